From an optimization exercise on the open Yosys and OpenROAD flow, aimed at small area; shortcuts taken in it are not production practice.
Where RTL was checked, it was by simulation tests only, not by an equivalence proof against the original.
Order is by start time. A run may have started before the one above it ended, and the first run may already hold edits.
Some runs may be left out. An edit can pass the tests and still lose a function that they never use.
No functional check of the RTL was part of run 1.
Power and IR drop assume default switching activity.

## design/flow/design.v

```verilog
module dwconv_bias_buffer_pp #(
  parameter int CH = 32,
  parameter int DW = 16
) (
  input  logic                    clk,
  input  logic                    rst_n,
  input  logic                    load_en,
  input  logic                    in_valid,
  input  logic [DW-1:0]           in_data,
  output logic                    in_ready,
  input  logic                    reload,
  output logic                    load_done,
  input  logic                    r_en,
  output logic [CH*DW-1:0]        bias_out,
  output logic                    bias_valid,
  input  logic                    swap,
  output logic                    active_bank
);
  localparam int CW = $clog2(CH);
  localparam int NB = 2;
  localparam logic [1:0] S_IDLE = 2'd0;
  localparam logic [1:0] S_LOAD = 2'd1;
  localparam logic [1:0] S_FULL = 2'd2;
  localparam logic [CW-1:0] LAST_IDX = CW'(CH - 1);
  logic [1:0]       r_state;
  logic [CW-1:0]    r_idx;
  logic [DW-1:0]    r_mem [NB][CH];
  logic [CH*DW-1:0] r_bias_out;
  logic             r_bias_valid;
  logic             w_accept;
  logic             w_swap_go;
  logic             w_wbank;
  logic             w_rbank;
  assign w_accept = (r_state == S_LOAD) && in_valid && !reload;
  logic r_active_bank;
  assign w_swap_go = swap && (r_state == S_FULL) && !reload;
  assign w_wbank   = ~r_active_bank;
  assign w_rbank   = r_active_bank;
  always_ff @(posedge clk or posedge rst_n) begin
    if (rst_n) begin
      r_active_bank <= 1'b0;
    end else if (w_swap_go) begin
      r_active_bank <= ~r_active_bank;
    end
  end
  always_ff @(posedge clk or posedge rst_n) begin
    if (rst_n) begin
      r_state <= S_IDLE;
      r_idx   <= '0;
    end else if (reload) begin
      r_state <= S_IDLE;
      r_idx   <= '0;
    end else begin
      case (r_state)
        S_IDLE: begin
          r_idx <= '0;
          if (load_en) r_state <= S_LOAD;
        end
        S_LOAD: begin
          if (w_accept) begin
            if (r_idx == LAST_IDX) begin
              r_idx   <= '0;
              r_state <= S_FULL;
            end else begin
              r_idx <= r_idx + CW'(1);
            end
          end
        end
        S_FULL: begin
          if (w_swap_go) r_state <= S_IDLE;
        end
        default: r_state <= S_IDLE;
      endcase
    end
  end
  always_ff @(posedge clk or posedge rst_n) begin
    if (rst_n) begin
      for (int b = 0; b < NB; b++) begin
        for (int i = 0; i < CH; i++) begin
          r_mem[b][i] <= '0;
        end
      end
    end else if (w_accept) begin
      r_mem[w_wbank][r_idx] <= in_data;
    end
  end
  always_ff @(posedge clk or posedge rst_n) begin
    if (rst_n) begin
      r_bias_out   <= '0;
      r_bias_valid <= 1'b0;
    end else begin
      r_bias_valid <= r_en;
      if (r_en) begin
        for (int i = 0; i < CH; i++) begin
          r_bias_out[DW*i +: DW] <= r_mem[w_rbank][i];
        end
      end
    end
  end
  assign in_ready    = (r_state == S_LOAD);
  assign load_done   = (r_state == S_FULL);
  assign bias_out    = r_bias_out;
  assign bias_valid  = r_bias_valid;
  assign active_bank = w_rbank;
endmodule
```

## design/flow/constraint.sdc

```tcl
create_clock -name core_clock -period 4.0 [get_ports {clk}]
set_input_delay 0.8000 -clock core_clock [delete_from_list [all_inputs] [get_ports {clk}]]
set_output_delay 0.8000 -clock core_clock [all_outputs]
set_load 0.01 [all_outputs]
```

## design/flow/config.mk

```make
export PLATFORM = sky130hd
export DESIGN_NAME = dwconv_bias_buffer_pp
export DESIGN_NICKNAME = dwconv_bias_buffer_pp
export VERILOG_FILES = /design/flow/design.v
export SDC_FILE = /design/flow/constraint.sdc
export NUM_CORES = 4
export LEC_CHECK = 0
export CAP_MARGIN = 20
export CORE_MARGIN = 2
export CORE_UTILIZATION = 40
export SLEW_MARGIN = 20
```

## design/flow/run.sh

```bash
#!/bin/bash
# synth_recipe.tcl (not shown) runs the flow's synth.tcl, then flattens the netlist and writes it again
# the make line also repeats each setting of config.mk as NAME=value (left out here)
make -C /OpenROAD-flow-scripts/flow DESIGN_CONFIG=/design/flow/config.mk WORK_HOME=/design/flow/orfs CLKGATE_MAP_FILE= SYNTH_SCRIPT=/design/flow/synth_recipe.tcl finish
```

==> results of run 1 <==
cells in the final DEF, fill, tap and decap left out, types with 20 or more instances in the layout:
master           count
clkbuf_16          168
clkbuf_8            62
clkinv_2            20
buf_12              36
a21oi_1            514
mux2_2             933
dfrtp_1           1544
clkdlybuf4s50_1    521
clkbuf_1            29
nor2_1             519
nor2_2              24
mux2_1              91
buf_4              122
mux2i_1            512
flip-flops by register name (all words and copies together), names as in the netlist:
| register | count |
|---|---|
| r_state | 2 |
| r_idx | 5 |
| r_mem | 1024 |
| r_bias_valid | 1 |
| r_bias_out | 512 |
| r_active_bank | 1 |
synthesized netlist by cell type, types with 2 or more instances:
cell,count,area (um2)
nor2_1,519,1950
buf_6,10,113
mux2i_1,512,5120
nand3_4,11,193
mux2_1,91,1020
ha_1,5,62.6
nor2_8,9,180
mux2_2,933,10500
buf_4,31,233
nand2_1,5,18.8
inv_1,7,26.3
a21oi_1,514,2570
nand2b_1,4,25.0
buf_1,17,63.8
nand4_1,4,25.0
clkbuf_1,217,815
nor3_4,2,32.5
nor2_2,24,150
nand3_1,15,75.1
dfrtp_1,1545,38700
o21ai_0,3,15.0
nor2b_1,6,37.5
buf_2,92,460
nand2_2,9,56.3
nor3_1,2,10.0
layout make-up:
class	instances	area, um2	area share, %
Clock inverter	42	489	0.643
Tap cell	2058	2570	3.38
Timing Repair Buffer	682	6890	9.05
Clock buffer	259	5170	6.79
Sequential cell	1545	38700	50.8
Multi-Input combinational cell	2687	22300	29.3
Inverter	7	30.0	0.0395
Antenna cell	2	5.00	0.00658
worst max-delay path, stage by stage, from the launching register on:
cell and delay, ns:
dfrtp_1 0.53, nor2b_1 0.44, clkdlybuf4s50_1 0.78
metrics by stage:
stage	setup slack [ns]	area (um2)	utilization, %	std cells	hold WS, ns
floorplan	-18.20	62700	-	4607	0.464
global placement	0.506	70400	45.2	6979	0.473
detailed placement	0.502	70400	45.2	6979	0.481
CTS	0.649	76100	48.8	7280	0.493
global route	0.556	76100	48.8	7280	0.500
finish	0.668	76100	48.8	7282	0.490
per-layer routing:
layer	GRT usage (%)	share of wire (%)
met5	0	0
met4	5.53	2.1
met3	3.58	4.4
met2	33.4	47
met1	30.9	47
worst paths after layout:
kind                                                   to                startpoint  slack (ns)  cells past startpoint
max in group asynchronous       r_active_bank$_DFFE_PP0P_                     rst_n        2.24                      4
worst min-delay path             r_mem[37][4]$_DFFE_PP0P_  r_mem[37][4]$_DFFE_PP0P_        0.49                      1
worst max register to register       r_idx[2]$_DFFE_PP0P_      r_idx[0]$_DFFE_PP0P_        0.87                      8
min in group asynchronous       r_mem[22][13]$_DFFE_PP0P_                     rst_n        0.56                      2
worst max-delay path                             in_ready    r_state[0]$_DFFE_PP0P_        0.67                      2
worst min register to register   r_mem[37][4]$_DFFE_PP0P_  r_mem[37][4]$_DFFE_PP0P_        0.49                      1
logic make-up (layout without fill, tap and decap cells):
kind of cell / count (synthesis) / in the layout / synth area share [%]
AND/OR/NAND/NOR: 623 / 623 / 4.64
AO/OA/AOI/OAI: 522 / 522 / 4.20
adder cells (fa/ha/maj): 5 / 5 / 0.0999
multiplexers: 1536 / 1536 / 26.6
flip-flops: 1545 / 1545 / 61.7
other: 0 / 2 / 0
XOR/XNOR: 1 / 1 / 0.0140
buffers and inverters: 375 / 990 / 2.75
power groups by stage:
| stage | clock network, W | logic, W | registers [W] |
|---|---|---|---|
| after floorplan | 0 | 0.00119 | 0.0169 |
| after global routing | 0.0167 | 0.00295 | 0.0166 |
| after CTS | 0.0160 | 0.00276 | 0.0165 |
| after detailed placement | 0 | 0.00274 | 0.0168 |
| final | 0.0157 | 0.00271 | 0.0165 |
| after global placement | 0 | 0.00271 | 0.0168 |
==> impl_summary.log, run 1 <==
INFO  metric number_of_clock_buffers_inserted_by_tritoncts = 165
INFO  metric detailed_place_hpwl = about 110000 um
INFO  metric net_sw_share = approximately a quarter
INFO  metric worst-path-max-fanout = 10
INFO  metric clock_insertion_delay_worst_skew = about 0.79 ns
INFO  metric die_height = between 300 and 400 um
INFO  metric power.density_cell_area = roughly 460 nW/um2
INFO  metric grt_pass1_vias = between 30000 and 40000
INFO  metric part_of_the_yosys_area_used_for_sequential_elements = about three fifths
INFO  metric drt_wl_total = around 170000 um
INFO  metric leak_pwr = 36.1 nW
INFO  metric grt_usage = a little over a fifth
INFO  metric grt_setup_unrepaired = no
INFO  metric row_count = 145
INFO  metric timing.final.setup_violations = 0
INFO  metric netSwitchingPower = approximately 0.0083 W
INFO  metric synth_cell_type_count = 45
INFO  metric synth_area = ~63000 um2
INFO  metric grt_max_degree = about 140
INFO  metric p_comb_share = around 7.8%
INFO  metric worst-endpoint-arrival = 2.53 ns
INFO  metric ctsRootBufferMaster = clkbuf_16
INFO  metric drt_iter0_drc = 2074
INFO  metric slew_headroom = between 20 and 25%
INFO  metric cts.path.max_buffers = 3
INFO  metric timing_max_transition_violations_final = 0
INFO  metric total_power = between 0.03 and 0.04 W
INFO  metric grt_pass1_wl = between 200000 and 300000 um
INFO  metric start_util = about two fifths
INFO  metric seq_power_share = between 40% and 50%
INFO  metric synth_flop_cell = dfrtp_1
INFO  metric global_route.overflow_total = 0
INFO  metric drc = 0
INFO  metric synth_nets = ~4600
INFO  metric ant_nets = 0
INFO  metric area.growth.synth_to_final = 21.5%
INFO  metric top_level_ports = 539
INFO  metric cts.hold.buffers_added = 0
INFO  metric dr_total_vias = 37800
INFO  metric critical_path_capture_point_type = primary output
INFO  metric clock_power_share = 44.9%
INFO  metric number_of_antenna_violations_at_the_first_check_in_global_routing = 4
INFO  metric criticalPathCategory = register to primary output
INFO  metric synthArstFlopShare = 100%
INFO  metric postSynthRegisterBits = 1545
INFO  metric place.gp.congestion = ~0.76
INFO  metric worst_slew_pin_slew = between 1 and 1.5 ns
INFO  metric fin_crit_sh = a little over four fifths
INFO  metric core-area = ~160000 um2
INFO  metric timing.critical_path.required = 3.20 ns
INFO  metric drv_cap = 0
INFO  metric internal_power = approximately 0.027 W
INFO  metric hold_path.class = register to register
INFO  metric clkSinkCount = 1545
INFO  metric fillerInstances = approximately 14000
INFO  metric run_status = finished clean
INFO  metric fp.dieW = approximately 400 um
INFO  metric yosysWarnings = 2
INFO  metric number_of_flops_mapped_to_enable_cells_by_yosys = 0
INFO  metric routedWlPerCell = 23.4 um
INFO  metric number_of_buffers_inserted_by_post_cts_setup_repair = 0
INFO  metric post_route_cells_drive_above_1_share = a little over a quarter
INFO  metric setup.worst_path.start_class = register
INFO  metric total_iterations_of_the_first_detailed_routing_run = 5
INFO  metric fmaxAchievable = roughly 300 MHz
INFO  metric clock_period_minus_final_worst_setup_slack = between 3 and 4 ns
INFO  metric cts_tree = built
INFO  metric fin_nets = roughly 5100
INFO  metric numPortBuffers = between 500 and 600
INFO  metric dieArea = between 150000 and 200000 um2
INFO  metric cts_max_level = 4
INFO  metric ir_worst_vdd = approximately 0.4 mV
INFO  metric final.setup.tns = 0 ns
INFO  metric postSynthAreaPerCell = between 10 and 15 um2
INFO  metric fin_worst_skew = 0.0281 ns
INFO  metric post_dr_vias_cell = 5.19
INFO  metric cts_resized = 0
INFO  metric synthCells = 4607
INFO  metric worst_setup_hold_path_clk_slew = roughly 0.060 ns
INFO  metric hold_viol_final = 0
==> inputs of run 2 (changes only) <==
--- a/design/flow/design.v
+++ b/design/flow/design.v
@@ -17,30 +17,30 @@
   output logic                    active_bank
 );
   localparam int CW = $clog2(CH);
-  localparam int NB = 2;
   localparam logic [1:0] S_IDLE = 2'd0;
   localparam logic [1:0] S_LOAD = 2'd1;
   localparam logic [1:0] S_FULL = 2'd2;
   localparam logic [CW-1:0] LAST_IDX = CW'(CH - 1);
   logic [1:0]       r_state;
   logic [CW-1:0]    r_idx;
-  logic [DW-1:0]    r_mem [NB][CH];
-  logic [CH*DW-1:0] r_bias_out;
+  logic             r_active_bank;
   logic             r_bias_valid;
+  logic             r_azero;
+  logic             r_ozero;
+  logic [CH*DW-1:0] r_wbank;    
+  logic [CH*DW-1:0] r_abank;    
+  logic [CH*DW-1:0] r_nbias;    
   logic             w_accept;
   logic             w_swap_go;
-  logic             w_wbank;
-  logic             w_rbank;
-  assign w_accept = (r_state == S_LOAD) && in_valid && !reload;
-  logic r_active_bank;
+  assign w_accept  = (r_state == S_LOAD) && in_valid && !reload;
   assign w_swap_go = swap && (r_state == S_FULL) && !reload;
-  assign w_wbank   = ~r_active_bank;
-  assign w_rbank   = r_active_bank;
   always_ff @(posedge clk or posedge rst_n) begin
     if (rst_n) begin
       r_active_bank <= 1'b0;
+      r_azero       <= 1'b1;
     end else if (w_swap_go) begin
       r_active_bank <= ~r_active_bank;
+      r_azero       <= 1'b0;
     end
   end
   always_ff @(posedge clk or posedge rst_n) begin
@@ -73,33 +73,27 @@
       endcase
     end
   end
-  always_ff @(posedge clk or posedge rst_n) begin
-    if (rst_n) begin
-      for (int b = 0; b < NB; b++) begin
-        for (int i = 0; i < CH; i++) begin
-          r_mem[b][i] <= '0;
-        end
-      end
-    end else if (w_accept) begin
-      r_mem[w_wbank][r_idx] <= in_data;
-    end
+  always_ff @(posedge clk) begin
+    if (w_accept) r_wbank <= {~in_data, r_wbank[CH*DW-1:DW]};
+  end
+  always_ff @(posedge clk) begin
+    if (w_swap_go) r_abank <= r_wbank;
+  end
+  always_ff @(posedge clk) begin
+    if (r_en) r_nbias <= r_abank;
   end
   always_ff @(posedge clk or posedge rst_n) begin
     if (rst_n) begin
-      r_bias_out   <= '0;
+      r_ozero      <= 1'b1;
       r_bias_valid <= 1'b0;
     end else begin
       r_bias_valid <= r_en;
-      if (r_en) begin
-        for (int i = 0; i < CH; i++) begin
-          r_bias_out[DW*i +: DW] <= r_mem[w_rbank][i];
-        end
-      end
+      if (r_en) r_ozero <= r_azero;
     end
   end
   assign in_ready    = (r_state == S_LOAD);
   assign load_done   = (r_state == S_FULL);
-  assign bias_out    = r_bias_out;
+  assign bias_out    = ~(r_nbias | {CH*DW{r_ozero}});
   assign bias_valid  = r_bias_valid;
-  assign active_bank = w_rbank;
+  assign active_bank = r_active_bank;
 endmodule
==> run 2 against run 1 <==
- first-iteration DRC count is 5.6% lower
- largest power group unchanged
- worst hold slack got worse by 0.086 ns
- synthesized area is 22% lower
- sequential power increased by 9%
- critical path depth up 2
- critical endpoint is now bias_out[61]
==> impl_summary.log, run 2 <==
INFO  metric grt_util_met2 = 22.9% (was 33.4%)
INFO  metric routedWlPerCell = 20.4 um (was 23.4 um)
INFO  metric number_of_antenna_violations_at_the_first_check_in_global_routing = 1 (was 4)
INFO  metric area.growth.synth_to_final = 26.2% (was 21.5%)
INFO  metric path_buf_inv = 3 (was 1)
INFO  metric synthArstFlopShare = 0.711% (was 100%)
INFO  metric drt_wl_total = 94100 um (was 171000 um)
INFO  metric number_of_clock_buffers_inserted_by_tritoncts = 148 (was 165)
INFO  metric groute.layer.met1.usage = 19.7% (was 30.9%)
INFO  metric clock_period_minus_final_worst_setup_slack = 3.62 ns (was 3.33 ns)
INFO  metric synth_nets = 2200 (was 4635)
INFO  metric row_count = 128 (was 145)
INFO  metric synth_top_area_share = 94.2% (was 61.7%)
INFO  metric fin_nets = 2903 (was 5116)
INFO  metric hold_viol_final = 0 (unchanged)
INFO  metric groute.layer.met3.usage = 5.00% (was 3.58%)
INFO  metric timing_max_transition_violations_final = 0 (unchanged)
INFO  metric total_power = 0.0324 W (was 0.0349 W)
INFO  metric dieArea = 125000 um2 (was 160000 um2)
INFO  metric setup.worst_path.start_class = register (unchanged)
INFO  metric ir_worst_vdd = 0.357 mV (was 0.401 mV)
INFO  metric worst_setup_hold_path_clk_slew = 0.06 ns (about the same)
INFO  metric timing.critical_path.required = 3.20 ns (about the same)
INFO  metric cts.path.max_buffers = 3 (unchanged)
INFO  metric die_height = 354 um (was 400 um)
INFO  metric worst_slew_pin_slew = 0.667 ns (was 1.13 ns)
INFO  metric synth.top_cells.by_area = edfxtp_1 (94%), nor2_1 (4.0%), buf_2 (0.51%) (was dfrtp_1 (62%), mux2_2 (17%), mux2i_1 (8.2%))
INFO  metric grt_usage = 14.8% (was 21.4%)
INFO  metric critical_path_capture_point_type = primary output (unchanged)
INFO  metric fin_crit_sh = 90.6% (was 83.3%)
INFO  metric fmaxAchievable = 276 MHz (was 300 MHz)
INFO  metric postSynthRegisterBits = 1547 (was 1545)
INFO  metric leak_pwr = 20.8 nW (was 36.1 nW)
INFO  metric global_route.overflow_total = 0 (unchanged)
INFO  metric num_antenna_cells = 0 (was 2)
INFO  metric part_of_the_yosys_area_used_for_sequential_elements = 94.8% (was 61.7%)
INFO  metric ant_nets = 0 (unchanged)
INFO  metric grt_max_degree = 90 (was 143)
INFO  metric synth_flop_cell = edfxtp_1 (was dfrtp_1)
INFO  metric clock_insertion_delay_worst_skew = 0.74 ns (was 0.79 ns)
INFO  metric cts.hold.buffers_added = 0 (unchanged)
INFO  metric yosysWarnings = 1 (was 2)
INFO  metric place.gp.congestion = 0.818 (was 0.763)
INFO  metric cts_resized = 0 (unchanged)
INFO  metric fin_worst_hold_slack = 0.404 ns (was 0.490 ns)
INFO  metric synth_cell_type_count = 27 (was 45)
INFO  metric biggestRegsByFlops = r_abank: 512 flops, r_nbias: 512 flops, r_wbank: 512 flops (was r_mem: 1024 flops, r_bias_out: 512 flops, r_idx: 5 flops)
INFO  metric fp.dieW = 354 um (was 400 um)
INFO  metric slew_headroom = 55.5% (was 24.6%)
INFO  metric core-area = 122000 um2 (was 156000 um2)
INFO  metric number_of_flops_mapped_to_enable_cells_by_yosys = 1536 (was 0)
INFO  metric numPortBuffers = 538 (unchanged)
INFO  metric drv_cap = 0 (unchanged)
INFO  metric worst-endpoint-arrival = 2.82 ns (was 2.53 ns)
INFO  metric timing.critical_path.slowest_cell_delay = 0.76 ns (was 0.78 ns)
INFO  metric grt_pass1_vias = 21400 (was 38000)
INFO  metric total_iterations_of_the_first_detailed_routing_run = 5 (unchanged)
INFO  metric hold_path.class = register to register (unchanged)
INFO  metric fin_worst_skew = 0.0314 ns (was 0.0281 ns)
INFO  metric dr_total_vias = 21100 (was 37800)
INFO  metric post_dr_vias_cell = 4.57 (was 5.19)
INFO  metric post_route_cells_drive_above_1_share = 9.44% (was 27.4%)
INFO  metric timing.critical_path.slowest_stage_cell = dfstp_4 (was clkdlybuf4s50_1)
INFO  metric ctsRootBufferMaster = clkbuf_16 (unchanged)
INFO  metric power.density_cell_area = 525 nW/um2 (was 459 nW/um2)
INFO  metric layout_commonest_cell = edfxtp_1 (was dfrtp_1)
INFO  metric criticalPathCategory = register to primary output (unchanged)
INFO  metric run_status = finished clean (unchanged)
INFO  metric synthCells = 2175 (was 4607)
INFO  metric postSynthAreaPerCell = 22.5 um2 (was 13.6 um2)
INFO  metric top_level_ports = 539 (unchanged)
INFO  metric cts_max_level = 4 (unchanged)
INFO  metric most-common-layout-cells = edfxtp_1 (1536), clkdlybuf4s50_1 (537), nor2_1 (518) (was dfrtp_1 (1544), mux2_2 (933), clkdlybuf4s50_1 (521))
INFO  metric number_of_buffers_inserted_by_post_cts_setup_repair = 0 (unchanged)
INFO  metric critical_path.cell_chain = buf_12 -> buf_4 -> nor2_1 -> clkdlybuf4s50_1 (was nor2b_1 -> clkdlybuf4s50_1)
INFO  metric yosysMostFrequentCell = edfxtp_1 (was dfrtp_1)
INFO  metric yosys-top-cells-count = edfxtp_1 (1536), nor2_1 (519), buf_2 (50) (was dfrtp_1 (1545), mux2_2 (933), nor2_1 (519))
INFO  metric fillerInstances = 9452 (was 13700)
INFO  metric final.setup.tns = 0 ns (unchanged)
INFO  metric grt_setup_unrepaired = no (unchanged)
INFO  metric detailed_place_hpwl = 61300 um (was 106000 um)
INFO  metric cts_tree = built (unchanged)
INFO  metric timing.final.setup_violations = 0 (unchanged)
INFO  metric synthDominantAreaCellType = edfxtp_1 (was dfrtp_1)
INFO  metric clkSinkCount = 1547 (was 1545)
INFO  metric timing.critical_path.max_delay_family = buffers and inverters (unchanged)
INFO  metric synth_area = 48900 um2 (was 62700 um2)
INFO  metric grt.busiest_layer = met2 (unchanged)
INFO  metric start_util = 40.3% (was 40.2%)
INFO  metric drc = 0 (unchanged)
INFO  metric layout.core_utilization = 50.8% (was 48.8%)
INFO  metric grt_pass1_wl = 138000 um (was 254000 um)
INFO  metric worst-path-max-fanout = 89 (was 10)
INFO  metric drt_iter0_drc = 1957 (was 2074)
-- run 2: area by class of cell --
cell class	count	area [um2]	share of cell area [%]
clock buffer	188	3940	6.38
clock inverter	83	960	1.55
inverter	20	75.1	0.122
multi-input combinational	549	2190	3.54
sequential	1547	46400	75.1
tap	1625	2030	3.29
timing repair buffer	612	6180	10.0
-- run 2: per-stage QoR --
stage,cell area (um2),cells,setup WS [ns]
6_report,61800,4624,0.377
2_1_floorplan,49000,2175,-13.58
3_3_place_gp,56900,4353,0.899
4_1_cts,61800,4624,0.297
3_5_place_dp,56900,4353,0.839
5_1_grt,61800,4624,0.227
-- run 2: kinds of logic after synthesis --
group,count (synthesis),share of synthesized area (%)
XOR/XNOR,1,0.0179
AND/OR/NAND/NOR,532,4.17
buffers and inverters,79,0.734
flip-flops,1547,94.8
AO/OA/AOI/OAI,13,0.189
multiplexers,1,0.0230
adder cells (fa/ha/maj),2,0.0511
-- run 2: worst paths after layout --
kind                                        startpoint                     end  slack (ns)  cells past startpoint
worst max-delay path               r_ozero$_DFFE_PP1P_            bias_out[61]        0.38                      4
worst min-delay path            r_abank[303]$_DFFE_PP_  r_nbias[303]$_DFFE_PP_        0.40                      0
worst max register to register  r_state[0]$_DFFE_PP0P_  r_abank[154]$_DFFE_PP_        1.80                      3
worst min register to register  r_abank[303]$_DFFE_PP_  r_nbias[303]$_DFFE_PP_        0.40                      0
max in group asynchronous                        rst_n     r_azero$_DFFE_PP1P_        3.16                      2
min in group asynchronous                        rst_n  r_bias_valid$_DFF_PP0_        0.44                      2
-- run 2: layer usage --
layer / routed length [um] / up-vias
li1: - / 9607
met1: 39700 / 10600
met2: 43700 / 762
met3: 8480 / 147
met4: 2280 / 0
met5: 0 / -
-- run 2: report_power, final --
part           internal, W  total, W  switching, W
logic             0.000224  0.000548      0.000325
clock network      0.00808    0.0139       0.00579
registers           0.0179    0.0180      0.000109
-- run 2: worst reg2reg max path, cell delays in order (launching register included) --
cell     delay [ns]
dfrtp_1        0.51
nor4_4         0.47
buf_12         0.28
buf_4          0.53
==> inputs of run 3 (changes only) <==
--- a/design/flow/design.v
+++ b/design/flow/design.v
@@ -32,8 +32,14 @@
   logic [CH*DW-1:0] r_nbias;    
   logic             w_accept;
   logic             w_swap_go;
+  logic             w_whold;
+  logic             w_ahold;
+  logic             w_ohold;
   assign w_accept  = (r_state == S_LOAD) && in_valid && !reload;
   assign w_swap_go = swap && (r_state == S_FULL) && !reload;
+  assign w_whold   = !w_accept && (r_state != S_IDLE);
+  assign w_ahold   = !w_swap_go && !r_azero;
+  assign w_ohold   = !r_en && !r_ozero;
   always_ff @(posedge clk or posedge rst_n) begin
     if (rst_n) begin
       r_active_bank <= 1'b0;
@@ -74,13 +80,14 @@
     end
   end
   always_ff @(posedge clk) begin
-    if (w_accept) r_wbank <= {~in_data, r_wbank[CH*DW-1:DW]};
+    r_wbank <= ({~in_data, r_wbank[CH*DW-1:DW]} & {CH*DW{w_accept}}) |
+               (r_wbank & {CH*DW{w_whold}});
   end
   always_ff @(posedge clk) begin
-    if (w_swap_go) r_abank <= r_wbank;
+    r_abank <= (r_wbank & {CH*DW{w_swap_go}}) | (r_abank & {CH*DW{w_ahold}});
   end
   always_ff @(posedge clk) begin
-    if (r_en) r_nbias <= r_abank;
+    r_nbias <= (r_abank & {CH*DW{r_en}}) | (r_nbias & {CH*DW{w_ohold}});
   end
   always_ff @(posedge clk or posedge rst_n) begin
     if (rst_n) begin
==> design/flow/flow/run.sh (new file) <==
#!/bin/bash
# Own layout flow: the standard flow (standard.sh), with three changes to
# how the layout is made:
#   * synthesis: the same script (synth_recipe.tcl), but ABC maps with an
#     area-oriented script (flow/abc_area_nf.script) instead of the speed one;
#     registers are untouched (ABC only maps the combinational logic);
#   * port buffers: sky130_fd_sc_hd__buf_1 instead of the default choice;
#   * CTS: clkbuf_8 tree, smaller sink clusters, no dummy loads.
#   * floorplan: ABC buffers removed instead of a timing repair there (the
#     unbuffered area mapping has large-fanout nets that placement buffers).
# Every make step writes its own log under orfs/logs/; make's own output goes
# to flow_make.log here.
set -euo pipefail
W=$(pwd)

cp "$W/flow/abc_area_nf.script" "$W/abc_area_nf.script"
{
  echo "proc abc {args} {"
  echo "  set i [lsearch -exact \$args -script]"
  echo "  if {\$i >= 0} { lset args [expr {\$i + 1}] $W/abc_area_nf.script }"
  echo "  yosys abc {*}\$args"
  echo "}"
  cat "$W/synth_recipe.tcl"
} > "$W/my_synth.tcl"

sed "s#SYNTH_SCRIPT=$W/synth_recipe.tcl#SYNTH_SCRIPT=$W/my_synth.tcl#" standard.sh > my_standard.sh
grep -q "SYNTH_SCRIPT=$W/my_synth.tcl" my_standard.sh

bash my_standard.sh \
  REMOVE_ABC_BUFFERS=1 \
  BUFFER_PORTS_ARGS="-buffer_cell sky130_fd_sc_hd__buf_1" \
  CTS_ARGS="$(cat "$W/flow/cts_args.txt")" \
  finish > "$W/flow_make.log" 2>&1
==> design/flow/flow/abc_area_nf.script (new file) <==
&get -n
&st
&dch
&nf -a
&put
==> design/flow/flow/cts_args.txt (new file) <==
-sink_clustering_enable -repair_clock_nets -dont_use_dummy_load -buf_list sky130_fd_sc_hd__clkbuf_8 -sink_clustering_size 16 -sink_clustering_max_diameter 60
==> design/flow/standard.sh (new file) <==
#!/bin/bash
# synth_recipe.tcl (not shown) runs the flow's synth.tcl, then flattens the netlist and writes it again
# the make line also repeats each setting of config.mk as NAME=value (left out here)
make -C /OpenROAD-flow-scripts/flow DESIGN_CONFIG=/design/flow/config.mk WORK_HOME=/design/flow/orfs CLKGATE_MAP_FILE= SYNTH_SCRIPT=/design/flow/synth_recipe.tcl "${@:-finish}"
removed: design/flow/run.sh
==> run 3 against run 2 <==
- still clean
- sequential share of layout area shrank 17 points
- core utilization shrank 4.9 points
- routed wire length rose by 26%
- clock skew rose by 0.041 ns
- synthesized area down 4.6%
- global-route usage rose by 4.1 points
- total power decreased by 9.5%
- synthesized cell count rose by 67%
- final area shrank 14%
- critical endpoint is now bias_out[301]
==> impl_summary.log, run 3 <==
INFO  metric post_route_cells_drive_above_1_share = 4.27% (was 9.44%)
INFO  metric yosys-top-cells-count = dfxtp_1 (1536), a22o_1 (1522), nor2_1 (519) (was edfxtp_1 (1536), nor2_1 (519), buf_2 (50))
INFO  metric routedWlPerCell = 20.2 um (was 20.4 um)
INFO  metric drt_iter0_drc = 2469 (was 1957)
INFO  metric worst_slew_pin_slew = 1.07 ns (was 0.667 ns)
INFO  metric die_height = 346 um (was 354 um)
INFO  metric part_of_the_yosys_area_used_for_sequential_elements = 66.5% (was 94.8%)
INFO  metric leak_pwr = 20.2 nW (was 20.8 nW)
INFO  metric timing.critical_path.required = 3.20 ns (about the same)
INFO  metric clkSinkCount = 1547 (unchanged)
INFO  metric hold_viol_final = 0 (unchanged)
INFO  metric start_util = 40.3% (about the same)
INFO  metric synthCells = 3635 (was 2175)
INFO  metric yosysWarnings = 1 (unchanged)
INFO  metric top_level_ports = 539 (unchanged)
INFO  metric critical_path_capture_point_type = primary output (unchanged)
INFO  metric number_of_flops_mapped_to_enable_cells_by_yosys = 0 (was 1536)
INFO  metric synthArstFlopShare = 0.711% (unchanged)
INFO  metric synthDominantAreaCellType = dfxtp_1 (was edfxtp_1)
INFO  metric clock_insertion_delay_worst_skew = 0.79 ns (was 0.74 ns)
INFO  metric timing.critical_path.slowest_stage_cell = dfstp_4 (unchanged)
INFO  metric most-common-layout-cells = dfxtp_1 (1536), a22o_1 (1522), buf_1 (537) (was edfxtp_1 (1536), clkdlybuf4s50_1 (537), nor2_1 (518))
INFO  metric worst-endpoint-arrival = 2.70 ns (was 2.82 ns)
INFO  metric synth_cell_type_count = 28 (was 27)
INFO  metric place.gp.congestion = 0.748 (was 0.818)
INFO  metric synth_flop_cell = dfxtp_1 (was edfxtp_1)
INFO  metric layout_commonest_cell = dfxtp_1 (was edfxtp_1)
INFO  metric reg2reg_depth = 4 (was 3)
INFO  metric setup.worst_path.start_class = register (unchanged)
INFO  metric run_status = finished clean (unchanged)
INFO  metric timing.critical_path.slowest_cell_delay = 1.15 ns (was 0.76 ns)
INFO  metric worst_setup_hold_path_clk_slew = 0.10 ns (was 0.06 ns)
INFO  metric ant_nets = 0 (unchanged)
INFO  metric slew_headroom = 28.7% (was 55.5%)
INFO  metric grt_setup_unrepaired = no (unchanged)
INFO  metric min_delay_path_depth = 2 (was 0)
INFO  metric fin_crit_sh = 87.5% (was 90.6%)
INFO  metric row_count = 125 (was 128)
INFO  metric grt_usage = 18.9% (was 14.8%)
INFO  metric synth.top_cells.by_area = dfxtp_1 (66%), a22o_1 (29%), nor2_1 (4.2%) (was edfxtp_1 (94%), nor2_1 (4.0%), buf_2 (0.51%))
INFO  metric fp.dieW = 346 um (was 354 um)
INFO  metric cts_tree = built (unchanged)
INFO  metric grt_pass1_vias = 30600 (was 21400)
INFO  metric dieArea = 119000 um2 (was 125000 um2)
INFO  metric area.growth.synth_to_final = 14.0% (was 26.2%)
INFO  metric placed_area = 51600 um2 (was 56900 um2)
INFO  metric critical_path.cell_chain = buf_12 -> nor2_1 -> buf_1 (was buf_12 -> buf_4 -> nor2_1 -> clkdlybuf4s50_1)
INFO  metric post_dr_vias_cell = 5.56 (was 4.57)
INFO  metric clock_period_minus_final_worst_setup_slack = 3.50 ns (was 3.62 ns)
INFO  metric core-area = 116000 um2 (was 122000 um2)
INFO  metric grt_pass1_wl = 185000 um (was 138000 um)
INFO  metric fmaxAchievable = 286 MHz (was 276 MHz)
INFO  metric power.density_cell_area = 552 nW/um2 (was 525 nW/um2)
INFO  metric number_of_clock_buffers_inserted_by_tritoncts = 114 (was 148)
INFO  metric dr_total_vias = 32700 (was 21100)
INFO  metric timing.final.setup_violations = 0 (unchanged)
INFO  metric fin_worst_skew = 0.0723 ns (was 0.0314 ns)
INFO  metric net_sw_share = 32.7% (was 19.2%)
INFO  metric final.setup.tns = 0 ns (unchanged)
INFO  metric cts.path.max_buffers = 3 (unchanged)
INFO  metric numPortBuffers = 538 (unchanged)
INFO  metric internal_power = 0.0197 W (was 0.0262 W)
INFO  metric total_iterations_of_the_first_detailed_routing_run = 7 (was 5)
INFO  metric p_comb_share = 22.6% (was 1.7%)
INFO  metric criticalPathCategory = register to primary output (unchanged)
INFO  metric postSynthAreaPerCell = 12.8 um2 (was 22.5 um2)
INFO  metric drv_cap = 0 (unchanged)
INFO  metric detailed_place_hpwl = 70900 um (was 61300 um)
INFO  metric synth_top_area_share = 65.9% (was 94.2%)
INFO  metric drt_wl_total = 118000 um (was 94100 um)
INFO  metric hold_path.class = primary input to register (was register to register)
INFO  metric cts_resized = 0 (unchanged)
INFO  metric ir_worst_vdd = 0.510 mV (was 0.357 mV)
INFO  metric regToRegSetupSlack = 1.60 ns (was 1.80 ns)
INFO  metric drc = 0 (unchanged)
INFO  metric number_of_placed_instances_with_taps_included = 5760 (was 4353)
INFO  metric timing_max_transition_violations_final = 0 (unchanged)
INFO  metric fin_nets = 4379 (was 2903)
INFO  metric post_layout_nonfiller_instances = 5877 (was 4624)
INFO  metric grt_max_degree = 169 (was 90)
INFO  metric worst-path-max-fanout = 119 (was 89)
INFO  metric seq_power_share = 53.0% (was 55.6%)
INFO  metric clock_power_share = 24.4% (was 42.7%)
INFO  metric synth_area = 46700 um2 (was 48900 um2)
INFO  metric netSwitchingPower = 0.00961 W (was 0.00622 W)
INFO  metric biggestRegsByFlops = r_abank: 512 flops, r_nbias: 512 flops, r_wbank: 512 flops (unchanged)
INFO  metric number_of_antenna_violations_at_the_first_check_in_global_routing = 2 (was 1)
INFO  metric stdcell_area = 53200 um2 (was 61800 um2)
INFO  metric cts_max_level = 3 (was 4)
INFO  metric postSynthRegisterBits = 1547 (unchanged)
INFO  metric yosysMostFrequentCell = dfxtp_1 (was edfxtp_1)
INFO  metric ctsRootBufferMaster = clkbuf_8 (was clkbuf_16)
INFO  metric global_route.overflow_total = 0 (unchanged)
[run 3: final timing paths]
path,startpoint,endpoint
hold / removal,in_data[6],r_wbank[502]$_DFF_P_
max in group asynchronous,rst_n,r_azero$_DFFE_PP1P_
hold reg to reg,r_abank[299]$_DFF_P_,r_nbias[299]$_DFF_P_
min in group asynchronous,rst_n,r_active_bank$_DFFE_PP0P_
setup / recovery,r_ozero$_DFFE_PP1P_,bias_out[301]
setup reg to reg,r_state[1]$_DFFE_PP0P_,r_abank[152]$_DFF_P_
[run 3: routing by layer]
metal | vias up | wire length (um) | track usage, %
met5 | - | 0 | 0
met4 | 0 | 2130 | 4.78
met3 | 131 | 6390 | 2.88
met2 | 836 | 50100 | 27.4
met1 | 16100 | 59900 | 29.0
li1 | 15700 | - | -
[run 3: logic make-up after synthesis]
family | count (synthesis) | share of synthesized area [%]
buffers and inverters | 3 | 0.0241
multiplexers | 1 | 0.0241
flip-flops | 1547 | 66.5
AO/OA/AOI/OAI | 1547 | 29.0
XOR/XNOR | 1 | 0.0188
AND/OR/NAND/NOR | 534 | 4.40
adder cells (fa/ha/maj) | 2 | 0.0536
[run 3: area by class of cell]
| class | instances | area (um2) |
|---|---|---|
| Tap cell | 1524 | 1910 |
| Antenna cell | 1 | 2.50 |
| Timing Repair Buffer | 603 | 2980 |
| Multi-Input combinational cell | 2085 | 15700 |
| Fill cell | 10700 | 62700 |
| Inverter | 3 | 11.3 |
| Sequential cell | 1547 | 31000 |
| Clock buffer | 114 | 1570 |
[run 3: worst max-delay path: cells and delay by family (launching register included)]
family        cells  cell delay, ns
flops             1            1.15
buf+inv           2            0.57
simple gates      1            0.12
[run 3: power by group through the flow]
stage               Combinational, W  Clock (W)  Sequential [W]
detailed placement           0.00673          0          0.0159
global placement             0.00670          0          0.0159
finish                       0.00664    0.00716          0.0156
CTS                          0.00675    0.00744          0.0156
global route                 0.00723    0.00804          0.0156
floorplan                    0.00327          0          0.0162
[run 3: through the flow]
step | hold WS [ns] | power [W] | setup WS [ns] | util (%)
floorplan | 0.431 | 0.0194 | -191.61 | -
global placement | 0.455 | 0.0226 | 1.26 | 44.5
detailed placement | 0.455 | 0.0227 | 1.21 | 44.5
CTS | 0.0729 | 0.0298 | 0.360 | 45.9
global route | 0.104 | 0.0308 | 0.307 | 45.9
finish | 0.173 | 0.0294 | 0.501 | 45.9
[run 3: repair_timing]
action / in CTS / in global routing
hold endpoints to repair: 9 / 0
setup buffers: 0 / 0
hold buffers: 1 / 0
==> inputs of run 4 (changes only) <==
--- a/design/flow/config.mk
+++ b/design/flow/config.mk
@@ -7,5 +7,6 @@
 export LEC_CHECK = 0
 export CAP_MARGIN = 20
 export CORE_MARGIN = 2
-export CORE_UTILIZATION = 40
+export CORE_UTILIZATION = 65
+export PLACE_DENSITY = 0.75
 export SLEW_MARGIN = 20
==> run 4 against run 3 <==
- critical endpoint is now bias_out[311]
- worst hold slack improved by 0.041 ns
- synthesized cell count stayed put
- core utilization up 27 points
- combinational power is 2% higher
- cell count fell by 10%
- global-route usage grew 10 points
- sequential share of layout area increased by 1.0 points
- via count is 2.3% higher
- total power shrank 0.71%
- first-iteration DRC count grew 34%
==> impl_summary.log, run 4 <==
INFO  metric grt_pass1_vias = 30500 (was 30600)
INFO  metric hold_path.class = primary input to register (unchanged)
INFO  metric yosys-top-cells-count = dfxtp_1 (1536), a22o_1 (1522), nor2_1 (519) (unchanged)
INFO  metric routedWlPerCell = 21.1 um (was 20.2 um)
INFO  metric power.density_cell_area = 558 nW/um2 (was 552 nW/um2)
INFO  metric grt_max_degree = 187 (was 169)
INFO  metric grt_pass1_wl = 176000 um (was 185000 um)
INFO  metric area.growth.synth_to_final = 11.9% (was 14.0%)
INFO  metric run_status = finished clean (unchanged)
INFO  metric ant_nets = 0 (unchanged)
INFO  metric worst-endpoint-arrival = 2.74 ns (was 2.70 ns)
INFO  metric worst-path-max-fanout = 83 (was 119)
INFO  metric seq_area = 31000 um2 (unchanged)
INFO  metric clock_period_minus_final_worst_setup_slack = 3.54 ns (was 3.50 ns)
INFO  metric post_dr_vias_cell = 6.34 (was 5.56)
INFO  metric die_height = 272 um (was 346 um)
INFO  metric fillerInstances = 5224 (was 10700)
INFO  metric fmaxAchievable = 282 MHz (was 286 MHz)
INFO  metric global_route.overflow_total = 0 (unchanged)
INFO  metric clock_power_share = 23.5% (was 24.4%)
INFO  metric synth.top_cells.by_area = dfxtp_1 (66%), a22o_1 (29%), nor2_1 (4.2%) (unchanged)
INFO  metric clock_insertion_delay_worst_skew = 0.74 ns (was 0.79 ns)
INFO  metric synthCells = 3635 (unchanged)
INFO  metric biggestRegsByFlops = r_abank: 512 flops, r_nbias: 512 flops, r_wbank: 512 flops (unchanged)
INFO  metric ctsRootBufferMaster = clkbuf_8 (unchanged)
INFO  metric grt_setup_unrepaired = no (unchanged)
INFO  metric area_used_by_multi_input_combinational_logic = 15700 um2 (unchanged)
INFO  metric net_sw_share = 33.0% (was 32.7%)
INFO  metric internal_power = 0.0195 W (was 0.0197 W)
INFO  metric synth_top_area_share = 65.9% (unchanged)
INFO  metric criticalPathCategory = register to primary output (unchanged)
INFO  metric fin_crit_sh = 88.6% (was 87.5%)
INFO  metric row_count = 98 (was 125)
INFO  metric drv_cap = 0 (unchanged)
INFO  metric post_route_cells_drive_above_1_share = 3.74% (was 4.27%)
INFO  metric leak_pwr = 20.0 nW (was 20.2 nW)
INFO  metric grt_usage = 28.9% (was 18.9%)
INFO  metric netSwitchingPower = 0.00962 W (was 0.00961 W)
INFO  metric dr_total_vias = 33500 (was 32700)
INFO  metric most-common-layout-cells = dfxtp_1 (1536), a22o_1 (1522), buf_1 (537) (unchanged)
INFO  metric yosysWarnings = 1 (unchanged)
INFO  metric fin_nets = 4355 (was 4379)
INFO  metric start_util = 65.5% (was 40.3%)
INFO  metric place.gp.congestion = 0.826 (was 0.748)
INFO  metric timing_max_transition_violations_final = 0 (unchanged)
INFO  metric worst_setup_hold_path_clk_slew = 0.10 ns (about the same)
INFO  metric drt_iter0_drc = 3305 (was 2469)
INFO  metric total_power = 0.0291 W (was 0.0294 W)
INFO  metric top_level_ports = 539 (unchanged)
INFO  metric critical_path_capture_point_type = primary output (unchanged)
INFO  metric setup.worst_path.start_class = register (unchanged)
INFO  metric seq_power_share = 53.4% (was 53.0%)
INFO  metric postSynthAreaPerCell = 12.8 um2 (unchanged)
INFO  metric core-area = 71200 um2 (was 116000 um2)
INFO  metric drc = 0 (unchanged)
INFO  metric yosysMostFrequentCell = dfxtp_1 (unchanged)
INFO  metric total_iterations_of_the_first_detailed_routing_run = 5 (was 7)
INFO  metric number_of_flops_mapped_to_enable_cells_by_yosys = 0 (unchanged)
INFO  metric postSynthRegisterBits = 1547 (unchanged)
INFO  metric synthDominantAreaCellType = dfxtp_1 (unchanged)
INFO  metric number_of_antenna_violations_at_the_first_check_in_global_routing = 2 (unchanged)
INFO  metric fp.dieW = 272 um (was 346 um)
INFO  metric number_of_clock_buffers_inserted_by_tritoncts = 107 (was 114)
INFO  metric worst_slew_pin_slew = 1.02 ns (was 1.07 ns)
INFO  metric cts_resized = 0 (unchanged)
INFO  metric ir_worst_vdd = 0.593 mV (was 0.510 mV)
INFO  metric numPortBuffers = 538 (unchanged)
INFO  metric timing.critical_path.required = 3.20 ns (about the same)
INFO  metric drt_wl_total = 111000 um (was 118000 um)
INFO  metric detailed_place_hpwl = 65500 um (was 70900 um)
INFO  metric timing.final.setup_violations = 0 (unchanged)
INFO  metric dieArea = 74000 um2 (was 119000 um2)
INFO  metric p_comb_share = 23.1% (was 22.6%)
INFO  metric slew_headroom = 31.7% (was 28.7%)
INFO  metric fin_worst_skew = 0.0583 ns (was 0.0723 ns)
INFO  metric cts.path.max_buffers = 3 (unchanged)
INFO  metric synth_cell_type_count = 28 (unchanged)
INFO  metric final.setup.tns = 0 ns (unchanged)
INFO  metric synth_flop_cell = dfxtp_1 (unchanged)
INFO  metric layout_commonest_cell = dfxtp_1 (unchanged)
INFO  metric clkSinkCount = 1547 (unchanged)
INFO  metric cts_max_level = 3 (unchanged)
INFO  metric cts_tree = built (unchanged)
INFO  metric synthArstFlopShare = 0.711% (unchanged)
INFO  metric part_of_the_yosys_area_used_for_sequential_elements = 66.5% (unchanged)
INFO  metric synth_area = 46700 um2 (unchanged)
INFO  metric hold_viol_final = 0 (unchanged)
==> run 4: cell counts after synthesis <==
No cell type changed its count.
==> run 4: power groups by stage <==
stage | clock (W) | sequential [W] | combinational, W
6_report | 0.00685 | 0.0156 | 0.00674
5_1_grt | 0.00756 | 0.0156 | 0.00727
4_1_cts | 0.00700 | 0.0156 | 0.00679
3_5_place_dp | 0 | 0.0159 | 0.00678
3_3_place_gp | 0 | 0.0159 | 0.00675
2_1_floorplan | 0 | 0.0162 | 0.00327
==> run 4: area by class of cell <==
type	count	share of cell area, %
Tap cell	950	2.28
Timing Repair Buffer	586	5.45
Sequential cell	1547	59.4
Multi-Input combinational cell	2085	30.0
Clock buffer	107	2.82
Antenna cell	2	0.00958
Inverter	3	0.0216
==> run 4: final timing paths <==
path                                   startpoint                     end  slack (ns)  cells after the start
hold / removal                         in_data[7]    r_wbank[503]$_DFF_P_        0.21                      2
setup reg to reg           r_state[1]$_DFFE_PP0P_    r_wbank[160]$_DFF_P_        1.46                      4
setup / recovery              r_ozero$_DFFE_PP1P_           bias_out[311]        0.46                      4
max in group asynchronous                   rst_n     r_azero$_DFFE_PP1P_        3.19                      3
hold reg to reg              r_abank[415]$_DFF_P_    r_nbias[415]$_DFF_P_        0.46                      1
min in group asynchronous                   rst_n  r_state[0]$_DFFE_PP0P_        0.52                      3
==> run 4: what timing repair did <==
item,CTS,global route
setup buffers,0,0
hold buffers,1,0
endpoints found under the hold margin,9,0
==> run 4: kinds of logic after synthesis <==
logic type               synth area share, %
AO/OA/AOI/OAI                           29.0
flip-flops                              66.5
AND/OR/NAND/NOR                         4.40
buffers and inverters                 0.0241
adder cells (fa/ha/maj)               0.0536
XOR/XNOR                              0.0188
multiplexers                          0.0241
==> run 4: metrics by stage <==
step	std cells	hold WS [ns]	cell area (um2)	util, %	setup WS (ns)
after floorplan	3635	0.431	46700	-	-191.61
after global placement	5170	0.456	50800	71.2	1.09
after global routing	5280	0.182	52200	73.3	0.273
after detailed placement	5170	0.455	50800	71.2	1.04
final	5280	0.214	52200	73.3	0.456
after CTS	5278	0.163	52200	73.3	0.370
==> run 4: metal layers <==
| layer | vias up | GRT usage (%) | wire length (um) |
|---|---|---|---|
| li1 | 15600 | - | - |
| met1 | 16700 | 44.3 | 52900 |
| met2 | 1012 | 41.1 | 47600 |
| met3 | 199 | 4.45 | 6630 |
| met4 | 0 | 10.8 | 4200 |
| met5 | - | 0 | 0 |
==> run 4: worst max-delay path, stage by stage (launching register included) <==
cell	delay (ns)
dfstp_4	1.14
buf_12	0.39
buf_4	0.24
nor2_1	0.06
buf_1	0.13
==> inputs of run 5 (changes only) <==
--- a/design/flow/flow/run.sh
+++ b/design/flow/flow/run.sh
@@ -5,7 +5,7 @@
 #     area-oriented script (flow/abc_area_nf.script) instead of the speed one;
 #     registers are untouched (ABC only maps the combinational logic);
 #   * port buffers: sky130_fd_sc_hd__buf_1 instead of the default choice;
-#   * CTS: clkbuf_8 tree, smaller sink clusters, no dummy loads.
+#   * CTS: clkbuf_4 tree, smaller sink clusters, no dummy loads.
 #   * floorplan: ABC buffers removed instead of a timing repair there (the
 #     unbuffered area mapping has large-fanout nets that placement buffers).
 # Every make step writes its own log under orfs/logs/; make's own output goes
==> design/flow/flow/cts_args.txt (replaced) <==
-sink_clustering_enable -repair_clock_nets -dont_use_dummy_load -buf_list sky130_fd_sc_hd__clkbuf_4 -sink_clustering_size 10 -sink_clustering_max_diameter 40
--- a/design/flow/config.mk
+++ b/design/flow/config.mk
@@ -7,6 +7,6 @@
 export LEC_CHECK = 0
 export CAP_MARGIN = 20
 export CORE_MARGIN = 2
-export CORE_UTILIZATION = 65
-export PLACE_DENSITY = 0.75
+export CORE_UTILIZATION = 75
+export PLACE_DENSITY = 0.85
 export SLEW_MARGIN = 20
==> run 5 against run 4 <==
- fmax fell by 5.0%
- clock skew grew 0.0048 ns
- total power down 1.0%
- combinational power barely moved
- final area shrank 0.64%
- worst hold slack worse by 0.092 ns
- register-to-register slack improved by 0.15 ns
- non-clock buffer count is 8 higher
- clock-buffer cell count up 68
- sequential power is essentially flat
==> impl_summary.log, run 5 <==
INFO  metric run_status = finished clean (unchanged)
INFO  metric biggestRegsByFlops = r_abank: 512 flops, r_nbias: 512 flops, r_wbank: 512 flops (unchanged)
INFO  metric synthArstFlopShare = 0.711% (unchanged)
INFO  metric cts.path.max_buffers = 3 (unchanged)
INFO  metric dp_worst_setup_slack = 1.31 ns (was 1.04 ns)
INFO  metric synth_cell_type_count = 28 (unchanged)
INFO  metric yosys-top-cells-count = dfxtp_1 (1536), a22o_1 (1522), nor2_1 (519) (unchanged)
INFO  metric number_of_antenna_violations_at_the_first_check_in_global_routing = 2 (unchanged)
INFO  metric most-common-layout-cells = dfxtp_1 (1536), a22o_1 (1522), buf_1 (537) (unchanged)
INFO  metric placed_area = 50400 um2 (was 50800 um2)
INFO  metric grt_usage = 33.7% (was 28.9%)
INFO  metric worst_setup_hold_path_clk_slew = 0.10 ns (about the same)
INFO  metric worst-path-max-fanout = 108 (was 83)
INFO  metric timing.final.setup_violations = 0 (unchanged)
INFO  metric timing.critical_path.slowest_cell_delay = 0.97 ns (was 1.14 ns)
INFO  metric worst_slew_pin_slew = 1.10 ns (was 1.02 ns)
INFO  metric place.gp.congestion = 0.810 (was 0.826)
INFO  metric drv_cap = 0 (unchanged)
INFO  metric area.growth.synth_to_final = 11.2% (was 11.9%)
INFO  metric grt_setup_unrepaired = no (unchanged)
INFO  metric criticalPathCategory = register to primary output (unchanged)
INFO  metric layout_setup_ws = 0.269 ns (was 0.456 ns)
INFO  metric number_of_flops_mapped_to_enable_cells_by_yosys = 0 (unchanged)
INFO  metric numPortBuffers = 538 (unchanged)
INFO  metric synth_flop_cell = dfxtp_1 (unchanged)
INFO  metric fin_worst_hold_slack = 0.122 ns (was 0.214 ns)
INFO  metric stdcell_area = 51900 um2 (was 52200 um2)
INFO  metric drt_iter0_drc = 3655 (was 3305)
INFO  metric fin_crit_sh = 93.3% (was 88.6%)
INFO  metric yosysWarnings = 1 (unchanged)
INFO  metric clock_insertion_delay_worst_skew = 1.06 ns (was 0.74 ns)
INFO  metric total_iterations_of_the_first_detailed_routing_run = 5 (unchanged)
INFO  metric min_delay_path_depth = 3 (was 2)
INFO  metric drc = 0 (unchanged)
INFO  metric synth_area = 46700 um2 (unchanged)
INFO  metric drt_wl_total = 114000 um (was 111000 um)
INFO  metric path_buf_inv = 3 (unchanged)
INFO  metric fp.dieW = 253 um (was 272 um)
INFO  metric slew_headroom = 26.4% (was 31.7%)
INFO  metric ant_nets = 0 (unchanged)
INFO  metric layout.core_utilization = 84.3% (was 73.3%)
INFO  metric final.setup.tns = 0 ns (unchanged)
INFO  metric synthCells = 3635 (unchanged)
INFO  metric critical_path.cell_chain = buf_12 -> buf_4 -> nor2_1 -> buf_1 (unchanged)
INFO  metric layout_commonest_cell = dfxtp_1 (unchanged)
INFO  metric cts_tree = built (unchanged)
INFO  metric timing.critical_path.required = 3.20 ns (about the same)
INFO  metric clock_period_minus_final_worst_setup_slack = 3.73 ns (was 3.54 ns)
INFO  metric global_route.overflow_total = 0 (unchanged)
INFO  metric timing_max_transition_violations_final = 0 (unchanged)
INFO  metric grt_pass1_wl = 176000 um (about the same)
INFO  metric synth_top_area_share = 65.9% (unchanged)
INFO  metric core-area = 61600 um2 (was 71200 um2)
INFO  metric power.density_cell_area = 556 nW/um2 (was 558 nW/um2)
INFO  metric part_of_the_yosys_area_used_for_sequential_elements = 66.5% (unchanged)
INFO  metric synthDominantAreaCellType = dfxtp_1 (unchanged)
INFO  metric clkSinkCount = 1547 (unchanged)
INFO  metric post_route_cells_drive_above_1_share = 5.02% (was 3.74%)
INFO  metric reg2reg_depth = 4 (unchanged)
INFO  metric cp.depth = 4 (unchanged)
INFO  metric number_of_clock_buffers_inserted_by_tritoncts = 175 (was 107)
INFO  metric number_of_buffers_inserted_by_post_cts_setup_repair = 0 (unchanged)
INFO  metric postSynthRegisterBits = 1547 (unchanged)
INFO  metric hold_path.class = primary input to register (unchanged)
INFO  metric timing.critical_path.slowest_stage_cell = dfstp_4 (unchanged)
INFO  metric fmaxAchievable = 268 MHz (was 282 MHz)
INFO  metric hold_viol_final = 0 (unchanged)
INFO  metric ctsRootBufferMaster = clkbuf_4 (was clkbuf_8)
INFO  metric grt_max_degree = 192 (was 187)
INFO  metric leak_pwr = 20.1 nW (was 20.0 nW)
INFO  metric timing.critical_path.max_delay_family = flip-flops (unchanged)
INFO  metric grt_pass1_vias = 31500 (was 30500)
INFO  metric die_height = 253 um (was 272 um)
INFO  metric row_count = 91 (was 98)
INFO  metric postSynthAreaPerCell = 12.8 um2 (unchanged)
INFO  metric top_level_ports = 539 (unchanged)
INFO  metric synth.top_cells.by_area = dfxtp_1 (66%), a22o_1 (29%), nor2_1 (4.2%) (unchanged)
INFO  metric dr_total_vias = 34800 (was 33500)
INFO  metric detailed_place_hpwl = 66000 um (was 65500 um)
INFO  metric dieArea = 64200 um2 (was 74000 um2)
INFO  metric routedWlPerCell = 21.7 um (was 21.1 um)
INFO  metric critical_path_capture_point_type = primary output (unchanged)
INFO  metric post_dr_vias_cell = 6.62 (was 6.34)
INFO  metric cts_max_level = 4 (was 3)
INFO  metric start_util = 75.8% (was 65.5%)
INFO  metric yosysMostFrequentCell = dfxtp_1 (unchanged)
INFO  metric ir_worst_vdd = 0.525 mV (was 0.593 mV)
INFO  metric setup.worst_path.start_class = register (unchanged)
INFO  metric worst-endpoint-arrival = 2.93 ns (was 2.74 ns)
INFO  metric fin_nets = 4431 (was 4355)
INFO  metric fin_worst_skew = 0.0631 ns (was 0.0583 ns)
run 5: logic make-up after synthesis:
kind of cell    count (synthesis)  share of synthesized area, %
flops                        1547                          66.5
buf+inv                         3                        0.0241
compound gates               1547                          29.0
fa+ha+maj                       2                        0.0536
simple gates                  534                          4.40
mux                             1                        0.0241
xor+xnor                        1                        0.0188
run 5: per-stage QoR:
| stage | power, W | instances |
|---|---|---|
| final | 0.0288 | 5248 |
| after global routing | 0.0300 | 5245 |
| after CTS | 0.0289 | 5241 |
| after detailed placement | 0.0226 | 5048 |
| after global placement | 0.0225 | 5048 |
| after floorplan | 0.0194 | 3635 |
run 5: timing repair:
action,4_1_cts,5_1_grt
hold buffers,18,0
endpoints found under the hold margin,28,0
gates resized for setup,0,0
run 5: cell type report:
class / instances / area [um2]
Antenna cell: 7 / 17.5
Inverter: 3 / 11.3
Sequential cell: 1547 / 31000
Timing Repair Buffer: 594 / 2800
Multi-Input combinational cell: 2085 / 15700
Fill cell: 3529 / 9690
Clock buffer: 175 / 1310
Tap cell: 837 / 1050
run 5: layer usage:
layer  vias up  track usage [%]  routed length, um
li1      15800                -                  -
met1     17200             50.1              50100
met2      1523             48.9              50600
met3       214             5.68               8720
met4         0             14.5               4220
met5         -                0                  0
run 5: worst paths after layout:
| kind | startpoint | to | slack (ns) |
|---|---|---|---|
| max reg2reg | r_ozero$_DFFE_PP1P_ | r_nbias[2]$_DFF_P_ | 1.61 |
| min reg2reg | r_abank[184]$_DFF_P_ | r_nbias[184]$_DFF_P_ | 0.45 |
| max | r_ozero$_DFFE_PP1P_ | bias_out[301] | 0.27 |
| min in group asynchronous | rst_n | r_idx[1]$_DFFE_PP0P_ | 0.24 |
| max in group asynchronous | rst_n | r_ozero$_DFFE_PP1P_ | 3.44 |
| min | swap | r_state[1]$_DFFE_PP0P_ | 0.12 |
run 5: where the power goes:
| group | switching, W | total [W] | internal, W |
|---|---|---|---|
| Combinational | 0.00513 | 0.00676 | 0.00163 |
| Clock | 0.00455 | 0.00656 | 0.00201 |
| Sequential | 0.0000920 | 0.0155 | 0.0154 |
| Total | 0.00976 | 0.0288 | 0.0191 |
run 5: worst reg2reg max path: stages, from the launching register on:
cell	delay (ns)
dfstp_4	0.97
buf_12	0.41
nor2_4	0.17
buf_12	0.30
a22o_1	0.48
==> inputs of run 6 (changes only) <==
--- a/design/flow/config.mk
+++ b/design/flow/config.mk
@@ -7,6 +7,6 @@
 export LEC_CHECK = 0
 export CAP_MARGIN = 20
 export CORE_MARGIN = 2
-export CORE_UTILIZATION = 75
-export PLACE_DENSITY = 0.85
+export CORE_UTILIZATION = 65
+export PLACE_DENSITY = 0.75
 export SLEW_MARGIN = 20
==> run 6 against run 5 <==
- first-iteration DRC count down 11%
- setup slack better by 0.072 ns
- clock-buffer cell count up 2
- die area rose by 15%
- synthesized area unchanged
- worst hold slack gained 0.041 ns
- total power grew 0.42%
- non-clock buffer count increased by 10
- sequential share of layout area decreased by 0.45 points
- combinational power grew 0.9%
==> impl_summary.log, run 6 <==
INFO  metric die_height = 272 um (was 253 um)
INFO  metric m1WireLength = 53200 um (was 50100 um)
INFO  metric synth_flop_cell = dfxtp_1 (unchanged)
INFO  metric fmaxAchievable = 273 MHz (was 268 MHz)
INFO  metric yosysWarnings = 1 (unchanged)
INFO  metric stdcell_area = 52300 um2 (was 51900 um2)
INFO  metric detailed_place_hpwl = 65500 um (was 66000 um)
INFO  metric number_of_clock_buffers_inserted_by_tritoncts = 177 (was 175)
INFO  metric cts.path.max_buffers = 3 (unchanged)
INFO  metric run_status = finished clean (unchanged)
INFO  metric synthDominantAreaCellType = dfxtp_1 (unchanged)
INFO  metric layout.core_utilization = 73.4% (was 84.3%)
INFO  metric layout_setup_ws = 0.340 ns (was 0.269 ns)
INFO  metric dr_wl_met2 = 48600 um (was 50600 um)
INFO  metric clock_period_minus_final_worst_setup_slack = 3.66 ns (was 3.73 ns)
INFO  metric area.growth.synth_to_final = 12.1% (was 11.2%)
INFO  metric criticalPathCategory = register to primary output (unchanged)
INFO  metric core-area = 71200 um2 (was 61600 um2)
INFO  metric dieArea = 74000 um2 (was 64200 um2)
INFO  metric power.density_cell_area = 554 nW/um2 (was 556 nW/um2)
INFO  metric global_route.overflow_total = 0 (unchanged)
INFO  metric ctsRootBufferMaster = clkbuf_4 (unchanged)
INFO  metric clkSinkCount = 1547 (unchanged)
INFO  metric synthArstFlopShare = 0.711% (unchanged)
INFO  metric start_util = 65.5% (was 75.8%)
INFO  metric timing.critical_path.slowest_cell_delay = 0.97 ns (about the same)
INFO  metric clock_insertion_delay_worst_skew = 1.05 ns (was 1.06 ns)
INFO  metric final.setup.tns = 0 ns (unchanged)
INFO  metric timing.critical_path.max_delay_family = flip-flops (unchanged)
INFO  metric biggestRegsByFlops = r_abank: 512 flops, r_nbias: 512 flops, r_wbank: 512 flops (unchanged)
INFO  metric synthCells = 3635 (unchanged)
INFO  metric seq_area = 31000 um2 (unchanged)
INFO  metric grt_max_degree = 187 (was 192)
INFO  metric post_route_cells_drive_above_1_share = 5.28% (was 5.02%)
INFO  metric number_of_antenna_violations_at_the_first_check_in_global_routing = 2 (unchanged)
INFO  metric setup.worst_path.start_class = register (unchanged)
INFO  metric postSynthAreaPerCell = 12.8 um2 (unchanged)
INFO  metric drc = 0 (unchanged)
INFO  metric postSynthRegisterBits = 1547 (unchanged)
INFO  metric p_comb_share = 23.5% (was 23.4%)
INFO  metric top_level_ports = 539 (unchanged)
INFO  metric numPortBuffers = 538 (unchanged)
INFO  metric clock_power_share = 22.8% (was 22.7%)
INFO  metric hold_viol_final = 0 (unchanged)
INFO  metric worst_slew_pin_slew = 1.05 ns (was 1.10 ns)
INFO  metric timing.critical_path.required = 3.20 ns (about the same)
INFO  metric critical_path_capture_point_type = primary output (unchanged)
INFO  metric path_buf_inv = 3 (unchanged)
INFO  metric timing.critical_path.slowest_stage_cell = dfstp_4 (unchanged)
INFO  metric post_layout_nonfiller_instances = 5372 (was 5248)
INFO  metric seq_power_share = 53.6% (was 53.8%)
INFO  metric most-common-layout-cells = dfxtp_1 (1536), a22o_1 (1522), buf_1 (537) (unchanged)
INFO  metric cts_resized = 0 (unchanged)
INFO  metric dr_total_vias = 33900 (was 34800)
INFO  metric fin_nets = 4443 (was 4431)
INFO  metric netSwitchingPower = 0.00977 W (was 0.00976 W)
INFO  metric met3WireLength = 7150 um (was 8720 um)
INFO  metric post_dr_vias_cell = 6.31 (was 6.62)
INFO  metric hold_path.class = primary input to register (unchanged)
INFO  metric drt_iter0_drc = 3239 (was 3655)
INFO  metric synth_cell_type_count = 28 (unchanged)
INFO  metric timing.final.setup_violations = 0 (unchanged)
INFO  metric cts_max_level = 4 (unchanged)
INFO  metric grt_setup_unrepaired = no (unchanged)
INFO  metric fin_worst_skew = 0.0870 ns (was 0.0631 ns)
INFO  metric part_of_the_yosys_area_used_for_sequential_elements = 66.5% (unchanged)
INFO  metric number_of_flops_mapped_to_enable_cells_by_yosys = 0 (unchanged)
INFO  metric grt_pass1_vias = 31300 (was 31500)
INFO  metric dp_worst_setup_slack = 1.04 ns (was 1.31 ns)
INFO  metric area_used_by_multi_input_combinational_logic = 15700 um2 (unchanged)
INFO  metric cts_tree = built (unchanged)
INFO  metric fillerInstances = 5271 (was 3529)
INFO  metric synth_top_area_share = 65.9% (unchanged)
INFO  metric top_layer = met4 (unchanged)
INFO  metric internal_power = 0.0192 W (was 0.0191 W)
INFO  metric place.gp.congestion = 0.826 (was 0.810)
INFO  metric routedWlPerCell = 21.0 um (was 21.7 um)
INFO  metric grt_usage = 29.4% (was 33.7%)
INFO  metric ant_nets = 0 (unchanged)
INFO  metric fin_crit_sh = 91.5% (was 93.3%)
INFO  metric layout_commonest_cell = dfxtp_1 (unchanged)
INFO  metric placed_area = 50800 um2 (was 50400 um2)
INFO  metric worst-path-max-fanout = 83 (was 108)
INFO  metric leak_pwr = 20.2 nW (was 20.1 nW)
INFO  metric grt_pass1_wl = 178000 um (was 176000 um)
INFO  metric worst-endpoint-arrival = 2.86 ns (was 2.93 ns)
INFO  metric worst_setup_hold_path_clk_slew = 0.10 ns (about the same)
INFO  metric row_count = 98 (was 91)
INFO  metric total_iterations_of_the_first_detailed_routing_run = 7 (was 5)
INFO  metric synth_area = 46700 um2 (unchanged)
INFO  metric number_of_placed_instances_with_taps_included = 5170 (was 5048)
INFO  metric critical_path.cell_chain = buf_12 -> buf_4 -> nor2_1 -> buf_1 (unchanged)
INFO  metric timing_max_transition_violations_final = 0 (unchanged)
INFO  metric net_sw_share = 33.7% (was 33.8%)
INFO  metric synth.top_cells.by_area = dfxtp_1 (66%), a22o_1 (29%), nor2_1 (4.2%) (unchanged)
INFO  metric slew_headroom = 29.5% (was 26.4%)
INFO  metric ir_worst_vdd = 0.596 mV (was 0.525 mV)
INFO  metric drt_wl_total = 113000 um (was 114000 um)
INFO  metric fp.dieW = 272 um (was 253 um)
INFO  metric yosys-top-cells-count = dfxtp_1 (1536), a22o_1 (1522), nor2_1 (519) (unchanged)
INFO  metric drv_cap = 0 (unchanged)
INFO  metric yosysMostFrequentCell = dfxtp_1 (unchanged)
==> run 6: cell counts after synthesis <==
No cell type changed its count.
==> run 6: power groups by stage <==
stage	combinational, W	clock (W)	sequential (W)
2_1_floorplan	0.00327	0	0.0162
4_1_cts	0.00681	0.00677	0.0156
5_1_grt	0.00734	0.00740	0.0155
6_report	0.00682	0.00662	0.0155
3_3_place_gp	0.00675	0	0.0159
3_5_place_dp	0.00678	0	0.0159
==> run 6: kinds of logic after synthesis <==
family	share of synthesized area [%]
AOI/OAI and AO/OA	29.0
xor gates and xnor gates	0.0188
adders and majority gates	0.0536
buffers and inverters	0.0241
DFF	66.5
muxes	0.0241
and+or+nand+nor	4.40
==> run 6: per-layer routing <==
layer	GRT usage [%]	up-vias
met2	41.7	1085
met3	5.64	197
met1	44.2	16800
li1	-	15800
met4	12.0	0
met5	0	-
==> run 6: final timing paths <==
kind / slack [ns] / cells after the start / from / end
worst max register to register: 1.52 / 4 / r_state[1]$_DFFE_PP0P_ / r_wbank[45]$_DFF_P_
worst min-delay path: 0.16 / 3 / swap / r_state[1]$_DFFE_PP0P_
min in group asynchronous: 0.24 / 3 / rst_n / r_active_bank$_DFFE_PP0P_
max in group asynchronous: 3.47 / 3 / rst_n / r_azero$_DFFE_PP1P_
worst min register to register: 0.42 / 1 / r_abank[382]$_DFF_P_ / r_nbias[382]$_DFF_P_
worst max-delay path: 0.34 / 4 / r_ozero$_DFFE_PP1P_ / bias_out[410]
==> run 6: what timing repair did <==
item                       4_1_cts  5_1_grt
setup endpoints to repair        0       23
hold endpoints to repair        28        0
hold buffers                    18        0
setup buffers                    0        1
==> run 6: worst register-to-register path, cell delays in order, from the launching register on <==
cell	delay (ns)
dfrtp_1	0.50
nor4bb_4	0.40
buf_4	0.49
buf_4	0.72
a22o_1	0.35
==> run 6: final cells by class <==
type                    count  share of cell area [%]
clock buffers             177                    2.54
well taps                 950                    2.27
repair buffers            604                    5.81
flip-flops and latches   1547                    59.3
inverters                   3                  0.0215
multi-input cells        2085                    30.0
diodes                      6                  0.0287
==> run 6: metrics by stage <==
stage               hold WS [ns]  total power, W
finish                     0.163          0.0290
global route              0.0653          0.0303
CTS                       0.0411          0.0291
detailed placement         0.455          0.0227
global placement           0.456          0.0227
floorplan                  0.431          0.0194
==> inputs of run 7 (changes only) <==
==> design/flow/config.mk (replaced) <==
export PLATFORM = sky130hd
export DESIGN_NAME = dwconv_bias_buffer_pp
export DESIGN_NICKNAME = dwconv_bias_buffer_pp
export VERILOG_FILES = /design/flow/design.v
export SDC_FILE = /design/flow/constraint.sdc
export NUM_CORES = 4
export LEC_CHECK = 0
export CAP_MARGIN = 5
export CORE_MARGIN = 2
export CORE_UTILIZATION = 75
export PLACE_DENSITY = 0.85
export SLEW_MARGIN = 5
==> run 7 against run 6 <==
- clock skew down 0.024 ns
- sequential share of layout area up 0.45 points
- synthesized cell count unchanged
- first-iteration DRC count grew 13%
- core utilization increased by 11 points
- critical endpoint is now bias_out[301]
- largest cell class unchanged
==> impl_summary.log, run 7 <==
INFO  metric fin_worst_skew = 0.0631 ns (was 0.0870 ns)
INFO  metric cts.path.max_buffers = 3 (unchanged)
INFO  metric cts_max_level = 4 (unchanged)
INFO  metric numPortBuffers = 538 (unchanged)
INFO  metric critical_path.cell_chain = buf_12 -> buf_4 -> nor2_1 -> buf_1 (unchanged)
INFO  metric netSwitchingPower = 0.00976 W (was 0.00977 W)
INFO  metric fillerInstances = 3529 (was 5271)
INFO  metric slew_headroom = 26.4% (was 29.5%)
INFO  metric drt_iter0_drc = 3655 (was 3239)
INFO  metric number_of_buffers_inserted_by_post_cts_setup_repair = 0 (unchanged)
INFO  metric fin_worst_hold_slack = 0.122 ns (was 0.163 ns)
INFO  metric detailed_place_hpwl = 66000 um (was 65500 um)
INFO  metric cts_tree = built (unchanged)
INFO  metric top_level_ports = 539 (unchanged)
INFO  metric final.setup.tns = 0 ns (unchanged)
INFO  metric critical_path_capture_point_type = primary output (unchanged)
INFO  metric timing.critical_path.slowest_cell_delay = 0.97 ns (about the same)
INFO  metric number_of_antenna_violations_at_the_first_check_in_global_routing = 2 (unchanged)
INFO  metric synth_flop_cell = dfxtp_1 (unchanged)
INFO  metric place.gp.congestion = 0.810 (was 0.826)
INFO  metric fp.dieW = 253 um (was 272 um)
INFO  metric synth.top_cells.by_area = dfxtp_1 (66%), a22o_1 (29%), nor2_1 (4.2%) (unchanged)
INFO  metric clock_insertion_delay_worst_skew = 1.06 ns (was 1.05 ns)
INFO  metric dr_total_vias = 34800 (was 33900)
INFO  metric postSynthAreaPerCell = 12.8 um2 (unchanged)
INFO  metric biggestRegsByFlops = r_abank: 512 flops, r_nbias: 512 flops, r_wbank: 512 flops (unchanged)
INFO  metric post_route_cells_drive_above_1_share = 5.02% (was 5.28%)
INFO  metric hold_viol_final = 0 (unchanged)
INFO  metric number_of_clock_buffers_inserted_by_tritoncts = 175 (was 177)
INFO  metric timing.final.setup_violations = 0 (unchanged)
INFO  metric timing.critical_path.slowest_stage_cell = dfstp_4 (unchanged)
INFO  metric most-common-layout-cells = dfxtp_1 (1536), a22o_1 (1522), buf_1 (537) (unchanged)
INFO  metric layout_commonest_cell = dfxtp_1 (unchanged)
INFO  metric synth_cell_type_count = 28 (unchanged)
INFO  metric synthCells = 3635 (unchanged)
INFO  metric core-area = 61600 um2 (was 71200 um2)
INFO  metric routedWlPerCell = 21.7 um (was 21.0 um)
INFO  metric seq_power_share = 53.8% (was 53.6%)
INFO  metric worst_setup_hold_path_clk_slew = 0.10 ns (about the same)
INFO  metric synthArstFlopShare = 0.711% (unchanged)
INFO  metric timing_max_transition_violations_final = 0 (unchanged)
INFO  metric layout_setup_ws = 0.269 ns (was 0.340 ns)
INFO  metric synth_area = 46700 um2 (unchanged)
INFO  metric grt_usage = 33.7% (was 29.4%)
INFO  metric grt_pass1_wl = 176000 um (was 178000 um)
INFO  metric synthDominantAreaCellType = dfxtp_1 (unchanged)
INFO  metric drc = 0 (unchanged)
INFO  metric drt_wl_total = 114000 um (was 113000 um)
INFO  metric total_iterations_of_the_first_detailed_routing_run = 5 (was 7)
INFO  metric yosysWarnings = 1 (unchanged)
INFO  metric internal_power = 0.0191 W (was 0.0192 W)
INFO  metric postSynthRegisterBits = 1547 (unchanged)
INFO  metric synth-compound-area-share = 29.0% (unchanged)
INFO  metric ant_nets = 0 (unchanged)
INFO  metric start_util = 75.8% (was 65.5%)
INFO  metric number_of_flops_mapped_to_enable_cells_by_yosys = 0 (unchanged)
INFO  metric fin_nets = 4431 (was 4443)
INFO  metric post_layout_nonfiller_instances = 5248 (was 5372)
INFO  metric cts_resized = 0 (unchanged)
INFO  metric yosysMostFrequentCell = dfxtp_1 (unchanged)
INFO  metric worst-endpoint-arrival = 2.93 ns (was 2.86 ns)
INFO  metric hold_path.class = primary input to register (unchanged)
INFO  metric synth_top_area_share = 65.9% (unchanged)
INFO  metric ir_worst_vdd = 0.525 mV (was 0.596 mV)
INFO  metric total_power = 0.0288 W (was 0.0290 W)
INFO  metric clock_period_minus_final_worst_setup_slack = 3.73 ns (was 3.66 ns)
INFO  metric xor_and_xnor_fraction_of_the_mapped_netlist_area = 0.0188% (unchanged)
INFO  metric area_used_by_multi_input_combinational_logic = 15700 um2 (unchanged)
INFO  metric area.growth.synth_to_final = 11.2% (was 12.1%)
INFO  metric row_count = 91 (was 98)
INFO  metric yosys.area_share.adder = 0.0536% (unchanged)
INFO  metric clock_power_share = 22.7% (was 22.8%)
INFO  metric synth_comb_area_leader = compound AO/OA/AOI/OAI gates (unchanged)
INFO  metric fmaxAchievable = 268 MHz (was 273 MHz)
INFO  metric number_of_placed_instances_with_taps_included = 5048 (was 5170)
INFO  metric clkSinkCount = 1547 (unchanged)
INFO  metric grt_setup_unrepaired = no (unchanged)
INFO  metric setup.worst_path.start_class = register (unchanged)
INFO  metric grt_pass1_vias = 31500 (was 31300)
INFO  metric seq_area = 31000 um2 (unchanged)
INFO  metric part_of_the_yosys_area_used_for_sequential_elements = 66.5% (unchanged)
INFO  metric die_height = 253 um (was 272 um)
INFO  metric worst-path-max-fanout = 108 (was 83)
INFO  metric leak_pwr = 20.1 nW (was 20.2 nW)
INFO  metric fin_crit_sh = 93.3% (was 91.5%)
INFO  metric criticalPathCategory = register to primary output (unchanged)
INFO  metric post_dr_vias_cell = 6.62 (was 6.31)
INFO  metric yosys-top-cells-count = dfxtp_1 (1536), a22o_1 (1522), nor2_1 (519) (unchanged)
INFO  metric net_sw_share = 33.8% (was 33.7%)
INFO  metric power.density_cell_area = 556 nW/um2 (was 554 nW/um2)
INFO  metric dieArea = 64200 um2 (was 74000 um2)
INFO  metric timing.critical_path.required = 3.20 ns (about the same)
INFO  metric ctsRootBufferMaster = clkbuf_4 (unchanged)
INFO  metric p_comb_share = 23.4% (was 23.5%)
INFO  metric worst_slew_pin_slew = 1.10 ns (was 1.05 ns)
INFO  metric grt_max_degree = 192 (was 187)
INFO  metric run_status = finished clean (unchanged)
INFO  metric yosys-mux-area-fraction = 0.0241% (unchanged)
INFO  metric dp_worst_setup_slack = 1.31 ns (was 1.04 ns)
INFO  metric global_route.overflow_total = 0 (unchanged)
INFO  metric yosys.area_share.simple = 4.40% (unchanged)
INFO  metric drv_cap = 0 (unchanged)
## run 7: cell counts after synthesis
Identical to the previous run, type by type.
## run 7: cell type report
class | count | share of cell area (%)
Timing Repair Buffer | 594 | 5.40
Multi-Input combinational cell | 2085 | 30.2
Sequential cell | 1547 | 59.8
Clock buffer | 175 | 2.53
Antenna cell | 7 | 0.0337
Tap cell | 837 | 2.02
Inverter | 3 | 0.0217
## run 7: metrics by stage
stage / utilization, % / area [um2]
floorplan: - / 46700
global placement: 81.8 / 50400
detailed placement: 81.8 / 50400
CTS: 84.2 / 51900
global route: 84.3 / 51900
finish: 84.3 / 51900
## run 7: logic make-up after synthesis
| family | count (synthesis) |
|---|---|
| DFF | 1547 |
| buffers and inverters | 3 |
| AOI/OAI and AO/OA | 1547 |
| adders and majority gates | 2 |
| and+or+nand+nor | 534 |
| xor gates and xnor gates | 1 |
| muxes | 1 |
## run 7: path summary, 6_finish.rpt
kind,endpoint,start,slack (ns),cells past startpoint
max reg2reg,r_nbias[2]$_DFF_P_,r_ozero$_DFFE_PP1P_,1.61,4
max,bias_out[301],r_ozero$_DFFE_PP1P_,0.27,4
max in group asynchronous,r_ozero$_DFFE_PP1P_,rst_n,3.44,3
min in group asynchronous,r_idx[1]$_DFFE_PP0P_,rst_n,0.24,3
min,r_state[1]$_DFFE_PP0P_,swap,0.12,3
min reg2reg,r_nbias[184]$_DFF_P_,r_abank[184]$_DFF_P_,0.45,1
## run 7: layer usage
layer / wire length (um) / up-vias / GRT usage (%)
met5: 0 / - / 0
met2: 50600 / 1523 / 48.9
met1: 50100 / 17200 / 50.1
met4: 4220 / 0 / 14.5
met3: 8720 / 214 / 5.68
li1: - / 15800 / -
## run 7: power groups by stage
stage	registers [W]	clock network (W)	logic (W)
after floorplan	0.0162	0	0.00327
after global placement	0.0159	0	0.00666
after detailed placement	0.0159	0	0.00670
after CTS	0.0155	0.00663	0.00673
after global routing	0.0155	0.00723	0.00722
final	0.0155	0.00656	0.00676
## run 7: worst max-delay path: cells and delay by family, from the launching register on
kind	cells	cell delay [ns]
and+or+nand+nor	1	0.07
buffers and inverters	3	0.79
DFF	1	0.97
## run 7: what timing repair did
item	CTS	global route
hold endpoints to repair	28	0
setup endpoints to repair	0	0
hold buffers	18	0
==> inputs of run 8 (changes only) <==
--- a/design/flow/flow/run.sh
+++ b/design/flow/flow/run.sh
@@ -5,7 +5,7 @@
 #     area-oriented script (flow/abc_area_nf.script) instead of the speed one;
 #     registers are untouched (ABC only maps the combinational logic);
 #   * port buffers: sky130_fd_sc_hd__buf_1 instead of the default choice;
-#   * CTS: clkbuf_4 tree, smaller sink clusters, no dummy loads.
+#   * CTS: clkbuf_8 tree, smaller sink clusters, no dummy loads.
 #   * floorplan: ABC buffers removed instead of a timing repair there (the
 #     unbuffered area mapping has large-fanout nets that placement buffers).
 # Every make step writes its own log under orfs/logs/; make's own output goes
==> design/flow/flow/cts_args.txt (replaced) <==
-sink_clustering_enable -repair_clock_nets -dont_use_dummy_load -buf_list sky130_fd_sc_hd__clkbuf_8 -sink_clustering_size 16 -sink_clustering_max_diameter 60
==> run 8 against run 7 <==
- via count is 1.1% lower
- synthesized cell count unchanged
- synthesized area stayed put
- non-clock buffer count fell by 17
- clock power increased by 3.8%
- routed wire length decreased by 0.25%
==> impl_summary.log, run 8 <==
INFO  metric area_used_by_multi_input_combinational_logic = 15700 um2 (unchanged)
INFO  metric most-common-layout-cells = dfxtp_1 (1536), a22o_1 (1522), buf_1 (537) (unchanged)
INFO  metric synth_comb_area_leader = compound AO/OA/AOI/OAI gates (unchanged)
INFO  metric seq_power_share = 53.4% (was 53.8%)
INFO  metric biggestRegsByFlops = r_abank: 512 flops, r_nbias: 512 flops, r_wbank: 512 flops (unchanged)
INFO  metric drt_iter0_drc = 3648 (was 3655)
INFO  metric dieArea = 64200 um2 (unchanged)
INFO  metric dr_total_vias = 34400 (was 34800)
INFO  metric final.setup.tns = 0 ns (unchanged)
INFO  metric internal_power = 0.0194 W (was 0.0191 W)
INFO  metric power.density_cell_area = 560 nW/um2 (was 556 nW/um2)
INFO  metric synthDominantAreaCellType = dfxtp_1 (unchanged)
INFO  metric fillerInstances = 3523 (was 3529)
INFO  metric numPortBuffers = 538 (unchanged)
INFO  metric part_of_the_yosys_area_used_for_sequential_elements = 66.5% (unchanged)
INFO  metric setup.worst_path.start_class = register (unchanged)
INFO  metric postSynthAreaPerCell = 12.8 um2 (unchanged)
INFO  metric timing.final.setup_violations = 0 (unchanged)
INFO  metric synth_cell_type_count = 28 (unchanged)
INFO  metric post_dr_vias_cell = 6.67 (was 6.62)
INFO  metric synth_top_area_share = 65.9% (unchanged)
INFO  metric clock_power_share = 23.4% (was 22.7%)
INFO  metric worst-path-max-fanout = 108 (unchanged)
INFO  metric timing.critical_path.slowest_stage_cell = dfstp_4 (unchanged)
INFO  metric timing_max_transition_violations_final = 0 (unchanged)
INFO  metric leak_pwr = 19.9 nW (was 20.1 nW)
INFO  metric fin_worst_skew = 0.0280 ns (was 0.0631 ns)
INFO  metric detailed_place_hpwl = 66000 um (unchanged)
INFO  metric slew_headroom = 26.6% (was 26.4%)
INFO  metric grt_setup_unrepaired = no (unchanged)
INFO  metric dp_worst_setup_slack = 1.31 ns (unchanged)
INFO  metric placed_area = 50400 um2 (unchanged)
INFO  metric worst_slew_pin_slew = 1.10 ns (about the same)
INFO  metric number_of_antenna_violations_at_the_first_check_in_global_routing = 1 (was 2)
INFO  metric run_status = finished clean (unchanged)
INFO  metric place.gp.congestion = 0.810 (unchanged)
INFO  metric yosys.area_share.simple = 4.40% (unchanged)
INFO  metric ant_nets = 0 (unchanged)
INFO  metric synth-compound-area-share = 29.0% (unchanged)
INFO  metric fmaxAchievable = 291 MHz (was 268 MHz)
INFO  metric clock_period_minus_final_worst_setup_slack = 3.44 ns (was 3.73 ns)
INFO  metric yosys-top-cells-count = dfxtp_1 (1536), a22o_1 (1522), nor2_1 (519) (unchanged)
INFO  metric drv_cap = 0 (unchanged)
INFO  metric criticalPathCategory = register to primary output (unchanged)
INFO  metric ir_worst_vdd = 0.515 mV (was 0.525 mV)
INFO  metric net_sw_share = 33.2% (was 33.8%)
INFO  metric yosys.area_share.adder = 0.0536% (unchanged)
INFO  metric cts.path.max_buffers = 3 (unchanged)
INFO  metric p_comb_share = 23.2% (was 23.4%)
INFO  metric die_height = 253 um (unchanged)
INFO  metric number_of_flops_mapped_to_enable_cells_by_yosys = 0 (unchanged)
INFO  metric post_layout_nonfiller_instances = 5156 (was 5248)
INFO  metric clkSinkCount = 1547 (unchanged)
INFO  metric hold_path.class = primary input to register (unchanged)
INFO  metric timing.critical_path.required = 3.20 ns (about the same)
INFO  metric stdcell_area = 51900 um2 (about the same)
INFO  metric global_route.overflow_total = 0 (unchanged)
INFO  metric netSwitchingPower = 0.00964 W (was 0.00976 W)
INFO  metric worst_setup_hold_path_clk_slew = 0.10 ns (about the same)
INFO  metric drt_wl_total = 113000 um (was 114000 um)
INFO  metric post_route_cells_drive_above_1_share = 3.52% (was 5.02%)
INFO  metric xor_and_xnor_fraction_of_the_mapped_netlist_area = 0.0188% (unchanged)
INFO  metric seq_area = 31000 um2 (unchanged)
INFO  metric top_level_ports = 539 (unchanged)
INFO  metric area.growth.synth_to_final = 11.1% (was 11.2%)
INFO  metric synth_area = 46700 um2 (unchanged)
INFO  metric start_util = 75.8% (unchanged)
INFO  metric path_buf_inv = 3 (unchanged)
INFO  metric layout.core_utilization = 84.2% (was 84.3%)
INFO  metric synthArstFlopShare = 0.711% (unchanged)
INFO  metric synth_flop_cell = dfxtp_1 (unchanged)
INFO  metric timing.critical_path.slowest_cell_delay = 0.96 ns (was 0.97 ns)
INFO  metric layout_setup_ws = 0.562 ns (was 0.269 ns)
INFO  metric yosysMostFrequentCell = dfxtp_1 (unchanged)
INFO  metric number_of_placed_instances_with_taps_included = 5048 (unchanged)
INFO  metric grt_max_degree = 192 (unchanged)
INFO  metric routedWlPerCell = 22.0 um (was 21.7 um)
INFO  metric drc = 0 (unchanged)
INFO  metric total_iterations_of_the_first_detailed_routing_run = 5 (unchanged)
INFO  metric fp.dieW = 253 um (unchanged)
INFO  metric synthCells = 3635 (unchanged)
INFO  metric yosys-mux-area-fraction = 0.0241% (unchanged)
INFO  metric ctsRootBufferMaster = clkbuf_8 (was clkbuf_4)
INFO  metric fin_crit_sh = 86.0% (was 93.3%)
INFO  metric layout_commonest_cell = dfxtp_1 (unchanged)
INFO  metric cts_tree = built (unchanged)
INFO  metric critical_path_capture_point_type = primary output (unchanged)
INFO  metric number_of_clock_buffers_inserted_by_tritoncts = 106 (was 175)
INFO  metric cts_max_level = 3 (was 4)
INFO  metric synth.top_cells.by_area = dfxtp_1 (66%), a22o_1 (29%), nor2_1 (4.2%) (unchanged)
INFO  metric clock_insertion_delay_worst_skew = 0.73 ns (was 1.06 ns)
INFO  metric row_count = 91 (unchanged)
INFO  metric hold_viol_final = 0 (unchanged)
INFO  metric postSynthRegisterBits = 1547 (unchanged)
INFO  metric grt_usage = 33.5% (was 33.7%)
INFO  metric core-area = 61600 um2 (unchanged)
INFO  metric worst-endpoint-arrival = 2.64 ns (was 2.93 ns)
INFO  metric timing.critical_path.max_delay_family = flip-flops (unchanged)
INFO  metric grt_pass1_vias = 31000 (was 31500)
INFO  metric critical_path.cell_chain = buf_12 -> buf_4 -> nor2_1 -> buf_1 (unchanged)
INFO  metric yosysWarnings = 1 (unchanged)
INFO  metric grt_pass1_wl = 175000 um (was 176000 um)
INFO  metric fin_nets = 4345 (was 4431)
run 8: cell counts after synthesis:
No cell type changed its count.
run 8: path summary, 6_finish.rpt:
path                                      start                   end  slack (ns)  cells after the start
hold / removal                      in_data[14]  r_wbank[510]$_DFF_P_        0.24                      2
max in group asynchronous                 rst_n   r_ozero$_DFFE_PP1P_        3.17                      3
setup / recovery            r_ozero$_DFFE_PP1P_         bias_out[301]        0.56                      4
setup reg to reg            r_ozero$_DFFE_PP1P_    r_nbias[2]$_DFF_P_        1.58                      4
min in group asynchronous                 rst_n  r_idx[0]$_DFFE_PP0P_        0.53                      3
hold reg to reg            r_abank[494]$_DFF_P_  r_nbias[494]$_DFF_P_        0.47                      1
run 8: layout make-up:
class / count / share of cell area [%]
tap: 837 / 2.02
multi-input combinational: 2085 / 30.2
antenna: 1 / 0.00482
sequential: 1547 / 59.8
inverter: 3 / 0.0217
timing repair buffer: 577 / 5.07
clock buffer: 106 / 2.81
run 8: worst register-to-register path, cell delays in order, from the launching register on:
cell	delay [ns]
dfstp_4	0.96
buf_12	0.42
nor2_4	0.17
buf_12	0.29
a22o_1	0.47
run 8: cells by family after synthesis:
logic type | after synthesis
xor gates and xnor gates | 1
AOI/OAI and AO/OA | 1547
DFF | 1547
buffers and inverters | 3
and+or+nand+nor | 534
adders and majority gates | 2
muxes | 1
run 8: routing by layer:
| layer | wire length (um) | vias to the layer above | global-route usage (%) | share of wire (%) |
|---|---|---|---|---|
| li1 | - | 15500 | - | - |
| met1 | 49700 | 17100 | 50.0 | 44 |
| met2 | 50800 | 1500 | 49.2 | 45 |
| met3 | 8530 | 215 | 5.43 | 7.5 |
| met4 | 4330 | 0 | 12.7 | 3.8 |
| met5 | 0 | - | 0 | 0 |
run 8: repair_timing:
item                       4_1_cts  5_1_grt
hold endpoints to repair         9        0
resized for setup                0        0
setup endpoints to repair        0        0
setup buffers                    0        0
hold buffers                     1        0
run 8: through the flow:
step	power, W	hold slack (ns)
2_1_floorplan	0.0194	0.431
3_3_place_gp	0.0225	0.456
3_5_place_dp	0.0226	0.455
4_1_cts	0.0291	0.195
5_1_grt	0.0301	0.207
6_report	0.0291	0.235
run 8: power groups by stage:
stage / Combinational [W] / Sequential [W] / Clock, W
after floorplan: 0.00327 / 0.0162 / 0
after global placement: 0.00666 / 0.0159 / 0
after detailed placement: 0.00670 / 0.0159 / 0
after CTS: 0.00672 / 0.0155 / 0.00686
after global routing: 0.00720 / 0.0155 / 0.00740
final: 0.00673 / 0.0155 / 0.00681
==> inputs of run 9 (changes only) <==
--- a/design/flow/config.mk
+++ b/design/flow/config.mk
@@ -7,6 +7,6 @@
 export LEC_CHECK = 0
 export CAP_MARGIN = 5
 export CORE_MARGIN = 2
-export CORE_UTILIZATION = 75
-export PLACE_DENSITY = 0.85
+export CORE_UTILIZATION = 85
+export PLACE_DENSITY = 0.92
 export SLEW_MARGIN = 5
==> run 9 against run 8 <==
- the flow now stops in 5_1_grt
- synthesized area stayed put
- synthesized cell count unchanged
==> impl_summary.log, run 9 <==
INFO  metric run_status = aborted with a tool error (was finished clean)
INFO  metric lastStage = 5_1_grt
INFO  metric run.stop_error = [ERROR GRT-0232] Routing congestion too high. Check the congestion heatmap in the GUI.
INFO  metric synth_area = 46700 um2 (unchanged)
INFO  metric synth_flop_cell = dfxtp_1 (unchanged)
INFO  metric place.gp.congestion = 0.839 (was 0.810)
INFO  metric yosysMostFrequentCell = dfxtp_1 (unchanged)
INFO  metric number_of_clock_buffers_inserted_by_tritoncts = 106 (unchanged)
INFO  metric synthCells = 3635 (unchanged)
INFO  metric cts_max_level = 3 (unchanged)
INFO  metric cts.path.max_buffers = 3 (unchanged)
INFO  metric cts.hold.buffers_added = 1 (unchanged)
INFO  metric synth_cell_type_count = 28 (unchanged)
INFO  metric start_util = 86.4% (was 75.8%)
INFO  metric synthDominantAreaCellType = dfxtp_1 (unchanged)
INFO  metric row_count = 85 (was 91)
INFO  metric postSynthAreaPerCell = 12.8 um2 (unchanged)
INFO  metric ctsRootBufferMaster = clkbuf_8 (unchanged)
INFO  metric numPortBuffers = 538 (unchanged)
INFO  metric clkSinkCount = 1547 (unchanged)
INFO  metric cts_resized = 0 (unchanged)
INFO  metric part_of_the_yosys_area_used_for_sequential_elements = 66.5% (unchanged)
INFO  metric grt_max_degree = 234
INFO  metric synth.top_cells.by_area = dfxtp_1 (66%), a22o_1 (29%), nor2_1 (4.2%) (unchanged)
INFO  metric synthArstFlopShare = 0.711% (unchanged)
INFO  metric synth_top_area_share = 65.9% (unchanged)
INFO  metric yosys-top-cells-count = dfxtp_1 (1536), a22o_1 (1522), nor2_1 (519) (unchanged)
INFO  metric global_route.overflow_total = 39
INFO  metric number_of_antenna_violations_at_the_first_check_in_global_routing = 29
INFO  metric number_of_buffers_inserted_by_post_cts_setup_repair = 0 (unchanged)
INFO  metric yosysWarnings = 1 (unchanged)
INFO  metric fp.dieW = 238 um (was 253 um)
INFO  metric grt_usage = between 70% and 80%
INFO  metric number_of_flops_mapped_to_enable_cells_by_yosys = 0 (unchanged)
INFO  metric top_level_ports = 539 (unchanged)
INFO  metric die_height = 238 um (was 253 um)
INFO  metric detailed_place_hpwl = 82800 um (was 66000 um)
INFO  metric postSynthRegisterBits = 1547 (unchanged)
[run 9: stage by stage]
step | hold WS [ns] | worst slack (ns) | std cells | area (um2) | utilization, %
CTS | 0.195 | 0.468 | 5036 | 52000 | 96.2
detailed placement | 0.456 | 1.05 | 4929 | 50500 | 93.5
global placement | 0.456 | 1.16 | 4929 | 50500 | 93.5
floorplan | 0.431 | -191.61 | 3635 | 46700 | -
[run 9: metal layers]
layer | GRT overflow | track usage (%)
met1 | 0 | 79.3
met2 | 21 | 95.0
met3 | 0 | 57.8
met4 | 18 | 81.5
met5 | 0 | 15.2
[run 9: logic make-up after synthesis]
logic type / synth area share (%)
AO/OA/AOI/OAI: 29.0
flip-flops: 66.5
AND/OR/NAND/NOR: 4.40
buffers and inverters: 0.0241
adder cells (fa/ha/maj): 0.0536
XOR/XNOR: 0.0188
multiplexers: 0.0241
[run 9: worst min-delay path by stage]
| stage | startpoint | to | slack [ns] | cells after the start |
|---|---|---|---|---|
| after floorplan | r_azero$_DFFE_PP1P_ | r_azero$_DFFE_PP1P_ | 0.43 | 2 |
| after global placement | r_wbank[2]$_DFF_P_ | r_wbank[2]$_DFF_P_ | 0.46 | 1 |
| after detailed placement | r_abank[145]$_DFF_P_ | r_abank[145]$_DFF_P_ | 0.46 | 1 |
| after CTS | in_data[6] | r_wbank[502]$_DFF_P_ | 0.19 | 2 |
[run 9: power by group through the flow]
stage	combinational (W)	clock, W	sequential, W
after detailed placement	0.00712	0	0.0159
after CTS	0.00753	0.00694	0.0155
after global placement	0.00679	0	0.0159
after floorplan	0.00327	0	0.0162

## afterwards: timing with drivers on the ports
Ports are ideal in the flow. The routed layouts listed here were re-timed in OpenROAD. Step 1: set_driving_cell puts a clkbuf_16 on clk and a buf_2 on each other input, an assumption about the parent block. Step 2 moves the port delays by t, midway between the first and last clock arrival at a register: inputs arrive t later, outputs are due t later. That takes back most of the time a late clock gives input paths. a / b / c = ideal ports / drivers / drivers and shift; a / b = the first two.
run | t, ns | setup slack, ns | cell pins on the clock port's net
run 1 | 0.859 | 0.668 / 0.590 / 0.415 | 1
run 2 | 0.796 | 0.377 / 0.309 / 0.841 | 1
run 3 | 0.827 | 0.501 / 0.434 / 1.089 | 1
run 4 | 0.783 | 0.456 / 0.389 / 0.970 | 1
run 5 | 1.089 | 0.269 / 0.203 / 1.203 | 1
run 6 | 1.086 | 0.340 / 0.277 / 0.968 | 1
run 7 | 1.089 | 0.269 / 0.203 / 1.203 | 1
run 8 | 0.777 | 0.562 / 0.500 / 1.132 | 1
After both steps setup and hold are still met in every run listed. The setup slack of run 1, which loses most, moves by -0.078 ns with the drivers and by -0.253 ns with both steps.
